Source: an optimization exercise on an open RTL-to-GDS flow (aim: small area, a short achievable clock period and few clock cycles). Production flows keep margins and buffers that such runs may drop.
RTL that was checked went through simulation tests only; none was proved equivalent to the original.
Runs are listed by start time; runs that overlapped did not see each other's results, and the first one shown may already differ from the original design.
The series may have gaps, and a smaller design here may also do less where the tests do not look.
For run 2, only the layout was checked, not whether the RTL still works.
No activity file was given, so power comes from the tool's default toggle rates.

==> flow/design.v <==
package alu_pkg;
	typedef logic [4:0] alu_opcode_t;
	typedef struct packed {
		logic [32-1:0] hi;
		logic [32-1:0] lo;
	} alu_product_t;
	typedef struct packed {
		logic [32-1:0] remainder;  
		logic [32-1:0] quotient;
	} alu_quotient_t;
	typedef union packed {
		alu_product_t  prod;
		alu_quotient_t quot;
	} alu_wide_t;
endpackage
`timescale 1ns/10ps
module ripple_adder #(
	parameter int WIDTH = 32
) (
	input  logic [WIDTH-1:0] a,
	input  logic [WIDTH-1:0] b,
	input  logic             sub,
	output logic [WIDTH-1:0] sum
);
	logic [WIDTH-1:0] b_eff;
	logic [WIDTH-1:0] carry;
	assign b_eff = b ^ {WIDTH{sub}};
	assign carry[0] = sub;
	for (genvar i = 0; i < WIDTH; i++) begin : g_cell
		assign sum[i] = a[i] ^ b_eff[i] ^ carry[i];
		if (i < WIDTH - 1) begin : g_carry
			assign carry[i+1] = (a[i] & b_eff[i]) | (carry[i] & (a[i] ^ b_eff[i]));
		end
	end
endmodule
`timescale 1ns/10ps
module barrel_shifter (
	input  logic [32-1:0] value,
	input  logic [4:0]            amount,
	input  logic                  right,
	input  logic                  arith,
	input  logic                  rotate,
	output logic [32-1:0] result
);
	logic [32-1:0] stage [0:5];
	logic                  sign_fill;
	function automatic logic [32-1:0] reverse_bits(input logic [32-1:0] v);
		logic [32-1:0] r;
		for (int i = 0; i < 32; i++) begin
			r[i] = v[32-1-i];
		end
		reverse_bits = r;
	endfunction
	assign stage[0] = right ? value : reverse_bits(value);
	assign sign_fill = arith & right & value[32-1];
	for (genvar k = 0; k < 5; k++) begin : g_stage
		localparam int SHIFT = (32 / 2) >> k;
		logic [SHIFT-1:0] fill;
		assign fill = rotate ? stage[k][SHIFT-1:0] : {SHIFT{sign_fill}};
		assign stage[k+1] = amount[4-k] ? {fill, stage[k][32-1:SHIFT]} : stage[k];
	end
	assign result = right ? stage[5] : reverse_bits(stage[5]);
endmodule
`timescale 1ns/10ps
module booth_multiplier (
	input  logic                  clock,
	input  logic                  rst,
	input  logic                  start,
	input  logic [32-1:0] multiplicand,
	input  logic [32-1:0] multiplier,
	output logic                  busy,
	output logic                  done,
	output alu_pkg::alu_wide_t product
);
	localparam int W = 32;
	logic [W:0] acc;
	logic [W:0] mcand;
	logic [W:0] acc_sum;
	logic [W:0] acc_next;
	logic [W:0] mq;     
	logic [1:0] pair;
	logic [4:0] step;
	assign pair = mq[1:0];
	ripple_adder #(.WIDTH(W + 1)) u_add (
		.a   (acc),
		.b   (mcand),
		.sub (pair == 2'b10),
		.sum (acc_sum)
	);
	assign acc_next = (pair[1] ^ pair[0]) ? acc_sum : acc;
	always_ff @(posedge clock) begin
		if (rst) begin
			busy <= 1'b0;
			done <= 1'b0;
			step <= '0;
		end else begin
			done <= 1'b0;
			if (start && !busy) begin
				busy <= 1'b1;
				step <= '0;
			end else if (busy) begin
				step <= step + 5'd1;
				if (step == 5'd31) begin  
					busy <= 1'b0;
					done <= 1'b1;
				end
			end
		end
	end
	always_ff @(posedge clock) begin
		if (start && !busy) begin
			acc   <= '0;
			mq    <= {multiplier, 1'b0};
			mcand <= {multiplicand[W-1], multiplicand};
		end else if (busy) begin
			acc <= {acc_next[W], acc_next[W:1]};
			mq  <= {acc_next[0], mq[W:1]};
		end
	end
	always_comb begin
		product.prod.hi = acc[W-1:0];
		product.prod.lo = mq[W:1];
	end
endmodule
`timescale 1ns/10ps
module restoring_divider (
	input  logic                  clock,
	input  logic                  rst,
	input  logic                  start,
	input  logic [32-1:0] dividend,
	input  logic [32-1:0] divisor,
	output logic                  busy,
	output logic                  done,
	output alu_pkg::alu_wide_t result
);
	localparam int W = 32;
	logic [W-1:0] rem;
	logic [W-1:0] quo;          
	logic [W-1:0] dvs;          
	logic [W-1:0] dividend_q;
	logic         neg_q;
	logic         neg_r;
	logic         div_zero;
	logic [W:0]   shifted;
	logic [W:0]   diff;
	logic [4:0]   step;
	assign shifted = {rem, quo[W-1]};
	ripple_adder #(.WIDTH(W + 1)) u_trial (
		.a   (shifted),
		.b   ({1'b0, dvs}),
		.sub (1'b1),
		.sum (diff)
	);
	always_ff @(posedge clock) begin
		if (rst) begin
			busy <= 1'b0;
			done <= 1'b0;
			step <= '0;
		end else begin
			done <= 1'b0;
			if (start && !busy) begin
				busy <= 1'b1;
				step <= '0;
			end else if (busy) begin
				step <= step + 5'd1;
				if (step == 5'd31) begin
					busy <= 1'b0;
					done <= 1'b1;
				end
			end
		end
	end
	always_ff @(posedge clock) begin
		if (start && !busy) begin
			rem        <= '0;
			quo        <= dividend[W-1] ? -dividend : dividend;
			dvs        <= divisor[W-1] ? -divisor : divisor;
			dividend_q <= dividend;
			neg_q      <= dividend[W-1] ^ divisor[W-1];
			neg_r      <= dividend[W-1];  
			div_zero   <= (divisor == '0);
		end else if (busy) begin
			if (diff[W]) begin  
				rem <= shifted[W-1:0];
				quo <= {quo[W-2:0], 1'b0};
			end else begin
				rem <= diff[W-1:0];
				quo <= {quo[W-2:0], 1'b1};
			end
		end
	end
	always_comb begin
		if (div_zero) begin
			result.quot.remainder = dividend_q;
			result.quot.quotient  = '1;
		end else begin
			result.quot.remainder = neg_r ? -rem : rem;
			result.quot.quotient  = neg_q ? -quo : quo;
		end
	end
endmodule
`timescale 1ns/10ps
module alu (
	input  logic                    clock,
	input  logic                    rst,
	input  logic                    go,
	input  alu_pkg::alu_opcode_t opcode,
	input  logic [32-1:0]   a,
	input  logic [32-1:0]   b,
	output logic [2*32-1:0] z,
	output logic [32-1:0]   hi,
	output logic [32-1:0]   lo,
	output logic                    busy,
	output logic                    done
);
	logic                  accept;
	logic                  is_neg;
	logic                  is_multi;
	logic [32-1:0] add_result;
	logic [32-1:0] shift_result;
	logic [32-1:0] single_result;
	logic                  mul_busy, mul_done;
	logic                  div_busy, div_done;
	alu_pkg::alu_wide_t mul_product;
	alu_pkg::alu_wide_t div_result;
	assign busy = mul_busy | div_busy | mul_done | div_done;
	assign accept = go & ~busy;
	assign is_neg = (opcode == 5'd17);
	assign is_multi = (opcode == 5'd16) || (opcode == 5'd15);
	ripple_adder u_adder (
		.a   (is_neg ? '0 : a),
		.b   (is_neg ? a : b),
		.sub ((opcode == 5'd4) || is_neg),
		.sum (add_result)
	);
	barrel_shifter u_shifter (
		.value  (a),
		.amount (b[4:0]),
		.right  ((opcode == 5'd9) || (opcode == 5'd10) || (opcode == 5'd7)),
		.arith  (opcode == 5'd10),
		.rotate ((opcode == 5'd7) || (opcode == 5'd8)),
		.result (shift_result)
	);
	booth_multiplier u_mul (
		.clock        (clock),
		.rst          (rst),
		.start        (accept && (opcode == 5'd16)),
		.multiplicand (a),
		.multiplier   (b),
		.busy         (mul_busy),
		.done         (mul_done),
		.product      (mul_product)
	);
	restoring_divider u_div (
		.clock    (clock),
		.rst      (rst),
		.start    (accept && (opcode == 5'd15)),
		.dividend (a),
		.divisor  (b),
		.busy     (div_busy),
		.done     (div_done),
		.result   (div_result)
	);
	always_comb begin
		case (opcode)
			5'd5: single_result = a & b;
			5'd6: single_result = a | b;
			5'd18: single_result = ~a;
			5'd3, 5'd4, 5'd17: single_result = add_result;
			5'd9, 5'd10, 5'd11,
			5'd7, 5'd8: single_result = shift_result;
			default: single_result = '0;  
		endcase
	end
	always_ff @(posedge clock) begin
		if (rst) begin
			z    <= '0;
			hi   <= '0;
			lo   <= '0;
			done <= 1'b0;
		end else begin
			done <= 1'b0;
			if (mul_done) begin
				z    <= mul_product;
				hi   <= mul_product.prod.hi;
				lo   <= mul_product.prod.lo;
				done <= 1'b1;
			end else if (div_done) begin
				z    <= div_result;
				hi   <= div_result.quot.remainder;
				lo   <= div_result.quot.quotient;
				done <= 1'b1;
			end else if (accept && !is_multi) begin
				z    <= {{32{1'b0}}, single_result};  
				done <= 1'b1;
			end
		end
	end
endmodule
==> flow/run.sh <==
#!/bin/bash
# synth_recipe.tcl (not shown) runs the flow's synth.tcl, then flattens the netlist and writes it again
# the make line also repeats each setting of config.mk as NAME=value (left out here)
make -C /OpenROAD-flow-scripts/flow DESIGN_CONFIG=/design/flow/config.mk WORK_HOME=/design/flow/orfs CLKGATE_MAP_FILE= SYNTH_SCRIPT=/design/flow/synth_recipe.tcl finish
==> flow/config.mk <==
export PLATFORM = sky130hd
export DESIGN_NAME = alu
export DESIGN_NICKNAME = alu
export VERILOG_FILES = /design/flow/design.v
export SDC_FILE = /design/flow/constraint.sdc
export NUM_CORES = 4
export LEC_CHECK = 0
export CAP_MARGIN = 20
export CORE_MARGIN = 2
export CORE_UTILIZATION = 40
export SLEW_MARGIN = 20
==> flow/constraint.sdc <==
create_clock -name core_clock -period 18.0 [get_ports {clock}]
set_input_delay 3.6000 -clock core_clock [delete_from_list [all_inputs] [get_ports {clock}]]
set_output_delay 3.6000 -clock core_clock [all_outputs]
set_load 0.01 [all_outputs]
==> run notes, run 1 <==
detailed placer's ending HPWL=88,100 um; worst-margin pin slew=1.25 ns; Root Buffer=clkbuf_16; Clock Pin Slew Worst Setup and Hold Paths=0.06 ns; unique cell type count in the Yosys netlist=92; Final Non-Filler Cells=3,967; Yosys reg bits=370; WP buf/inv=4; Crit. End Element=flop; slowest stage delay, CP=0.54 ns; fin crit period=17.50 ns; largest net degree at the start of global routing=86; CTS Buf Count=42; initial antenna violation count=5; Tot Pwr=2.70 mW; CP top delay family=adder cells; final hold violations=0; outcome=finished clean; routability cong.=1.00; Fillers=6,153; area added between synthesis and finish=15.3%; Total GRT Usage=35.4%; post-cts sizing count=0; Synth warnings=5; Routed WL=121,000 um; Max VDD drop=0.0000486 V; initial core utilization=40.5%; post-CTS setup buffers=0; input/output buffers=201; Worst EP required=18.42 ns; CP max FO=85; CP Class=in2reg; final antenna-violating net count=0; final net count=3,255; Seq/Total Area, Yosys=34.5%; initial DRC count=3,227; die width=260 um; Yosys top cell by area=edfxtp_1; post-place setup slack=0.0716 ns; CTS tree=done; most area-consuming cells after synthesis=edfxtp_1 (19%), dfxtp_1 (16%), fa_1 (7.1%); max_cap viols=0; Die Area=0.0674 mm^2; Slew Viols, Final=0; Placed Cells=3,888; Syn Inst Count=3,041; Residual DRC=0; CTS Hold Bufs=0; first-pass GRT wire length=174,000 um; asr flop ratio synth=0%; Mapped Area=0.0261 mm^2; slowest CP cell=buf_4; PD cells=89.7 mW/mm^2; wire length per cell after detailed routing=30.4 um; number of H-tree levels=2; crit start category=input pin; fmax=0.0572 GHz; fin worst setup slack=0.503 ns; setup total negative slack=0 ns; final period utilization=97.2%; EDFF count, synth=162; I/O pin cnt=202; number of cell rows=93; Top cell by count, worst path=fa_1; total congestion overflow=0; post-synth top area share=18.6%; Mapped Avg Cell Area=8.59 um^2; Post-Syn Nets=3,218; Hold Path Class=reg2reg; core area=0.0646 mm^2; Leak=10.3 nW; Layout Skew=0.0169 ns; placed cell areas=0.0288 mm^2; Die H=260 um; unrepaired setup endpoints after global routing=no; share of layout cells above drive strength 1=8.04%; dominant synthesized flop cell=dfxtp_1; relative slew slack=15.5%; Clock Latency Late Sink=0.58 ns; setup violators final=0; DR vias/cell=6.41; CTS Sinks=370; total number of vias=25,400; design area=0.0301 mm^2; First-pass DRT Iterations=7; Clock Tree Buf Depth=3; crit path DAT=17.92 ns; vias in the first global route=24,300
final cells by class:
type,instances,area (um^2),area share (%)
antenna,1,2.50,0.00830
clock buffer,63,1210,4.02
clock inverter,14,121,0.403
inverter,93,352,1.17
multi-input combinational,2266,15600,51.7
sequential,370,9030,30.0
tap,855,1070,3.55
timing repair buffer,305,2780,9.23
worst reg2reg max path, delay by kind of cell, from the launching register on:
family | cells | cell delay [ns]
buf+inv | 1 | 0.06
flops | 1 | 0.37
xor+xnor | 1 | 0.24
fa+ha+maj | 32 | 14.29
compound gates | 2 | 0.14
simple gates | 1 | 0.11
cells in the mapped netlist, drive strengths merged, types with 82 or more instances:
library cell	n
fa	93
o211ai	82
inv	90
clkbuf	248
xnor2	145
a21oi	221
nor2	179
edfxtp	162
dfxtp	208
nand2	385
o31ai	103
o21ai	250
cells by family after synthesis:
kind of cell	Yosys count	synth area share, %
multiplexers	74	3.57
AO/OA/AOI/OAI	1029	26.4
AND/OR/NAND/NOR	868	15.4
XOR/XNOR	190	6.37
adder cells (fa/ha/maj)	105	7.70
flip-flops	370	34.5
buffers and inverters	405	6.03
sequential cells by signal, summed over array words and instances, names as in the netlist:
signal / flops
u_div.neg_q: 1
z: 64
u_div.dvs: 32
lo: 32
u_div.quo: 32
u_mul.mq: 33
u_mul.done: 1
done: 1
u_mul.mcand: 32
hi: 32
u_div.step: 5
u_div.div_zero: 1
u_mul.busy: 1
u_mul.acc: 32
u_div.done: 1
u_div.dividend_q: 31
u_div.rem: 32
u_mul.step: 5
u_div.busy: 1
u_div.neg_r: 1
routing by layer:
layer  vias up  routed length [um]  share of wire [%]  track usage [%]
met5         -                   8             0.0066                0
met4         2                9640                8.0             24.0
met3       340               11500                9.5             7.39
met2      1473               52400                 43             54.0
met1     12400               47100                 39             45.2
li1      11200                   -                  -                -
report_power, final:
| part | internal (mW) | leakage, nW | total, mW | switching, mW |
|---|---|---|---|---|
| Clock | 0.483 | 0.657 | 0.842 | 0.359 |
| Combinational | 0.296 | 6.46 | 0.841 | 0.546 |
| Sequential | 0.948 | 3.17 | 1.02 | 0.0720 |
| Total | 1.73 | 10.3 | 2.70 | 0.976 |
per-stage QoR:
step           utilization, %  hold WS (ns)
2_1_floorplan               -         0.450
3_3_place_gp             44.6         0.433
3_5_place_dp             44.6         0.438
4_1_cts                  46.6         0.449
5_1_grt                  46.7         0.466
6_report                 46.7         0.444
final timing paths:
| kind | startpoint | depth (start not counted) | to | slack, ns |
|---|---|---|---|---|
| max | opcode[1] | 42 | z[31] | 0.50 |
| min | z[63] | 2 | z[63] | 0.44 |
| max reg2reg | u_mul.mq[1] | 37 | u_mul.acc[30] | 2.66 |
| min reg2reg | z[63] | 2 | z[63] | 0.44 |
layout by cell type (no fill, tap or decap), types with 43 or more instances in the layout:
cell	Yosys	final
a221oi_1	57	57
inv_1	87	86
o21ai_0	249	248
clkdlybuf4s50_1	1	196
nor3_1	47	47
dfxtp_1	208	205
o31ai_1	100	100
a21oi_1	220	220
xor2_1	45	45
nand3_1	47	47
edfxtp_1	162	162
a211oi_1	43	43
fa_1	93	93
nor2_1	179	176
xnor2_1	145	144
o211ai_1	82	82
buf_4	5	104
nand2_1	385	384
clkbuf_16	0	44
Testbench counts, summed over its fixed seeds: cycles 12,582.
==> inputs of run 2 (changes only) <==
==> flow/design.v (replaced) <==
package alu_pkg;
	typedef logic [4:0] alu_opcode_t;
	typedef struct packed {
		logic [32-1:0] hi;
		logic [32-1:0] lo;
	} alu_product_t;
	typedef struct packed {
		logic [32-1:0] remainder;  
		logic [32-1:0] quotient;
	} alu_quotient_t;
	typedef union packed {
		alu_product_t  prod;
		alu_quotient_t quot;
	} alu_wide_t;
endpackage
`timescale 1ns/10ps
module alu (
	input  logic                    clock,
	input  logic                    rst,
	input  logic                    go,
	input  alu_pkg::alu_opcode_t    opcode,
	input  logic [32-1:0]   a,
	input  logic [32-1:0]   b,
	output logic [2*32-1:0] z,
	output logic [32-1:0]   hi,
	output logic [32-1:0]   lo,
	output logic                    busy,
	output logic                    done
);
	logic [31:0] hreg, lreg, zr;
	logic        busy_r, done_r, single_r;
	logic        is_div, fix;
	logic [3:0]  cnt;
	logic        qm1, neg_q, neg_r;
	assign busy = busy_r;
	assign done = done_r;
	assign hi   = hreg;
	assign lo   = lreg;
	assign z    = single_r ? {32'b0, zr} : {hreg, lreg};
	wire accept = go & ~busy_r;
	wire op_add  = (opcode == 5'd3);
	wire op_sub  = (opcode == 5'd4);
	wire op_and  = (opcode == 5'd5);
	wire op_or   = (opcode == 5'd6);
	wire op_ror  = (opcode == 5'd7);
	wire op_rol  = (opcode == 5'd8);
	wire op_shr  = (opcode == 5'd9);
	wire op_shra = (opcode == 5'd10);
	wire op_shl  = (opcode == 5'd11);
	wire op_div  = (opcode == 5'd15);
	wire op_mul  = (opcode == 5'd16);
	wire op_neg  = (opcode == 5'd17);
	wire op_not  = (opcode == 5'd18);
	wire op_multi = op_div | op_mul;
	wire        abs_a = op_div & a[31];
	wire        zx    = op_neg | abs_a;
	wire        sub   = op_sub | op_neg | abs_a;
	wire [31:0] ax    = zx ? 32'b0 : a;
	wire [31:0] ay    = (op_add | op_sub) ? b : (op_neg | abs_a) ? a : 32'b0;
	wire [32:0] asum  = {ax, 1'b1} + {ay ^ {32{sub}}, sub};
	wire [31:0] add_r = asum[32:1];
	wire        right = op_shr | op_shra | op_ror;
	wire        rot   = op_ror | op_rol;
	wire        fillb = op_shra & a[31];
	logic [31:0] st [0:5];
	always_comb begin
		for (int i = 0; i < 32; i++) st[0][i] = right ? a[i] : a[31-i];
	end
	for (genvar k = 0; k < 5; k++) begin : g_sh
		localparam int S = 16 >> k;
		wire [S-1:0] f = rot ? st[k][S-1:0] : {S{fillb}};
		assign st[k+1] = b[4-k] ? {f, st[k][31:S]} : st[k];
	end
	logic [31:0] sh_r;
	always_comb begin
		for (int i = 0; i < 32; i++) sh_r[i] = right ? st[5][i] : st[5][31-i];
	end
	logic [31:0] single;
	always_comb begin
		single = 32'b0;
		if (op_add | op_sub | op_neg) single = add_r;
		if (op_and) single = a & b;
		if (op_or)  single = a | b;
		if (op_not) single = ~a;
		if (op_ror | op_rol | op_shr | op_shra | op_shl) single = sh_r;
	end
	wire sb = zr[31];
	wire [33:0] m1 = {{2{zr[31]}}, zr};
	wire [33:0] m2 = {zr[31], zr, 1'b0};
	wire [2:0] bd0 = {lreg[1:0], qm1};
	wire [2:0] bd1 = lreg[3:1];
	function automatic logic [2:0] booth(input logic [2:0] x);
		booth[2] = x[1] ^ x[0];
		booth[1] = (x[2] & ~x[1] & ~x[0]) | (~x[2] & x[1] & x[0]);
		booth[0] = x[2] & ~(x[1] & x[0]);
	endfunction
	wire [2:0] bm0 = booth(bd0);
	wire [2:0] bm1 = booth(bd1);
	logic one1, two1, ng1, one2, two2, ng2;
	logic [33:0] a1, a2;
	logic [33:0] s1, s2;
	logic        q1, q2;
	logic [31:0] r1, r2;
	wire  nq = neg_q & ~(lreg[31] & lreg[30]);  
	always_comb begin
		if (fix) begin
			{one1, two1, ng1} = 3'b000;
			{one2, two2, ng2} = 3'b000;
		end else if (is_div) begin
			{one1, two1, ng1} = {2'b10, ~sb};
			{one2, two2, ng2} = {2'b10, ~sb};
		end else begin
			{one1, two1, ng1} = bm0;
			{one2, two2, ng2} = bm1;
		end
	end
	wire [33:0] b1 = ((one1 ? m1 : 34'b0) | (two1 ? m2 : 34'b0)) ^ {34{ng1}};
	wire [33:0] b2 = ((one2 ? m1 : 34'b0) | (two2 ? m2 : 34'b0)) ^ {34{ng2}};
	always_comb begin
		if (fix)         a1 = {2'b0, hreg ^ {32{neg_r}}};
		else if (is_div) a1 = {2'b0, hreg[30:0], lreg[31]};
		else             a1 = {{2{hreg[31]}}, hreg};
	end
	wire [34:0] s1x = {a1, 1'b1} + {b1, ng1 | (fix & neg_r)};
	assign s1 = s1x[34:1];
	assign q1 = ~s1[32];
	assign r1 = q1 ? s1[31:0] : a1[31:0];
	always_comb begin
		if (fix)         a2 = {2'b0, lreg ^ {32{nq}}};
		else if (is_div) a2 = {2'b0, r1[30:0], lreg[30]};
		else             a2 = {{2{s1[33]}}, s1[33:2]};
	end
	wire [34:0] s2x = {a2, 1'b1} + {b2, ng2 | (fix & nq)};
	assign s2 = s2x[34:1];
	assign q2 = ~s2[32];
	assign r2 = q2 ? s2[31:0] : a2[31:0];
	always_ff @(posedge clock) begin
		if (rst) begin
			busy_r   <= 1'b0;
			done_r   <= 1'b0;
			single_r <= 1'b0;
			fix      <= 1'b0;
			hreg     <= 32'b0;
			lreg     <= 32'b0;
		end else begin
			done_r <= 1'b0;
			if (!busy_r) begin
				if (go) begin
					if (op_multi) begin
						busy_r   <= 1'b1;
						single_r <= 1'b0;
						is_div   <= op_div;
						fix      <= 1'b0;
						cnt      <= 4'd0;
						qm1      <= 1'b0;
						hreg     <= 32'b0;
						lreg     <= add_r;
						zr       <= b;
						neg_q    <= a[31] ^ b[31];
						neg_r    <= a[31];
					end else begin
						single_r <= 1'b1;
						done_r   <= 1'b1;
						zr       <= single;
					end
				end
			end else if (fix) begin
				hreg   <= s1[31:0];
				lreg   <= s2[31:0];
				fix    <= 1'b0;
				busy_r <= 1'b0;
				done_r <= 1'b1;
			end else if (is_div) begin
				hreg <= r2;
				lreg <= {lreg[29:0], q1, q2};
				cnt  <= cnt + 4'd1;
				if (cnt == 4'd15) fix <= 1'b1;
			end else begin
				hreg <= s2[33:2];
				lreg <= {s2[1:0], s1[1:0], lreg[31:4]};
				qm1  <= lreg[3];
				cnt  <= cnt + 4'd1;
				if (cnt == 4'd7) begin
					busy_r <= 1'b0;
					done_r <= 1'b1;
				end
			end
		end
	end
endmodule
==> run notes, run 2 <==
outcome=finished clean; core area=0.0513 mm^2 (-21%); final period utilization=56.4% (-41 points); die width=232 um (-11%); max_cap viols=0 (unchanged); Die H=232 um (-11%); crit start category=flop; total number of vias=24,300 (-4.6%); Die Area=0.0537 mm^2 (-20%); setup total negative slack=0 ns (unchanged); most frequent cells after synthesis=nor2_1 (251), nand2_1 (242), a21oi_1 (210); post-place setup slack=7.92 ns (+7.84 ns); First-pass DRT Iterations=8 (+1); clock share of power=19.7% (-11 points); Clock Pin Slew Worst Setup and Hold Paths=0.09 ns (+0.03 ns); Root Buffer=clkbuf_16; Crit. End Element=flop; wire length per cell after detailed routing=30.2 um (-0.71%); dominant synthesized flop cell=dfxtp_1; CP top delay family=compound AO/OA/AOI/OAI gates; WP buf/inv=5 (+1); post-CTS setup buffers=0 (unchanged); Layout Skew=0.0142 ns (-0.00273 ns); initial antenna violation count=1 (-4); number of cell rows=83 (-11%); total congestion overflow=0 (unchanged); Mapped Area=0.0208 mm^2 (-21%); post-cts sizing count=0 (unchanged); Max VDD drop=0.0000361 V (-26%); largest net degree at the start of global routing=66 (-23%); initial DRC count=2,678 (-17%); Yosys reg bits=108 (-71%); crit path DAT=10.47 ns (-7.45 ns); unrepaired setup endpoints after global routing=no; unique cell type count in the Yosys netlist=105 (+14%); CTS tree=done; Power Internal=580 uW (-66%); Clock Latency Late Sink=0.41 ns (-0.17 ns); input/output buffers=201 (unchanged); I/O pin cnt=202 (unchanged); CTS Buf Count=9 (-79%); Top cell by count, worst path=buf_4; first-pass GRT wire length=154,000 um (-11%); fmax=0.0984 GHz (+72%); PD cells=48.5 mW/mm^2 (-46%); Mapped Avg Cell Area=7.36 um^2 (-14%); worst-margin pin slew=1.11 ns (-0.146 ns); Seq. cell area=0.00257 mm^2 (-72%); register share of total power=25.5% (-12 points); number of H-tree levels=3 (+1); detailed placer's ending HPWL=81,500 um (-7.5%); vias in the first global route=23,100 (-4.8%); Seq/Total Area, Yosys=12.3% (-22 points); Fillers=5,350 (-13%); post-synth top area share=6.56% (-12 points); switch share=48.6% (+13 points); commonest non-fill, non-tap cell in the layout=nand2_1; Synth warnings=7 (+2); Comb power frac=54.7% (+24 points); CTS Sinks=108 (-71%); CP max FO=32 (-62%); placed cell areas=0.0230 mm^2 (-20%); leading cell types in the layout, fill and taps excluded=nand2_1 (242), nor2_1 (239), a21oi_1 (207); area added between synthesis and finish=12.3%; asr flop ratio synth=0% (unchanged); relative slew slack=25.6% (+10 points); final net count=2,993 (-8.0%); Clock Tree Buf Depth=2 (-1); share of layout cells above drive strength 1=8.36% (+0.33 points); most area-consuming cells after synthesis=dfxtp_1 (6.6%), ha_1 (6.1%), edfxtp_1 (5.8%); Residual DRC=0 (unchanged); Multi-input gate area=0.0170 mm^2 (+9.2%); most common cell in the synthesized netlist=nor2_1; fin worst setup slack=7.84 ns (+7.34 ns); Worst EP required=18.31 ns (-0.11 ns); CTS Hold Bufs=0 (unchanged); Leak=9.15 nW (-11%); initial core utilization=40.5% (about the same); design area=0.0233 mm^2 (-23%); final core utilization=45.5% (-1.2 points); slowest CP cell=nor2_1; Hold Path Class=reg2reg; slowest stage delay, CP=0.67 ns (+0.13 ns); Post-Syn Nets=2,995 (-6.9%); final antenna-violating net count=0 (unchanged); routability cong.=1.03 (+2.6%); setup violators final=0 (unchanged); Total GRT Usage=38.1% (+2.7 points); final hold violations=0 (unchanged); Psw=550 uW (-44%); CP Class=reg2reg; Yosys top cell by area=dfxtp_1; DR vias/cell=6.92 (+8.0%); EDFF count, synth=40 (-75%); Slew Viols, Final=0 (unchanged); Syn Inst Count=2,819 (-7.3%); fin crit period=10.16 ns (-7.34 ns); Largest regs=hreg (32), lreg (32), zr (32); Routed WL=106,000 um (-12%)
==> run 2: cell count changes in the layout (fill, tap and decap cells not counted), sizes merged, moves of 86 or more <==
cell / previous run / this run
edfxtp: 162 / 40
a22oi: 33 / 120
ha: 12 / 102
nand2: 385 / 243
o21ai: 250 / 164
o31ai: 103 / 14
fa: 93 / 2
dfxtp: 208 / 68
==> run 2: layout make-up <==
cell class	instances	share of cell area (%)
clock buffers	9	0.966
inverters	50	0.805
clock inverters	7	0.381
multi-input cells	2391	72.9
diodes	1	0.0107
flip-flops and latches	108	11.0
well taps	680	3.65
repair buffers	257	10.3
==> run 2: final timing paths <==
kind | depth (start not counted) | end | from | slack, ns
min reg2reg | 2 | single_r | single_r | 0.48
min | 2 | single_r | single_r | 0.48
max | 32 | hreg[20] | is_div | 7.84
max reg2reg | 32 | hreg[20] | is_div | 7.84
==> run 2: metal layers <==
| metal | GRT usage, % | vias to the layer above | wire length [um] |
|---|---|---|---|
| li1 | - | 10800 | - |
| met1 | 44.5 | 11700 | 40200 |
| met4 | 27.7 | 0 | 8770 |
| met3 | 4.68 | 395 | 7240 |
| met2 | 64.4 | 1407 | 49600 |
| met5 | 0 | - | 0 |
==> run 2: cells by family (layout without fill, tap and decap cells) <==
family          count (synthesis)  count (layout)  share of synthesized area, %
buf+inv                       320             323                          6.32
simple gates                  816             816                          18.7
other cells                     0               1                             0
xor+xnor                      190             190                          8.02
flops                         108             108                          12.3
mux                           174             174                          10.2
compound gates               1107            1107                          38.1
fa+ha+maj                     104             104                          6.34
==> run 2: power groups by stage <==
stage | Combinational (mW) | Sequential [mW] | Clock [mW]
floorplan | 0.389 | 0.279 | 0
global placement | 0.597 | 0.293 | 0
detailed placement | 0.599 | 0.292 | 0
CTS | 0.602 | 0.287 | 0.223
global route | 0.652 | 0.288 | 0.233
finish | 0.619 | 0.288 | 0.223
==> run 2: metrics by stage <==
step / power [mW] / hold WS, ns / std cells
2_1_floorplan: 0.668 / 0.525 / 2819
3_3_place_gp: 0.889 / 0.443 / 3486
3_5_place_dp: 0.891 / 0.465 / 3486
4_1_cts: 1.11 / 0.478 / 3502
5_1_grt: 1.17 / 0.495 / 3502
6_report: 1.13 / 0.475 / 3503
==> run 2: tightest hold or removal path: cells and delay by family (launching register included) <==
family | cells | cell delay, ns
DFF | 1 | 0.32
and+or+nand+nor | 1 | 0.05
AOI/OAI and AO/OA | 1 | 0.06
==> inputs of run 3 (changes only) <==
--- a/flow/design.v
+++ b/flow/design.v
@@ -32,6 +32,8 @@
 	logic        is_div, fix;
 	logic [3:0]  cnt;
 	logic        qm1, neg_q, neg_r;
+	logic        mfs;     
+	logic [1:0]  fsc;
 	assign busy = busy_r;
 	assign done = done_r;
 	assign hi   = hreg;
@@ -62,18 +64,22 @@
 	wire        right = op_shr | op_shra | op_ror;
 	wire        rot   = op_ror | op_rol;
 	wire        fillb = op_shra & a[31];
+	wire [4:0]  s     = b[4:0];
+	wire [4:0]  rs    = right ? s : (~s + 5'd1);
 	logic [31:0] st [0:5];
-	always_comb begin
-		for (int i = 0; i < 32; i++) st[0][i] = right ? a[i] : a[31-i];
-	end
+	assign st[0] = a;
 	for (genvar k = 0; k < 5; k++) begin : g_sh
-		localparam int S = 16 >> k;
-		wire [S-1:0] f = rot ? st[k][S-1:0] : {S{fillb}};
-		assign st[k+1] = b[4-k] ? {f, st[k][31:S]} : st[k];
+		localparam int S = 1 << k;
+		assign st[k+1] = rs[k] ? {st[k][S-1:0], st[k][31:S]} : st[k];
 	end
 	logic [31:0] sh_r;
 	always_comb begin
-		for (int i = 0; i < 32; i++) sh_r[i] = right ? st[5][i] : st[5][31-i];
+		for (int i = 0; i < 32; i++) begin
+			if (rot | (right ? ({1'b0, s} <= 6'(31 - i)) : ({1'b0, s} <= 6'(i))))
+				sh_r[i] = st[5][i];
+			else
+				sh_r[i] = fillb;
+		end
 	end
 	logic [31:0] single;
 	always_comb begin
@@ -83,6 +89,31 @@
 		if (op_or)  single = a | b;
 		if (op_not) single = ~a;
 		if (op_ror | op_rol | op_shr | op_shra | op_shl) single = sh_r;
+	end
+	wire fa8  = a[31] ? &a[30:7]  : ~|a[30:8];
+	wire fa16 = a[31] ? &a[30:15] : ~|a[30:16];
+	wire fa24 = a[31] ? &a[30:23] : ~|a[30:24];
+	wire gb8  = b[31] ? ~&b[30:8]  : |b[30:8];
+	wire gb16 = b[31] ? ~&b[30:16] : |b[30:16];
+	wire gb24 = b[31] ? ~&b[30:24] : |b[30:24];
+	wire bz   = ~|b;
+	wire [1:0] ja = fa8 ? 2'd3 : fa16 ? 2'd2 : fa24 ? 2'd1 : 2'd0;
+	wire ma8  = a[31] ? &a[30:7]  : ~|a[30:7];
+	wire ma16 = a[31] ? &a[30:15] : ~|a[30:15];
+	wire ma24 = a[31] ? &a[30:23] : ~|a[30:23];
+	wire [1:0] jm = ma8 ? 2'd3 : ma16 ? 2'd2 : ma24 ? 2'd1 : 2'd0;
+	wire [1:0] jd = gb24 ? 2'd3 : gb16 ? 2'd2 : gb8 ? 2'd1 : 2'd0;
+	wire [2:0] jsum = {1'b0, ja} + {1'b0, jd};
+	wire [2:0] j = (~op_div | bz) ? 3'd0 : (jsum > 3'd4) ? 3'd4 : jsum;
+	logic [63:0] dload;
+	always_comb begin
+		case (j)
+			3'd0: dload = {32'b0, add_r};
+			3'd1: dload = {24'b0, add_r, 8'b0};
+			3'd2: dload = {16'b0, add_r, 16'b0};
+			3'd3: dload = {8'b0, add_r, 24'b0};
+			default: dload = {a, 32'b0};    
+		endcase
 	end
 	wire sb = zr[31];
 	wire [33:0] m1 = {{2{zr[31]}}, zr};
@@ -147,14 +178,17 @@
 			if (!busy_r) begin
 				if (go) begin
 					if (op_multi) begin
-						busy_r   <= 1'b1;
+						busy_r   <= ~(op_div & j[2]);
+						done_r   <= op_div & j[2];
 						single_r <= 1'b0;
 						is_div   <= op_div;
 						fix      <= 1'b0;
-						cnt      <= 4'd0;
+						cnt      <= op_div ? {j[1:0], 2'b00} : {1'b1, jm, 1'b0};
+						fsc      <= jm;
+						mfs      <= 1'b0;
 						qm1      <= 1'b0;
-						hreg     <= 32'b0;
-						lreg     <= add_r;
+						hreg     <= dload[63:32];
+						lreg     <= dload[31:0];
 						zr       <= b;
 						neg_q    <= a[31] ^ b[31];
 						neg_r    <= a[31];
@@ -174,15 +208,34 @@
 				hreg <= r2;
 				lreg <= {lreg[29:0], q1, q2};
 				cnt  <= cnt + 4'd1;
-				if (cnt == 4'd15) fix <= 1'b1;
+				if (cnt == 4'd15) begin
+					if (neg_q | neg_r) begin
+						fix <= 1'b1;
+					end else begin
+						busy_r <= 1'b0;
+						done_r <= 1'b1;
+					end
+				end
+			end else if (mfs) begin
+				hreg <= {{8{hreg[31]}}, hreg[31:8]};
+				lreg <= {hreg[7:0], lreg[31:8]};
+				fsc  <= fsc - 2'd1;
+				if (fsc == 2'd1) begin
+					busy_r <= 1'b0;
+					done_r <= 1'b1;
+				end
 			end else begin
 				hreg <= s2[33:2];
 				lreg <= {s2[1:0], s1[1:0], lreg[31:4]};
 				qm1  <= lreg[3];
 				cnt  <= cnt + 4'd1;
-				if (cnt == 4'd7) begin
-					busy_r <= 1'b0;
-					done_r <= 1'b1;
+				if (cnt == 4'd15) begin
+					if (fsc == 2'd0) begin
+						busy_r <= 1'b0;
+						done_r <= 1'b1;
+					end else begin
+						mfs <= 1'b1;
+					end
 				end
 			end
 		end
==> run notes, run 3 <==
first-pass GRT wire length=191,000 um (+23%); final antenna-violating net count=0 (unchanged); Post-Syn Nets=3,288 (+9.8%); core area=0.0549 mm^2 (+7.0%); relative slew slack=11.5% (-14 points); post-synth top area share=8.96% (+2.4 points); crit start category=input pin; setup total negative slack=0 ns (unchanged); max_cap viols=0 (unchanged); final period utilization=61.7% (+5.2 points); fin worst setup slack=6.90 ns (-0.941 ns); die width=239 um (+3.1%); wire length per cell after detailed routing=36.1 um (+20%); Residual DRC=0 (unchanged); commonest non-fill, non-tap cell in the layout=a21oi_1; PD cells=60.3 mW/mm^2 (+24%); Total GRT Usage=46.9% (+8.7 points); area added between synthesis and finish=12.9%; Die H=239 um (+3.1%); Clock Tree Buf Depth=2 (unchanged); Yosys reg bits=111 (+2.8%); most frequent cells after synthesis=a21oi_1 (318), nor2_1 (308), nand2_1 (237); Layout Skew=0.0142 ns (-0.0000165 ns); share of layout cells above drive strength 1=6.87% (-1.5 points); CP Class=in2reg; outcome=finished clean; initial DRC count=4,242 (+58%); initial antenna violation count=14 (+13); Hold Path Sink=single_r; setup violators final=0 (unchanged); fmax=0.0901 GHz (-8.5%); reg2reg start=is_div; EDFF count, synth=43 (+7.5%); final hold violations=0 (unchanged); design area=0.0250 mm^2 (+7.0%); total number of vias=27,500 (+13%); FF-to-FF End=hreg[21]; min-delay src=single_r; Seq/Total Area, Yosys=12.0% (-0.35 points); unique cell type count in the Yosys netlist=98 (-6.7%); I/O pin cnt=202 (unchanged); asr flop ratio synth=0% (unchanged); DR vias/cell=7.18 (+3.7%); CTS Buf Count=9 (unchanged); number of H-tree levels=3 (unchanged); detailed placer's ending HPWL=103,000 um (+27%); CP max FO=31 (-3.1%); leading cell types in the layout, fill and taps excluded=a21oi_1 (314), nor2_1 (300), nand2_1 (237); post-place setup slack=6.69 ns (-1.23 ns); Clock Latency Late Sink=0.40 ns (about the same); post-CTS setup buffers=0 (unchanged); Slew Viols, Final=0 (unchanged); Root Buffer=clkbuf_16; First-pass DRT Iterations=9 (+1); hold path depth=2 (unchanged); CTS Sinks=111 (+2.8%); CTS Hold Bufs=0 (unchanged); Syn Inst Count=3,103 (+10%); Crit. End Element=flop; Worst EP required=18.26 ns (-0.05 ns); Leak=9.97 nW (+8.9%); most common cell in the synthesized netlist=a21oi_1; crit path DAT=11.36 ns (+0.89 ns); Die Area=0.0572 mm^2 (+6.4%); CTS tree=done; Hold Path Class=reg2reg; routability cong.=1.08 (+5.2%); worst-margin pin slew=1.31 ns (+0.205 ns); most area-consuming cells after synthesis=mux2i_1 (9.0%), a21oi_1 (7.2%), xnor2_1 (6.6%); Mapped Avg Cell Area=7.13 um^2 (-3.2%); number of cell rows=86 (+3.6%); post-cts sizing count=0 (unchanged); dominant synthesized flop cell=dfxtp_1; Max VDD drop=0.0000433 V (+20%); largest net degree at the start of global routing=74 (+12%); unrepaired setup endpoints after global routing=no; initial core utilization=40.3% (-0.17 points); Yosys top cell by area=mux2i_1; final core utilization=45.5% (about the same); total congestion overflow=0 (unchanged); fin crit period=11.10 ns (+0.941 ns); Worst Reg-to-Reg Cells=31 (-3.1%); Synth warnings=2 (-5); placed cell areas=0.0246 mm^2 (+7.1%); vias in the first global route=24,900 (+7.9%); input/output buffers=201 (unchanged); Routed WL=138,000 um (+31%); Clock Pin Slew Worst Setup and Hold Paths=0.09 ns (about the same); final net count=3,295 (+10%); reg-to-reg slack, setup=7.16 ns (-0.68 ns); Mapped Area=0.0221 mm^2 (+6.5%); Largest regs=hreg (32), lreg (32), zr (32)
[run 3: changes by cell type in the layout (fill, tap and decap cells not counted), sizes merged, moves of 21 or more]
cell,previous run,this run
a21oi,214,320
mux2i,94,198
nor2,254,309
nor3,32,80
a22oi,120,73
a22o,36,2
xnor2,135,168
a211oi,63,91
mux4,24,0
nand3,67,46
[run 3: logic make-up (layout without fill, tap and decap cells)]
| group | Yosys count | after routing | share of synthesized area, % |
|---|---|---|---|
| muxes | 253 | 253 | 11.8 |
| xor gates and xnor gates | 220 | 220 | 8.80 |
| AOI/OAI and AO/OA | 1154 | 1154 | 35.4 |
| adders and majority gates | 113 | 113 | 6.50 |
| other | 0 | 6 | 0 |
| DFF | 111 | 111 | 12.0 |
| buffers and inverters | 320 | 332 | 5.52 |
| and+or+nand+nor | 932 | 932 | 20.0 |
[run 3: metrics by stage]
step	total power, mW	hold WS (ns)	instances
floorplan	0.837	0.545	3103
global placement	1.21	0.565	3803
detailed placement	1.22	0.574	3803
CTS	1.44	0.589	3819
global route	1.53	0.638	3819
finish	1.50	0.597	3825
[run 3: worst max-delay path, stage by stage]
cell and delay, ns:
clkdlybuf4s50_1 0.65, or3_1 0.46, a21oi_1 0.62, or2_2 0.77
nand2_1 0.68, buf_4 0.45, and2_1 0.20, ha_1 0.36
a21o_1 0.24, a21o_1 0.18, a21o_1 0.17, a21o_1 0.18
a21oi_1 0.32, o211ai_1 0.13, a2bb2oi_1 0.22, o31ai_1 0.35
mux2i_1 0.13, a2111oi_1 0.99, o221ai_1 0.27, a221oi_1 0.28
nor3_1 0.07
[run 3: power by group]
part	switching [mW]	internal, mW	total, mW
combinational	0.640	0.312	0.951
clock	0.125	0.100	0.225
sequential	0.0529	0.274	0.327
total	0.818	0.686	1.50
[run 3: cell type report]
cell class / instances / area (um^2)
diodes: 6 / 15.0
clock buffers: 9 / 225
clock inverters: 7 / 78.8
fillers: 5662 / 29900
inverters: 50 / 188
multi-input cells: 2672 / 18400
flip-flops and latches: 111 / 2660
well taps: 704 / 881
repair buffers: 266 / 2490
[run 3: how the worst max path moves through the flow]
stage	start	end	slack, ns	cells past startpoint
3_3_place_gp	opcode[1]	lreg[30]	6.84	21
4_1_cts	opcode[1]	lreg[30]	7.05	21
6_report	opcode[1]	lreg[30]	6.90	21
2_1_floorplan	opcode[3]	zr[30]	9.30	21
5_1_grt	opcode[1]	lreg[30]	6.44	21
3_5_place_dp	opcode[1]	zr[30]	6.69	20
[run 3: metal layers]
layer	vias to the layer above	track usage [%]	part of all wire, %
li1	11700	-	-
met1	13000	54.3	35
met2	2104	69.3	42
met3	605	15.5	13
met4	18	40.6	10
met5	-	0	0.083
Testbench counts for the RTL of run 3, summed over its fixed seeds: cycles 4,243.
==> inputs of run 4 (changes only) <==
==> flow/flow/run.sh (new file) <==
#!/bin/bash
set -euo pipefail
bash standard.sh SETUP_SLACK_MARGIN=10 finish > flow_make.log 2>&1
==> flow/standard.sh (new file) <==
#!/bin/bash
# synth_recipe.tcl (not shown) runs the flow's synth.tcl, then flattens the netlist and writes it again
# the make line also repeats each setting of config.mk as NAME=value (left out here)
make -C /OpenROAD-flow-scripts/flow DESIGN_CONFIG=/design/flow/config.mk WORK_HOME=/design/flow/orfs CLKGATE_MAP_FILE= SYNTH_SCRIPT=/design/flow/synth_recipe.tcl "${@:-finish}"
removed: flow/run.sh
==> run notes, run 4 <==
routability cong.=1.14 (+5.8%); Top cell by count, worst path=buf_4; Worst Reg-to-Reg Cells=32 (+3.2%); total congestion overflow=0 (unchanged); CTS Hold Bufs=0 (unchanged); Total GRT Usage=45.4% (-1.5 points); leading cell types in the layout, fill and taps excluded=nor2_1 (290), a21oi_1 (287), nand2_1 (234); CP max FO=29 (-6.5%); Die Area=0.0572 mm^2 (unchanged); max_cap viols=0 (unchanged); CTS Sinks=111 (unchanged); unrepaired setup endpoints after global routing=yes; Root Buffer=clkbuf_16; slowest stage delay, CP=0.70 ns (-0.29 ns); final core utilization=50.1% (+4.6 points); worst-margin pin slew=1.27 ns (-0.0449 ns); die width=239 um (unchanged); CP Capture Point=hreg[28]; Layout Skew=0.0190 ns (+0.00475 ns); fin crit period=8.11 ns (-2.99 ns); I/O pin cnt=202 (unchanged); Mapped Area=0.0221 mm^2 (unchanged); reg2reg start=is_div; core area=0.0549 mm^2 (unchanged); initial antenna violation count=14 (unchanged); Clock Pin Slew Worst Setup and Hold Paths=0.09 ns (about the same); setup total negative slack=0 ns (unchanged); WP buf/inv=6 (+4); area added between synthesis and finish=24.3%; PD cells=58.3 mW/mm^2 (-3.3%); most frequent cells after synthesis=a21oi_1 (318), nor2_1 (308), nand2_1 (237); number of H-tree levels=3 (unchanged); final hold violations=0 (unchanged); Fillers=5,385 (-4.9%); final net count=3,409 (+3.5%); outcome=finished clean; final period utilization=45.1% (-17 points); fin worst setup slack=9.89 ns (+2.99 ns); DR vias/cell=7.26 (+1.2%); Crit. End Element=flop; initial DRC count=4,944 (+17%); Seq. cell area=0.00266 mm^2 (+0.19%); share of layout cells above drive strength 1=16.6% (+9.8 points); Seq/Total Area, Yosys=12.0% (unchanged); CP Depth=32 (+52%); Clock Latency Late Sink=0.40 ns (about the same); Hold Path Class=reg2reg; detailed placer's ending HPWL=97,800 um (-5.4%); Worst Hold Slack=0.560 ns (-0.0369 ns); Yosys reg bits=111 (unchanged); dominant synthesized flop cell=dfxtp_1; wire length per cell after detailed routing=34.6 um (-4.2%); Clock Tree Buf Depth=2 (unchanged); Tot Pwr=1.60 mW (+6.5%); Largest regs=hreg (32), lreg (32), zr (32); reg-to-reg slack, setup=9.89 ns (+2.73 ns); EDFF count, synth=43 (unchanged); Routed WL=136,000 um (-1.4%); FF-to-FF End=hreg[28]; final antenna-violating net count=0 (unchanged); largest net degree at the start of global routing=84 (+14%); CP Class=reg2reg; Worst EP required=18.25 ns (about the same); CTS tree=done; total number of vias=28,600 (+4.1%); post-place setup slack=7.97 ns (+1.28 ns); Yosys top cell by area=mux2i_1; Multi-input gate area=0.0199 mm^2 (+8.0%); Slew Viols, Final=0 (unchanged); most area-consuming cells after synthesis=mux2i_1 (9.0%), a21oi_1 (7.2%), xnor2_1 (6.6%); asr flop ratio synth=0% (unchanged); commonest non-fill, non-tap cell in the layout=nor2_1; Synth warnings=2 (unchanged); crit start category=flop; fmax=0.123 GHz (+37%); post-synth top area share=8.96% (unchanged); initial core utilization=40.3% (unchanged); CTS Buf Count=9 (unchanged); number of cell rows=86 (unchanged); Mapped Avg Cell Area=7.13 um^2 (unchanged); input/output buffers=201 (unchanged); CP top delay family=compound AO/OA/AOI/OAI gates; Residual DRC=0 (unchanged); Post-Syn Nets=3,288 (unchanged); slowest CP cell=o211ai_1; first-pass GRT wire length=187,000 um (-2.1%); crit path DAT=8.37 ns (-2.99 ns); Worst Setup SP=is_div; Syn Inst Count=3,103 (unchanged); First-pass DRT Iterations=11 (+2); Max VDD drop=0.0000357 V (-18%); unique cell type count in the Yosys netlist=98 (unchanged); relative slew slack=14.8% (+3.3 points); Die H=239 um (unchanged); Leak=11.0 nW (+9.9%); most common cell in the synthesized netlist=a21oi_1; setup violators final=0 (unchanged); vias in the first global route=25,400 (+1.7%)
## run 4: cell families (layout without fill, tap and decap cells)
group / Yosys count / in the layout / synth area share, %
buffers and inverters: 320 / 442 / 5.52
other: 0 / 4 / 0
AND/OR/NAND/NOR: 932 / 935 / 20.0
flip-flops: 111 / 111 / 12.0
multiplexers: 253 / 253 / 11.8
AO/OA/AOI/OAI: 1154 / 1154 / 35.4
XOR/XNOR: 220 / 221 / 8.80
adder cells (fa/ha/maj): 113 / 113 / 6.50
## run 4: worst register-to-register path: cells and delay by family (launching register included)
family | cells | cell delay, ns
flip-flops | 1 | 0.43
AND/OR/NAND/NOR | 7 | 1.74
buffers and inverters | 6 | 1.05
adder cells (fa/ha/maj) | 2 | 0.62
AO/OA/AOI/OAI | 14 | 3.61
XOR/XNOR | 3 | 0.53
## run 4: metal layers
| layer | track usage [%] | up-vias | wire length, um |
|---|---|---|---|
| met5 | 1.90 | - | 253 |
| met4 | 36.2 | 24 | 13900 |
| met3 | 17.9 | 739 | 20100 |
| met2 | 64.3 | 2497 | 54200 |
| met1 | 53.9 | 13400 | 47700 |
| li1 | - | 11900 | - |
## run 4: worst min-delay path by stage
| stage | start | to | slack, ns | cells after the start |
|---|---|---|---|---|
| after detailed placement | busy_r | lreg[14] | 0.55 | 2 |
| after CTS | busy_r | lreg[14] | 0.57 | 2 |
| after global routing | busy_r | lreg[14] | 0.58 | 2 |
| final | busy_r | lreg[14] | 0.56 | 2 |
| after floorplan | lreg[16] | lreg[16] | 0.54 | 2 |
| after global placement | busy_r | lreg[14] | 0.57 | 2 |
## run 4: final cells by class
class,count,area share (%)
flip-flops and latches,111,9.69
repair buffers,376,12.9
inverters,50,0.706
clock buffers,10,0.869
diodes,4,0.0364
multi-input cells,2676,72.3
clock inverters,6,0.241
well taps,704,3.20
## run 4: stage by stage
| stage | std cells | area, um^2 |
|---|---|---|
| 3_3_place_gp | 3803 | 24600 |
| 3_5_place_dp | 3803 | 24600 |
| 4_1_cts | 3860 | 26000 |
| 2_1_floorplan | 3103 | 22200 |
| 5_1_grt | 3934 | 27500 |
| 6_report | 3937 | 27500 |
## run 4: timing repair
item	CTS	global route
setup buffers	35	69
endpoints found under the hold margin	0	0
cloned	6	4
resized for setup	187	177
endpoints found under the setup margin	92	77
pin swaps	35	76
## run 4: power breakdown
group | switching, mW | leakage (nW) | internal (mW)
Sequential | 0.0510 | 0.965 | 0.274
Combinational | 0.675 | 9.84 | 0.377
Clock | 0.112 | 0.155 | 0.113
==> inputs of run 5 (changes only) <==
--- a/flow/design.v
+++ b/flow/design.v
@@ -40,30 +40,26 @@
 	assign lo   = lreg;
 	assign z    = single_r ? {32'b0, zr} : {hreg, lreg};
 	wire accept = go & ~busy_r;
-	wire op_add  = (opcode == 5'd3);
-	wire op_sub  = (opcode == 5'd4);
-	wire op_and  = (opcode == 5'd5);
-	wire op_or   = (opcode == 5'd6);
-	wire op_ror  = (opcode == 5'd7);
-	wire op_rol  = (opcode == 5'd8);
-	wire op_shr  = (opcode == 5'd9);
-	wire op_shra = (opcode == 5'd10);
-	wire op_shl  = (opcode == 5'd11);
-	wire op_div  = (opcode == 5'd15);
-	wire op_mul  = (opcode == 5'd16);
-	wire op_neg  = (opcode == 5'd17);
-	wire op_not  = (opcode == 5'd18);
+	wire [4:0] op = opcode;
+	wire op_div   = (op == 5'd15);
+	wire op_mul   = (op == 5'd16);
 	wire op_multi = op_div | op_mul;
-	wire        abs_a = op_div & a[31];
-	wire        zx    = op_neg | abs_a;
-	wire        sub   = op_sub | op_neg | abs_a;
-	wire [31:0] ax    = zx ? 32'b0 : a;
-	wire [31:0] ay    = (op_add | op_sub) ? b : (op_neg | abs_a) ? a : 32'b0;
-	wire [32:0] asum  = {ax, 1'b1} + {ay ^ {32{sub}}, sub};
+	wire op_valid = (op == 5'd3) | (op == 5'd4) | (op == 5'd5) |
+	                (op == 5'd6) | (op == 5'd7) | (op == 5'd8) |
+	                (op == 5'd9) | (op == 5'd10) | (op == 5'd11) |
+	                (op == 5'd17) | (op == 5'd18);
+	wire sel_sh  = op[3] | (op[2] & op[1] & op[0]);
+	wire sel_and = op[2] & ~op[1] & op[0];
+	wire sel_or  = op[2] & op[1] & ~op[0];
+	wire sel_not = op[4] & op[1];
+	wire        sub   = op[2] & ~op[3];
+	wire        useb  = ~op[4] & ~op[3];
+	wire        inv   = (op[4] & op[0]) | (op[3] & a[31]);
+	wire [32:0] asum  = {a ^ {32{inv}}, 1'b1} + {(b & {32{useb}}) ^ {32{sub}}, inv | sub};
 	wire [31:0] add_r = asum[32:1];
-	wire        right = op_shr | op_shra | op_ror;
-	wire        rot   = op_ror | op_rol;
-	wire        fillb = op_shra & a[31];
+	wire        right = ~op[3] | (op[1] ^ op[0]);    
+	wire        rot   = ~op[3] | (~op[1] & ~op[0]);  
+	wire        fillb = op[3] & op[1] & ~op[0] & a[31];  
 	wire [4:0]  s     = b[4:0];
 	wire [4:0]  rs    = right ? s : (~s + 5'd1);
 	logic [31:0] st [0:5];
@@ -83,12 +79,11 @@
 	end
 	logic [31:0] single;
 	always_comb begin
-		single = 32'b0;
-		if (op_add | op_sub | op_neg) single = add_r;
-		if (op_and) single = a & b;
-		if (op_or)  single = a | b;
-		if (op_not) single = ~a;
-		if (op_ror | op_rol | op_shr | op_shra | op_shl) single = sh_r;
+		if (sel_sh)       single = sh_r;
+		else if (sel_and) single = a & b;
+		else if (sel_or)  single = a | b;
+		else if (sel_not) single = ~a;
+		else              single = add_r;    
 	end
 	wire fa8  = a[31] ? &a[30:7]  : ~|a[30:8];
 	wire fa16 = a[31] ? &a[30:15] : ~|a[30:16];
@@ -176,6 +171,7 @@
 		end else begin
 			done_r <= 1'b0;
 			if (!busy_r) begin
+				zr <= op_multi ? b : op_valid ? single : 32'b0;
 				if (go) begin
 					if (op_multi) begin
 						busy_r   <= ~(op_div & j[2]);
@@ -189,13 +185,11 @@
 						qm1      <= 1'b0;
 						hreg     <= dload[63:32];
 						lreg     <= dload[31:0];
-						zr       <= b;
 						neg_q    <= a[31] ^ b[31];
 						neg_r    <= a[31];
 					end else begin
 						single_r <= 1'b1;
 						done_r   <= 1'b1;
-						zr       <= single;
 					end
 				end
 			end else if (fix) begin
==> run notes, run 5 <==
outcome=finished clean; Die H=241 um (+0.89%); First-pass DRT Iterations=6 (-5); post-synth top area share=8.76% (-0.21 points); crit start category=input pin; CTS Buf Count=9 (unchanged); Seq/Total Area, Yosys=11.8% (-0.22 points); relative slew slack=30.7% (+16 points); setup total negative slack=0 ns (unchanged); crit path DAT=8.22 ns (-0.15 ns); detailed placer's ending HPWL=99,300 um (+1.5%); first-pass GRT wire length=188,000 um (+0.67%); most frequent cells after synthesis=nor2_1 (421), a21oi_1 (306), nand2_1 (281); Tot Pwr=1.88 mW (+17%); design area=0.0271 mm^2 (-1.5%); slowest stage delay, CP=0.48 ns (-0.22 ns); final hold violations=0 (unchanged); final period utilization=44.0% (-1.1 points); Worst EP required=18.30 ns (+0.05 ns); commonest non-fill, non-tap cell in the layout=nor2_1; Max VDD drop=0.0000389 V (+8.8%); Clock Pin Slew Worst Setup and Hold Paths=0.09 ns (about the same); fin crit period=7.92 ns (-0.194 ns); number of H-tree levels=3 (unchanged); CTS Sinks=111 (unchanged); total congestion overflow=0 (unchanged); slowest CP cell=clkdlybuf4s50_1; Yosys top cell by area=mux2i_1; Yosys reg bits=111 (unchanged); unique cell type count in the Yosys netlist=90 (-8.2%); Clock Tree Buf Depth=2 (unchanged); area added between synthesis and finish=20.2%; leading cell types in the layout, fill and taps excluded=nor2_1 (404), a21oi_1 (278), nand2_1 (274); Largest regs=hreg (32), lreg (32), zr (32); EDFF count, synth=43 (unchanged); vias in the first global route=25,800 (+1.7%); Root Buffer=clkbuf_16; dominant synthesized flop cell=dfxtp_1; most common cell in the synthesized netlist=nor2_1; Die Area=0.0582 mm^2 (+1.8%); Multi-input gate area=0.0195 mm^2 (-2.2%); critical path cell sequence=clkdlybuf4s50_1 > buf_6 > a22oi_2 > buf_12 > buf_4 > buf_4 > xnor2_1 > ha_1 > and4_1 > nand2_1 > o221ai_1 > nor2_1 > a21o_1 > o31a_1 > nor2b_1 > a21boi_0 > xor2_2 > nor2_1 > a211oi_2 > a2111oi_2 > o221a_2; routability cong.=1.07 (-6.8%); asr flop ratio synth=0% (unchanged); final net count=3,548 (+4.1%); Routed WL=136,000 um (-0.32%); wire length per cell after detailed routing=33.0 um (-4.6%); Clock Latency Late Sink=0.42 ns (+0.02 ns); number of cell rows=86 (unchanged); Crit. End Element=flop; Slew Viols, Final=0 (unchanged); most area-consuming cells after synthesis=mux2i_1 (8.8%), xnor2_1 (8.0%), nor2_1 (7.0%); input/output buffers=201 (unchanged); fmax=0.126 GHz (+2.4%); final antenna-violating net count=0 (unchanged); reg-to-reg slack, setup=10.15 ns (+0.26 ns); initial core utilization=40.6% (+0.34 points); Placed Cells=4,035 (+6.1%); worst-margin pin slew=1.04 ns (-0.230 ns); Mapped Area=0.0225 mm^2 (+1.8%); setup violators final=0 (unchanged); share of layout cells above drive strength 1=12.3% (-4.3 points); CP max FO=13 (-55%); initial antenna violation count=11 (-3); Fillers=5,645 (+4.8%); Post-Syn Nets=3,463 (+5.3%); Total GRT Usage=45.1% (-0.23 points); unrepaired setup endpoints after global routing=yes; max_cap viols=0 (unchanged); Final Non-Filler Cells=4,112 (+4.4%); Mapped Avg Cell Area=6.88 um^2 (-3.5%); Layout Skew=0.0285 ns (+0.00957 ns); DR vias/cell=6.88 (-5.3%); Syn Inst Count=3,273 (+5.5%); die width=241 um (+0.89%); CP Class=in2reg; Hold Path Class=reg2reg; Leak=10.6 nW (-3.0%); CTS tree=done; total number of vias=28,300 (-1.1%); Residual DRC=0 (unchanged); Seq. cell area=0.00266 mm^2 (about the same); I/O pin cnt=202 (unchanged); initial DRC count=4,134 (-16%); core area=0.0554 mm^2 (+0.98%); Synth warnings=2 (unchanged); PD cells=69.5 mW/mm^2 (+19%); largest net degree at the start of global routing=65 (-23%); placed cell areas=0.0252 mm^2 (+2.3%)
## run 5: cell types whose count changed after synthesis, moves of 19 or more
cell     delta
a221o_1    -53
o21ai_0    +64
nand2_1    +44
nor2b_1    +34
and2_1     -30
a22oi_1    +19
a21o_1     -29
nor2_1    +113
xnor2_1    +39
## run 5: through the flow
| stage | hold slack (ns) | worst slack (ns) | util, % |
|---|---|---|---|
| floorplan | 0.545 | 10.05 | - |
| global placement | 0.499 | 8.45 | 45.4 |
| detailed placement | 0.499 | 8.38 | 45.5 |
| CTS | 0.509 | 9.94 | 47.4 |
| global route | 0.538 | 9.92 | 48.8 |
| finish | 0.510 | 10.08 | 48.8 |
## run 5: layer usage
layer / GRT usage, % / wire length, um / vias up
met3: 14.4 / 17300 / 565
met2: 68.0 / 56800 / 2151
met5: 0 / 82 / -
met1: 53.0 / 48700 / 13400
met4: 35.4 / 12900 / 12
li1: - / - / 12200
## run 5: kinds of logic after synthesis
family	count (synthesis)	share of synthesized area [%]
fa+ha+maj	118	6.69
mux	254	11.7
simple gates	1109	22.6
flops	111	11.8
xor+xnor	256	9.99
buf+inv	336	5.77
compound gates	1089	31.5
## run 5: final cells by class
type,count,area share [%]
multi-input combinational,2826,71.9
inverter,57,0.869
clock inverter,7,0.259
sequential,111,9.84
antenna,1,0.00924
tap,748,3.46
timing repair buffer,353,12.9
clock buffer,9,0.832
## run 5: repair_timing
item	4_1_cts	5_1_grt
hold buffers	0	0
pin swaps	18	28
setup buffers	21	33
resized for setup	116	120
endpoints found under the setup margin	96	83
gates cloned	4	2
## run 5: critical path, delay by kind of cell
kind / cells / cell delay, ns
buf+inv: 5 / 1.15
xor+xnor: 2 / 0.46
fa+ha+maj: 1 / 0.38
simple gates: 5 / 0.75
compound gates: 8 / 1.83
## run 5: worst paths after layout
kind	startpoint	to	cells after the start
min reg2reg	lreg[12]	lreg[12]	2
max reg2reg	lreg[0]	lreg[30]	34
max	a[31]	hreg[22]	21
min	lreg[12]	lreg[12]	2
## run 5: power by group
part | leakage, nW | internal [mW] | switching [mW]
Combinational | 9.50 | 0.475 | 0.848
Sequential | 0.983 | 0.276 | 0.0582
Clock | 0.142 | 0.0986 | 0.124
Testbench counts for the RTL of run 5, summed over its fixed seeds: cycles 4,243.
==> inputs of run 6 (changes only) <==
--- a/flow/config.mk
+++ b/flow/config.mk
@@ -8,4 +8,5 @@
 export CAP_MARGIN = 20
 export CORE_MARGIN = 2
 export CORE_UTILIZATION = 40
+export PLACE_DENSITY = 0.45
 export SLEW_MARGIN = 20
==> run notes, run 6 <==
final antenna-violating net count=0 (unchanged); CP Class=in2reg; FF-to-FF End=hreg[0]; final hold violations=0 (unchanged); Yosys reg bits=111 (unchanged); reg2reg start=lreg[0]; Worst Reg-to-Reg Cells=32 (-5.9%); unique cell type count in the Yosys netlist=90 (unchanged); unrepaired setup endpoints after global routing=no; share of layout cells above drive strength 1=12.0% (-0.27 points); asr flop ratio synth=0% (unchanged); initial core utilization=40.6% (unchanged); met1 global-route usage=52.9% (-0.076 points); Seq/Total Area, Yosys=11.8% (unchanged); number of H-tree levels=3 (unchanged); Root Buffer=clkbuf_16; CTS tree=done; CP max FO=8 (-5); final net count=3,549 (+0.028%); Crit. End Element=flop; crit path DAT=8.24 ns (+0.02 ns); number of cell rows=86 (unchanged); Post-Syn Nets=3,463 (unchanged); core area=0.0554 mm^2 (unchanged); reg-to-reg slack, setup=10.22 ns (+0.07 ns); fmax=0.126 GHz (-0.53%); most frequent cells after synthesis=nor2_1 (421), a21oi_1 (306), nand2_1 (281); leading cell types in the layout, fill and taps excluded=nor2_1 (408), a21oi_1 (283), nand2_1 (277); Max VDD drop=0.0000519 V (+33%); design area=0.0270 mm^2 (-0.20%); setup total negative slack=0 ns (unchanged); Largest regs=hreg (32), lreg (32), zr (32); Clock Latency Late Sink=0.39 ns (-0.03 ns); Die Area=0.0582 mm^2 (unchanged); I/O pin cnt=202 (unchanged); total number of vias=28,200 (-0.38%); Clock Pin Slew Worst Setup and Hold Paths=0.09 ns (about the same); DR vias/cell=6.85 (-0.43%); CP Capture Point=hreg[23]; Worst Setup SP=a[31]; routability cong.=1.07 (+0.39%); worst-margin pin slew=1.21 ns (+0.176 ns); vias in the first global route=25,600 (-0.66%); total congestion overflow=0 (unchanged); Slew Viols, Final=0 (unchanged); Die H=241 um (unchanged); Synth warnings=2 (unchanged); setup violators final=0 (unchanged); GRT met3 Usage=9.23% (-5.2 points); Yosys top cell by area=mux2i_1; Total GRT Usage=44.5% (-0.62 points); most area-consuming cells after synthesis=mux2i_1 (8.8%), xnor2_1 (8.0%), nor2_1 (7.0%); Residual DRC=0 (unchanged); outcome=finished clean; Worst EP required=18.28 ns (-0.02 ns); First-pass DRT Iterations=7 (+1); Leak=10.6 nW (-0.39%); EDFF count, synth=43 (unchanged); dominant synthesized flop cell=dfxtp_1; CTS Hold Bufs=0 (unchanged); PD cells=70.3 mW/mm^2 (+1.1%); Clock Tree Buf Depth=2 (unchanged); Hold Path Class=reg2reg; GR Util met2=69.3% (+1.3 points); max_cap viols=0 (unchanged); largest net degree at the start of global routing=74 (+14%); first-pass GRT wire length=186,000 um (-1.2%); area added between synthesis and finish=20.0%; post-synth top area share=8.76% (unchanged); CTS Sinks=111 (unchanged); Syn Inst Count=3,273 (unchanged); fin crit period=7.96 ns (+0.0420 ns); commonest non-fill, non-tap cell in the layout=nor2_1; initial DRC count=4,270 (+3.3%); relative slew slack=18.5% (-12 points); Mapped Area=0.0225 mm^2 (unchanged); final period utilization=44.2% (+0.23 points); input/output buffers=201 (unchanged); wire length per cell after detailed routing=32.7 um (-0.79%); die width=241 um (unchanged); crit start category=input pin; placed cell areas=0.0251 mm^2 (-0.55%); detailed placer's ending HPWL=99,700 um (+0.44%); initial antenna violation count=7 (-4); Routed WL=135,000 um (-0.74%); most common cell in the synthesized netlist=nor2_1; Mapped Avg Cell Area=6.88 um^2 (unchanged); Layout Skew=0.0167 ns (-0.0118 ns); final core utilization=48.8% (-0.097 points); gr busiest metal=met2; CTS Buf Count=9 (unchanged)
==> run 6: cell counts after synthesis <==
No cell type changed its count.
==> run 6: metrics by stage <==
step	setup slack, ns	hold slack [ns]	instances	total power, mW
after global routing	9.94	0.549	4112	1.94
after CTS	9.99	0.525	4061	1.77
after global placement	8.31	0.496	4017	1.48
after floorplan	10.05	0.545	3273	1.03
after detailed placement	8.15	0.513	4017	1.49
final	10.04	0.529	4114	1.90
==> run 6: layer usage <==
| layer | wire length, um | vias up |
|---|---|---|
| li1 | - | 12200 |
| met1 | 48300 | 13200 |
| met2 | 57600 | 2151 |
| met3 | 14500 | 643 |
| met4 | 14200 | 6 |
| met5 | 40 | - |
==> run 6: where the power goes <==
part	internal, mW	leakage (nW)	switching [mW]
combinational	0.478	9.45	0.864
sequential	0.276	0.983	0.0548
clock	0.110	0.147	0.115
==> run 6: worst min path at each step <==
stage                         from  slack (ns)  cells past startpoint       end
after floorplan           lreg[28]        0.54                      2  lreg[28]
after global placement    single_r        0.50                      2  single_r
after detailed placement  single_r        0.51                      2  single_r
after CTS                 single_r        0.52                      2  single_r
after global routing      single_r        0.55                      2  single_r
final                     single_r        0.53                      2  single_r
==> run 6: kinds of logic after synthesis <==
family / after synthesis / share of synthesized area (%)
AO/OA/AOI/OAI: 1089 / 31.5
XOR/XNOR: 256 / 9.99
adder cells (fa/ha/maj): 118 / 6.69
buffers and inverters: 336 / 5.77
flip-flops: 111 / 11.8
multiplexers: 254 / 11.7
AND/OR/NAND/NOR: 1109 / 22.6
==> run 6: final cells by class <==
cell class | instances | area (um^2)
Clock buffer | 10 | 229
Fill cell | 5607 | 28400
Sequential cell | 111 | 2660
Clock inverter | 6 | 68.8
Multi-Input combinational cell | 2828 | 19400
Timing Repair Buffer | 352 | 3440
Antenna cell | 2 | 5.00
Tap cell | 748 | 936
Inverter | 57 | 226
==> run 6: timing repair <==
action / CTS / global route
setup endpoints to repair: 96 / 87
gates resized for setup: 104 / 113
setup buffers: 26 / 46
gates cloned: 2 / 5
pin swaps: 14 / 33
==> run 6: critical path, stage by stage <==
cell,delay (ns)
clkdlybuf4s50_1,0.51
buf_12,0.15
a22oi_2,0.09
buf_4,0.17
buf_12,0.14
xnor2_1,0.12
ha_1,0.35
nor2b_1,0.14
o21ai_1,0.21
a21oi_2,0.11
o21ai_2,0.25
a21oi_2,0.12
o21ai_2,0.19
a21o_1,0.25
o21ai_2,0.10
a221o_1,0.39
a21oi_2,0.21
xnor2_2,0.13
buf_4,0.18
buf_4,0.14
a221o_1,0.40
o211ai_1,0.14
o21ai_0,0.10
==> inputs of run 7 (changes only) <==
--- a/flow/design.v
+++ b/flow/design.v
@@ -31,7 +31,8 @@
 	logic        busy_r, done_r, single_r;
 	logic        is_div, fix;
 	logic [3:0]  cnt;
-	logic        qm1, neg_q, neg_r;
+	logic        neg_q, neg_r;
+	logic        m_div;   
 	logic        mfs;     
 	logic [1:0]  fsc;
 	assign busy = busy_r;
@@ -113,8 +114,8 @@
 	wire sb = zr[31];
 	wire [33:0] m1 = {{2{zr[31]}}, zr};
 	wire [33:0] m2 = {zr[31], zr, 1'b0};
-	wire [2:0] bd0 = {lreg[1:0], qm1};
-	wire [2:0] bd1 = lreg[3:1];
+	wire [2:0] bd0 = busy_r ? lreg[5:3] : {a[1:0], 1'b0};
+	wire [2:0] bd1 = busy_r ? lreg[7:5] : a[3:1];
 	function automatic logic [2:0] booth(input logic [2:0] x);
 		booth[2] = x[1] ^ x[0];
 		booth[1] = (x[2] & ~x[1] & ~x[0]) | (~x[2] & x[1] & x[0]);
@@ -122,39 +123,29 @@
 	endfunction
 	wire [2:0] bm0 = booth(bd0);
 	wire [2:0] bm1 = booth(bd1);
-	logic one1, two1, ng1, one2, two2, ng2;
+	logic [2:0] bc1, bc2;
+	wire one1 = bc1[2], two1 = bc1[1], ng1 = bc1[0];
+	wire one2 = bc2[2], two2 = bc2[1], ng2 = bc2[0];
 	logic [33:0] a1, a2;
 	logic [33:0] s1, s2;
 	logic        q1, q2;
 	logic [31:0] r1, r2;
 	wire  nq = neg_q & ~(lreg[31] & lreg[30]);  
-	always_comb begin
-		if (fix) begin
-			{one1, two1, ng1} = 3'b000;
-			{one2, two2, ng2} = 3'b000;
-		end else if (is_div) begin
-			{one1, two1, ng1} = {2'b10, ~sb};
-			{one2, two2, ng2} = {2'b10, ~sb};
-		end else begin
-			{one1, two1, ng1} = bm0;
-			{one2, two2, ng2} = bm1;
-		end
-	end
 	wire [33:0] b1 = ((one1 ? m1 : 34'b0) | (two1 ? m2 : 34'b0)) ^ {34{ng1}};
 	wire [33:0] b2 = ((one2 ? m1 : 34'b0) | (two2 ? m2 : 34'b0)) ^ {34{ng2}};
 	always_comb begin
-		if (fix)         a1 = {2'b0, hreg ^ {32{neg_r}}};
-		else if (is_div) a1 = {2'b0, hreg[30:0], lreg[31]};
-		else             a1 = {{2{hreg[31]}}, hreg};
+		if (fix)        a1 = {2'b0, hreg ^ {32{neg_r}}};
+		else if (m_div) a1 = {2'b0, hreg[30:0], lreg[31]};
+		else            a1 = {{2{hreg[31]}}, hreg};
 	end
 	wire [34:0] s1x = {a1, 1'b1} + {b1, ng1 | (fix & neg_r)};
 	assign s1 = s1x[34:1];
 	assign q1 = ~s1[32];
 	assign r1 = q1 ? s1[31:0] : a1[31:0];
 	always_comb begin
-		if (fix)         a2 = {2'b0, lreg ^ {32{nq}}};
-		else if (is_div) a2 = {2'b0, r1[30:0], lreg[30]};
-		else             a2 = {{2{s1[33]}}, s1[33:2]};
+		if (fix)        a2 = {2'b0, lreg ^ {32{nq}}};
+		else if (m_div) a2 = {2'b0, r1[30:0], lreg[30]};
+		else            a2 = {{2{s1[33]}}, s1[33:2]};
 	end
 	wire [34:0] s2x = {a2, 1'b1} + {b2, ng2 | (fix & nq)};
 	assign s2 = s2x[34:1];
@@ -166,23 +157,28 @@
 			done_r   <= 1'b0;
 			single_r <= 1'b0;
 			fix      <= 1'b0;
+			m_div    <= 1'b0;
+			bc1      <= 3'b000;
+			bc2      <= 3'b000;
 			hreg     <= 32'b0;
 			lreg     <= 32'b0;
 		end else begin
 			done_r <= 1'b0;
 			if (!busy_r) begin
 				zr <= op_multi ? b : op_valid ? single : 32'b0;
+				bc1 <= op_div ? {2'b10, ~b[31]} : bm0;
+				bc2 <= op_div ? {2'b10, ~b[31]} : bm1;
 				if (go) begin
 					if (op_multi) begin
 						busy_r   <= ~(op_div & j[2]);
 						done_r   <= op_div & j[2];
 						single_r <= 1'b0;
 						is_div   <= op_div;
+						m_div    <= op_div & ~j[2];
 						fix      <= 1'b0;
 						cnt      <= op_div ? {j[1:0], 2'b00} : {1'b1, jm, 1'b0};
 						fsc      <= jm;
 						mfs      <= 1'b0;
-						qm1      <= 1'b0;
 						hreg     <= dload[63:32];
 						lreg     <= dload[31:0];
 						neg_q    <= a[31] ^ b[31];
@@ -196,6 +192,7 @@
 				hreg   <= s1[31:0];
 				lreg   <= s2[31:0];
 				fix    <= 1'b0;
+				m_div  <= 1'b0;
 				busy_r <= 1'b0;
 				done_r <= 1'b1;
 			end else if (is_div) begin
@@ -203,8 +200,11 @@
 				lreg <= {lreg[29:0], q1, q2};
 				cnt  <= cnt + 4'd1;
 				if (cnt == 4'd15) begin
+					m_div <= 1'b0;
 					if (neg_q | neg_r) begin
 						fix <= 1'b1;
+						bc1 <= 3'b000;
+						bc2 <= 3'b000;
 					end else begin
 						busy_r <= 1'b0;
 						done_r <= 1'b1;
@@ -221,7 +221,8 @@
 			end else begin
 				hreg <= s2[33:2];
 				lreg <= {s2[1:0], s1[1:0], lreg[31:4]};
-				qm1  <= lreg[3];
+				bc1  <= bm0;
+				bc2  <= bm1;
 				cnt  <= cnt + 4'd1;
 				if (cnt == 4'd15) begin
 					if (fsc == 2'd0) begin
==> run notes, run 7 <==
fin crit period=7.90 ns (-0.0593 ns); unique cell type count in the Yosys netlist=96 (+6.7%); initial core utilization=40.4% (-0.19 points); initial DRC count=4,073 (-4.6%); CTS Hold Bufs=0 (unchanged); Fillers=5,752 (+2.6%); Layout Skew=0.0176 ns (+0.000890 ns); crit path DAT=8.28 ns (+0.04 ns); Clock Latency Late Sink=0.47 ns (+0.08 ns); setup violators final=0 (unchanged); die width=243 um (+0.62%); unrepaired setup endpoints after global routing=no; Hold Path Class=reg2reg; Yosys reg bits=117 (+5.4%); total number of vias=28,600 (+1.4%); EDFF count, synth=42 (-2.3%); Synth warnings=2 (unchanged); Final Non-Filler Cells=4,107 (-0.17%); CTS Buf Count=17 (+8); vias in the first global route=26,300 (+2.5%); Mapped Area=0.0228 mm^2 (+1.3%); CTS Sinks=117 (+5.4%); hold path depth=2 (unchanged); Seq/Total Area, Yosys=12.1% (+0.33 points); leading cell types in the layout, fill and taps excluded=nor2_1 (359), a21oi_1 (298), o21ai_0 (264); detailed placer's ending HPWL=102,000 um (+2.2%); Yosys top cell by area=mux2i_1; Residual DRC=0 (unchanged); Die Area=0.0589 mm^2 (+1.3%); wire length per cell after detailed routing=33.3 um (+1.7%); number of H-tree levels=4 (+1); dominant synthesized flop cell=dfxtp_1; final core utilization=48.0% (-0.71 points); initial antenna violation count=9 (+2); routability cong.=1.14 (+6.1%); CP max FO=14 (+6); outcome=finished clean; final net count=3,520 (-0.82%); Slew Viols, Final=0 (unchanged); share of layout cells above drive strength 1=10.5% (-1.5 points); final period utilization=43.9% (-0.33 points); relative slew slack=11.9% (-6.6 points); Clock Pin Slew Worst Setup and Hold Paths=0.06 ns (-0.03 ns); Routed WL=137,000 um (+1.5%); First-pass DRT Iterations=6 (-1); worst-margin pin slew=1.31 ns (+0.0937 ns); Crit. End Element=flop; Placed Cells=4,027 (+0.25%); Die H=243 um (+0.62%); post-synth top area share=8.52% (-0.24 points); first-pass GRT wire length=191,000 um (+2.8%); core area=0.0564 mm^2 (+1.8%); setup total negative slack=0 ns (unchanged); largest net degree at the start of global routing=91 (+23%); Syn Inst Count=3,289 (+0.49%); most area-consuming cells after synthesis=mux2i_1 (8.5%), xnor2_1 (8.1%), a21oi_1 (6.8%); input/output buffers=201 (unchanged); most common cell in the synthesized netlist=nor2_1; Worst EP required=18.38 ns (+0.10 ns); Worst Reg-to-Reg Cells=26 (-19%); Total GRT Usage=44.4% (-0.13 points); number of cell rows=87 (+1.2%); CTS tree=done; post-place setup slack=8.17 ns (+0.0187 ns); I/O pin cnt=202 (unchanged); Clock Tree Buf Depth=2 (unchanged); total congestion overflow=0 (unchanged); final hold violations=0 (unchanged); max_cap viols=0 (unchanged); asr flop ratio synth=0% (unchanged); fin worst setup slack=10.10 ns (+0.0593 ns); fmax=0.127 GHz (+0.75%); Mapped Avg Cell Area=6.93 um^2 (+0.78%); commonest non-fill, non-tap cell in the layout=nor2_1; Max VDD drop=0.0000692 V (+33%); area added between synthesis and finish=18.8%; crit start category=input pin; final antenna-violating net count=0 (unchanged); DR vias/cell=6.96 (+1.6%); PD cells=81.5 mW/mm^2 (+16%); Leak=10.5 nW (-0.82%); Largest regs=hreg (32), lreg (32), zr (32); most frequent cells after synthesis=nor2_1 (366), a21oi_1 (309), o21ai_0 (274); Root Buffer=clkbuf_16; Post-Syn Nets=3,478 (+0.43%); CP Class=in2reg
## run 7: cell families after synthesis
| logic type | after synthesis | synth area share, % |
|---|---|---|
| XOR/XNOR | 246 | 9.45 |
| buffers and inverters | 347 | 5.83 |
| multiplexers | 251 | 11.4 |
| flip-flops | 117 | 12.1 |
| adder cells (fa/ha/maj) | 120 | 6.69 |
| AND/OR/NAND/NOR | 1008 | 20.3 |
| AO/OA/AOI/OAI | 1200 | 34.2 |
## run 7: what timing repair did
action / 4_1_cts / 5_1_grt
cloned: 2 / 5
gates resized for setup: 77 / 110
endpoints found under the setup margin: 94 / 94
pin swaps: 5 / 10
setup buffers: 13 / 21
## run 7: through the flow
stage          cell area, um^2  power (mW)  hold slack [ns]
6_report                 27100        2.21            0.492
5_1_grt                  27100        2.26            0.535
4_1_cts                  26300        2.08            0.490
3_5_place_dp             25300        1.66            0.477
3_3_place_gp             25300        1.66            0.472
2_1_floorplan            22800        1.13            0.554
## run 7: power breakdown
| part | switching [mW] | leakage (nW) | internal (mW) |
|---|---|---|---|
| Combinational | 0.966 | 9.17 | 0.504 |
| Clock | 0.146 | 0.297 | 0.234 |
| Sequential | 0.0643 | 1.03 | 0.293 |
## run 7: per-layer routing
layer | share of wire (%) | vias to the layer above | global-route usage [%]
met2 | 43 | 2101 | 69.1
li1 | - | 12300 | -
met3 | 11 | 639 | 11.4
met5 | 0.0095 | - | 0
met4 | 10 | 2 | 35.2
met1 | 36 | 13600 | 51.7
## run 7: worst paths after layout
kind | from | end | slack, ns
worst max-delay path | b[2] | hreg[12] | 10.10
worst min-delay path | single_r | single_r | 0.49
worst max register to register | m_div | hreg[20] | 10.16
worst min register to register | single_r | single_r | 0.49
## run 7: layout make-up
class	instances	area (um^2)	share of cell area [%]
clock inverters	14	183	0.674
repair buffers	312	3000	11.1
well taps	756	946	3.49
repair inverters	1	5.00	0.0185
inverters	54	210	0.776
clock buffers	18	439	1.62
multi-input cells	2828	19500	72.0
diodes	7	17.5	0.0647
flip-flops and latches	117	2770	10.2
## run 7: worst max-delay path, stage by stage
cell and delay (ns):
clkdlybuf4s50_1 0.60, inv_1 0.29, or3_1 0.38, a21oi_1 0.21, ha_1 0.24, a21o_1 0.17
a21oi_4 0.08, a32oi_1 0.29, o31ai_4 0.17, o21ai_2 0.29, a32oi_2 0.19, nand2b_1 0.22
a21oi_2 0.10, xnor2_2 0.55, a221oi_2 0.14, a21oi_1 0.41, a31oi_1 0.10, a41oi_1 0.21
Testbench counts for the RTL of run 7, summed over its fixed seeds: cycles 4,243.
==> inputs of run 8 (changes only) <==
==> flow/flow/run.sh (replaced) <==
#!/bin/bash
set -euo pipefail
bash standard.sh SETUP_SLACK_MARGIN=12 finish > flow_make.log 2>&1
==> run notes, run 8 <==
Mapped Avg Cell Area=6.93 um^2 (unchanged); Clock Latency Late Sink=0.47 ns (about the same); Syn Inst Count=3,289 (unchanged); total congestion overflow=0 (unchanged); initial antenna violation count=11 (+2); wire length per cell after detailed routing=34.8 um (+4.6%); Synth warnings=2 (unchanged); Residual DRC=0 (unchanged); gr busiest metal=met2; routability cong.=1.15 (+1.6%); CP max FO=5 (-9); Mapped Area=0.0228 mm^2 (unchanged); share of layout cells above drive strength 1=33.4% (+23 points); Clock Tree Buf Depth=2 (unchanged); setup violators final=0 (unchanged); PD cells=82.7 mW/mm^2 (+1.5%); area added between synthesis and finish=52.0%; Worst EP required=18.39 ns (about the same); Slew Viols, Final=0 (unchanged); most frequent cells after synthesis=nor2_1 (366), a21oi_1 (309), o21ai_0 (274); die width=243 um (unchanged); reg2reg start=neg_r; relative slew slack=14.2% (+2.3 points); outcome=finished clean; largest net degree at the start of global routing=91 (unchanged); Post-Syn Nets=3,478 (unchanged); unique cell type count in the Yosys netlist=96 (unchanged); leading cell types in the layout, fill and taps excluded=buf_4 (323), nor2_1 (320), nand2_1 (242); setup total negative slack=0 ns (unchanged); final hold violations=0 (unchanged); commonest non-fill, non-tap cell in the layout=buf_4; fin worst setup slack=10.88 ns (+0.785 ns); Fillers=4,972 (-14%); core area=0.0564 mm^2 (unchanged); First-pass DRT Iterations=9 (+3); Leak=13.3 nW (+27%); final period utilization=39.5% (-4.4 points); CP Class=in2reg; Clock Pin Slew Worst Setup and Hold Paths=0.07 ns (about the same); most area-consuming cells after synthesis=mux2i_1 (8.5%), xnor2_1 (8.1%), a21oi_1 (6.8%); asr flop ratio synth=0% (unchanged); GRT met3 Usage=15.7% (+4.3 points); Root Buffer=clkbuf_16; Worst Setup SP=opcode[3]; Seq/Total Area, Yosys=12.1% (unchanged); Largest regs=hreg (32), lreg (32), zr (32); crit start category=input pin; first-pass GRT wire length=212,000 um (+11%); initial core utilization=40.4% (unchanged); initial DRC count=5,134 (+26%); Total GRT Usage=49.4% (+5.0 points); EDFF count, synth=42 (unchanged); fin crit period=7.12 ns (-0.785 ns); input/output buffers=201 (unchanged); crit path DAT=7.50 ns (-0.78 ns); number of cell rows=87 (unchanged); GR Util met2=74.5% (+5.4 points); unrepaired setup endpoints after global routing=yes; CTS tree=done; post-synth top area share=8.52% (unchanged); reg-to-reg slack, setup=11.11 ns (+0.95 ns); Die H=243 um (unchanged); max_cap viols=0 (unchanged); Max VDD drop=0.0000689 V (-0.55%); Crit. End Element=flop; Routed WL=155,000 um (+13%); min-delay src=single_r; total number of vias=31,700 (+11%); final net count=3,871 (+10%); fmax=0.141 GHz (+11%); CTS Sinks=117 (unchanged); Die Area=0.0589 mm^2 (unchanged); CTS Buf Count=17 (unchanged); met1 global-route usage=56.4% (+4.7 points); DR vias/cell=7.12 (+2.3%); vias in the first global route=29,200 (+11%); Layout Skew=0.0147 ns (-0.00284 ns); most common cell in the synthesized netlist=nor2_1; Hold Path Class=reg2reg; Yosys top cell by area=mux2i_1; worst-margin pin slew=1.28 ns (-0.0243 ns); final antenna-violating net count=0 (unchanged); I/O pin cnt=202 (unchanged); Yosys reg bits=117 (unchanged); number of H-tree levels=4 (unchanged); detailed placer's ending HPWL=103,000 um (+0.80%); dominant synthesized flop cell=dfxtp_1; post-place setup slack=8.83 ns (+0.660 ns)
==> run 8: cell count changes in the layout (fill, tap and decap cells not counted), moves of 55 or more <==
cell,before,now
a21oi_1,298,230
clkdlybuf4s50_1,190,135
ha_1,108,52
buf_6,3,77
buf_4,97,323
o21ai_0,264,187
==> run 8: logic make-up (layout without fill, tap and decap cells) <==
kind of cell    Yosys count  after routing  synth area share, %
compound gates         1200           1200                 34.2
simple gates           1008           1012                 20.3
buf+inv                 347            745                 5.83
mux                     251            255                 11.4
xor+xnor                246            246                 9.45
fa+ha+maj               120            120                 6.69
flops                   117            117                 12.1
other cells               0              2                    0
==> run 8: what timing repair did <==
action                                  CTS  global route
hold buffers                              0             0
setup buffers                           270            95
pin swaps                               213           209
endpoints found under the setup margin  112           125
gates cloned                             27             4
gates resized for setup                 893           305
==> run 8: report_power, final <==
part,internal [mW],leakage (nW),switching (mW)
clock,0.198,0.290,0.162
sequential,0.292,1.04,0.0709
combinational,0.904,12.0,1.24
==> run 8: per-stage QoR <==
step                hold slack, ns  power [mW]  instances  util (%)  instance area (um^2)
floorplan                    0.554        1.17       3289         -                 23700
global placement             0.470        1.68       4022      45.7                 25800
detailed placement           0.485        1.69       4023      45.7                 25800
CTS                          0.500        2.55       4352      57.7                 32500
global route                 0.544        2.91       4451      61.5                 34700
finish                       0.509        2.87       4453      61.5                 34700
==> run 8: path summary, 6_finish.rpt <==
kind               to  cells past startpoint
max           hreg[5]                     27
min          single_r                      2
max reg2reg  hreg[22]                     31
min reg2reg  single_r                      2
==> run 8: routing by layer <==
layer	wire length (um)	share of wire, %
met1	52100	34
met2	64400	42
met3	21000	14
met4	17500	11
met5	80	0.052
==> run 8: critical path: stages <==
cell and delay (ns):
buf_12 0.10, buf_12 0.12, a22oi_2 0.29, buf_4 0.19, clkbuf_16 0.16, xnor2_4 0.11, inv_1 0.08, fa_2 0.40
nor2b_4 0.14, o21bai_2 0.09, a21boi_2 0.21, o22ai_4 0.12, o21ai_4 0.20, buf_6 0.14, buf_6 0.09, buf_6 0.08
buf_6 0.08, buf_6 0.08, buf_6 0.10, xor2_4 0.21, buf_12 0.16, nand2_2 0.06, o21ai_2 0.08, a22oi_2 0.08
a21oi_2 0.26, o22ai_1 0.13, o22ai_1 0.14
==> run 8: area by class of cell <==
| class | count | area, um^2 | share of cell area (%) |
|---|---|---|---|
| repair buffers | 658 | 6750 | 19.5 |
| inverters | 54 | 249 | 0.718 |
| flip-flops and latches | 117 | 2780 | 8.03 |
| multi-input cells | 2833 | 23300 | 67.3 |
| clock inverters | 14 | 143 | 0.412 |
| well taps | 756 | 946 | 2.73 |
| clock buffers | 18 | 439 | 1.27 |
| diodes | 2 | 5.00 | 0.0144 |
| repair inverters | 1 | 6.26 | 0.0181 |
==> inputs of run 9 (changes only) <==
--- a/flow/design.v
+++ b/flow/design.v
@@ -53,6 +53,7 @@
 	wire sel_and = op[2] & ~op[1] & op[0];
 	wire sel_or  = op[2] & op[1] & ~op[0];
 	wire sel_not = op[4] & op[1];
+	wire sel_add = ~op[3] & ((op[2] & ~op[1] & ~op[0]) | (~op[2] & op[0]));
 	wire        sub   = op[2] & ~op[3];
 	wire        useb  = ~op[4] & ~op[3];
 	wire        inv   = (op[4] & op[0]) | (op[3] & a[31]);
@@ -78,14 +79,14 @@
 				sh_r[i] = fillb;
 		end
 	end
-	logic [31:0] single;
-	always_comb begin
-		if (sel_sh)       single = sh_r;
-		else if (sel_and) single = a & b;
-		else if (sel_or)  single = a | b;
-		else if (sel_not) single = ~a;
-		else              single = add_r;    
-	end
+	wire k_mul = op_multi;
+	wire k_sh  = op_valid & sel_sh;
+	wire k_and = op_valid & sel_and;
+	wire k_or  = op_valid & sel_or;
+	wire k_not = op_valid & sel_not;
+	wire k_add = op_valid & sel_add;
+	wire [31:0] zr_next = ({32{k_mul}} & b) | ({32{k_sh}} & sh_r) | ({32{k_and}} & (a & b)) |
+	                      ({32{k_or}} & (a | b)) | ({32{k_not}} & ~a) | ({32{k_add}} & add_r);
 	wire fa8  = a[31] ? &a[30:7]  : ~|a[30:8];
 	wire fa16 = a[31] ? &a[30:15] : ~|a[30:16];
 	wire fa24 = a[31] ? &a[30:23] : ~|a[30:24];
@@ -165,7 +166,7 @@
 		end else begin
 			done_r <= 1'b0;
 			if (!busy_r) begin
-				zr <= op_multi ? b : op_valid ? single : 32'b0;
+				zr <= zr_next;
 				bc1 <= op_div ? {2'b10, ~b[31]} : bm0;
 				bc2 <= op_div ? {2'b10, ~b[31]} : bm1;
 				if (go) begin
==> flow/flow/run.sh (replaced) <==
#!/bin/bash
# The standard layout (standard synthesis, floorplan, placement, CTS, routing)
# with two changes: the port buffers are sky130_fd_sc_hd__buf_1 instead of the
# delay buffer buffer_ports picks by default, and timing repair aims for a
# setup slack of SETUP_SLACK_MARGIN ns at the design's clock period, so that
# it also works on paths that already meet it. make's full output goes to
# flow_make.log here; ORFS keeps each step's log under orfs/logs.
set -euo pipefail
bash standard.sh "BUFFER_PORTS_ARGS=-buffer_cell sky130_fd_sc_hd__buf_1" SETUP_SLACK_MARGIN=10 finish > flow_make.log 2>&1
==> run notes, run 9 <==
detailed placer's ending HPWL=100,000 um (-2.3%); Worst Hold Slack=0.528 ns (+0.0185 ns); Placed Cells=3,918 (-2.6%); Mapped Avg Cell Area=7.11 um^2 (+2.6%); DR vias/cell=6.88 (-3.3%); CTS Hold Bufs=0 (unchanged); Yosys reg bits=117 (unchanged); Routed WL=132,000 um (-15%); Worst EP required=18.34 ns (-0.05 ns); core area=0.0552 mm^2 (-2.1%); EDFF count, synth=42 (unchanged); vias in the first global route=24,800 (-15%); I/O pin cnt=202 (unchanged); most area-consuming cells after synthesis=mux2i_1 (9.1%), xnor2_1 (7.5%), dfxtp_1 (6.7%); Seq/Total Area, Yosys=12.3% (+0.22 points); Clock Latency Late Sink=0.46 ns (about the same); final net count=3,403 (-12%); Syn Inst Count=3,149 (-4.3%); fmax=0.127 GHz (-9.4%); crit path DAT=8.19 ns (+0.69 ns); max_cap viols=0 (unchanged); initial core utilization=40.6% (+0.13 points); Layout Skew=0.0168 ns (+0.00204 ns); asr flop ratio synth=0% (unchanged); setup total negative slack=0 ns (unchanged); share of layout cells above drive strength 1=10.3% (-23 points); initial DRC count=3,770 (-27%); first-pass GRT wire length=181,000 um (-15%); min-delay src=lreg[6]; post-synth top area share=9.12% (+0.60 points); final antenna-violating net count=0 (unchanged); Multi-input gate area=0.0188 mm^2 (-19%); Slew Viols, Final=0 (unchanged); Die Area=0.0579 mm^2 (-1.7%); initial antenna violation count=4 (-7); relative slew slack=14.9% (+0.69 points); worst-margin pin slew=1.27 ns (-0.0163 ns); Final Non-Filler Cells=3,976 (-11%); slowest CP cell=a22oi_1; number of H-tree levels=4 (unchanged); Hold Path Class=reg2reg; Die H=241 um (-0.88%); PD cells=81.3 mW/mm^2 (-1.7%); commonest non-fill, non-tap cell in the layout=nor2_1; CTS Sinks=117 (unchanged); Worst Setup SP=m_div; most frequent cells after synthesis=nor2_1 (310), a21oi_1 (276), nand2_1 (265); routability cong.=1.05 (-8.9%); Residual DRC=0 (unchanged); CP max FO=39 (+34); CP Class=reg2reg; hold path depth=2 (unchanged); dominant synthesized flop cell=dfxtp_1; unique cell type count in the Yosys netlist=98 (+2.1%); Yosys top cell by area=mux2i_1; total number of vias=27,400 (-14%); Synth warnings=2 (unchanged); total congestion overflow=0 (unchanged); First-pass DRT Iterations=7 (-2); Largest regs=hreg (32), lreg (32), zr (32); Leak=10.1 nW (-24%); slowest stage delay, CP=0.45 ns (+0.05 ns); reg2reg start=m_div; Root Buffer=clkbuf_16; Fillers=5,722 (+15%); die width=241 um (-0.88%); input/output buffers=201 (unchanged); Worst Reg-to-Reg Cells=31 (unchanged); leading cell types in the layout, fill and taps excluded=nor2_1 (303), a21oi_1 (265), nand2_1 (262); setup violators final=0 (unchanged); final period utilization=43.6% (+4.1 points); most common cell in the synthesized netlist=nor2_1; Clock Pin Slew Worst Setup and Hold Paths=0.07 ns (about the same); Clock Tree Buf Depth=2 (unchanged); Max VDD drop=0.0000702 V (+2.0%); Total GRT Usage=43.8% (-5.6 points); fin crit period=7.85 ns (+0.736 ns); crit start category=flop; Seq. cell area=0.00277 mm^2 (-0.50%); largest net degree at the start of global routing=75 (-18%); outcome=finished clean; number of cell rows=86 (-1.1%); Mapped Area=0.0224 mm^2 (-1.8%); CTS tree=done; wire length per cell after detailed routing=33.1 um (-4.9%); Top cell by count, worst path=a21oi_1; reg-to-reg slack, setup=10.15 ns (-0.96 ns); Crit. End Element=flop; final hold violations=0 (unchanged); FF-to-FF End=hreg[0]; unrepaired setup endpoints after global routing=yes; Post-Syn Nets=3,338 (-4.0%); area added between synthesis and finish=12.3%; Hold Path Sink=lreg[6]; CTS Buf Count=17 (unchanged)
-- run 9: changes by cell type after synthesis, sizes merged, moves of 26 or more --
| cell | change |
|---|---|
| a221o | +44 |
| a211oi | -58 |
| o22ai | -29 |
| o21ai | -47 |
| nor2 | -56 |
| clkbuf | -26 |
| a21oi | -31 |
-- run 9: through the flow --
stage	utilization (%)	power [mW]	instance area (um^2)	worst slack (ns)
floorplan	-	1.09	22400	10.15
global placement	43.1	1.56	23800	9.01
detailed placement	43.1	1.57	23800	8.97
CTS	44.5	1.93	24600	10.00
global route	45.5	2.09	25100	9.90
finish	45.5	2.04	25100	10.15
-- run 9: kinds of logic after synthesis --
| family | share of synthesized area [%] |
|---|---|
| compound gates | 32.6 |
| simple gates | 21.1 |
| buf+inv | 5.64 |
| mux | 12.1 |
| xor+xnor | 9.50 |
| fa+ha+maj | 6.82 |
| flops | 12.3 |
-- run 9: cell type report --
class                      count  share of cell area, %
antenna                        1                0.00995
timing repair buffer         315                   7.17
clock buffer                  19                   1.85
clock inverter                13                  0.433
tap                          748                   3.72
inverter                      57                  0.886
multi-input combinational   2706                   74.9
sequential                   117                   11.0
-- run 9: layer usage --
metal | wire length (um) | global-route usage (%) | part of all wire (%) | up-vias
li1 | - | - | - | 11900
met1 | 48200 | 51.6 | 37 | 13100
met2 | 56600 | 67.2 | 43 | 1887
met3 | 13700 | 10.2 | 10 | 546
met4 | 13200 | 37.4 | 10 | 4
met5 | 27 | 0 | 0.020 | -
-- run 9: power by group --
group	total, mW	leakage (nW)	switching (mW)	internal [mW]
clock	0.348	0.282	0.156	0.192
sequential	0.358	1.03	0.0641	0.294
combinational	1.34	8.80	0.895	0.443
-- run 9: critical path, delay by kind of cell (launching register included) --
kind / cells / cell delay, ns
XOR/XNOR: 1 / 0.29
flip-flops: 1 / 0.36
AO/OA/AOI/OAI: 18 / 3.84
buffers and inverters: 4 / 0.77
AND/OR/NAND/NOR: 4 / 0.91
adder cells (fa/ha/maj): 3 / 1.16
multiplexers: 1 / 0.34
-- run 9: worst max path at each step --
stage / endpoint / slack (ns)
detailed placement: hreg[0] / 8.97
global placement: hreg[0] / 9.01
finish: hreg[0] / 10.15
global route: hreg[4] / 9.90
CTS: hreg[17] / 10.00
floorplan: hreg[12] / 10.15
-- run 9: what timing repair did --
action / CTS / global route
endpoints found under the setup margin: 54 / 64
pin swaps: 1 / 17
gates resized for setup: 48 / 79
setup buffers: 0 / 20
gates cloned: 0 / 4
Testbench counts for the RTL of run 9, summed over its fixed seeds: cycles 4,243.
==> inputs of run 10 (changes only) <==
--- a/flow/design.v
+++ b/flow/design.v
@@ -34,11 +34,13 @@
 	logic        neg_q, neg_r;
 	logic        m_div;   
 	logic        mfs;     
+	logic        m_mul;   
 	logic [1:0]  fsc;
+	logic        hv;      
 	assign busy = busy_r;
 	assign done = done_r;
-	assign hi   = hreg;
-	assign lo   = lreg;
+	assign hi   = hreg & {32{hv}};
+	assign lo   = lreg & {32{hv}};
 	assign z    = single_r ? {32'b0, zr} : {hreg, lreg};
 	wire accept = go & ~busy_r;
 	wire [4:0] op = opcode;
@@ -102,16 +104,13 @@
 	wire [1:0] jd = gb24 ? 2'd3 : gb16 ? 2'd2 : gb8 ? 2'd1 : 2'd0;
 	wire [2:0] jsum = {1'b0, ja} + {1'b0, jd};
 	wire [2:0] j = (~op_div | bz) ? 3'd0 : (jsum > 3'd4) ? 3'd4 : jsum;
-	logic [63:0] dload;
-	always_comb begin
-		case (j)
-			3'd0: dload = {32'b0, add_r};
-			3'd1: dload = {24'b0, add_r, 8'b0};
-			3'd2: dload = {16'b0, add_r, 16'b0};
-			3'd3: dload = {8'b0, add_r, 24'b0};
-			default: dload = {a, 32'b0};    
-		endcase
-	end
+	wire ld = ~busy_r & go & op_multi;
+	wire [4:0] ldj = {5{ld}} & {j == 3'd4, j == 3'd3, j == 3'd2, j == 3'd1, j == 3'd0};
+	wire [63:0] dload = ({64{ldj[0]}} & {32'b0, add_r}) |
+	                    ({64{ldj[1]}} & {24'b0, add_r, 8'b0}) |
+	                    ({64{ldj[2]}} & {16'b0, add_r, 16'b0}) |
+	                    ({64{ldj[3]}} & {8'b0, add_r, 24'b0}) |
+	                    ({64{ldj[4]}} & {a, 32'b0});    
 	wire sb = zr[31];
 	wire [33:0] m1 = {{2{zr[31]}}, zr};
 	wire [33:0] m2 = {zr[31], zr, 1'b0};
@@ -161,8 +160,9 @@
 			m_div    <= 1'b0;
 			bc1      <= 3'b000;
 			bc2      <= 3'b000;
-			hreg     <= 32'b0;
-			lreg     <= 32'b0;
+			m_mul    <= 1'b0;
+			mfs      <= 1'b0;
+			hv       <= 1'b0;
 		end else begin
 			done_r <= 1'b0;
 			if (!busy_r) begin
@@ -180,8 +180,8 @@
 						cnt      <= op_div ? {j[1:0], 2'b00} : {1'b1, jm, 1'b0};
 						fsc      <= jm;
 						mfs      <= 1'b0;
-						hreg     <= dload[63:32];
-						lreg     <= dload[31:0];
+						m_mul    <= op_mul;
+						hv       <= 1'b1;
 						neg_q    <= a[31] ^ b[31];
 						neg_r    <= a[31];
 					end else begin
@@ -190,15 +190,11 @@
 					end
 				end
 			end else if (fix) begin
-				hreg   <= s1[31:0];
-				lreg   <= s2[31:0];
 				fix    <= 1'b0;
 				m_div  <= 1'b0;
 				busy_r <= 1'b0;
 				done_r <= 1'b1;
 			end else if (is_div) begin
-				hreg <= r2;
-				lreg <= {lreg[29:0], q1, q2};
 				cnt  <= cnt + 4'd1;
 				if (cnt == 4'd15) begin
 					m_div <= 1'b0;
@@ -212,20 +208,18 @@
 					end
 				end
 			end else if (mfs) begin
-				hreg <= {{8{hreg[31]}}, hreg[31:8]};
-				lreg <= {hreg[7:0], lreg[31:8]};
 				fsc  <= fsc - 2'd1;
 				if (fsc == 2'd1) begin
+					mfs    <= 1'b0;
 					busy_r <= 1'b0;
 					done_r <= 1'b1;
 				end
 			end else begin
-				hreg <= s2[33:2];
-				lreg <= {s2[1:0], s1[1:0], lreg[31:4]};
 				bc1  <= bm0;
 				bc2  <= bm1;
 				cnt  <= cnt + 4'd1;
 				if (cnt == 4'd15) begin
+					m_mul <= 1'b0;
 					if (fsc == 2'd0) begin
 						busy_r <= 1'b0;
 						done_r <= 1'b1;
@@ -236,4 +230,21 @@
 			end
 		end
 	end
+	wire hold = ~busy_r & ~ld;
+	wire [31:0] hreg_d = dload[63:32] |
+	                     ({32{fix}}   & s1[31:0]) |
+	                     ({32{m_div}} & r2) |
+	                     ({32{mfs}}   & {{8{hreg[31]}}, hreg[31:8]}) |
+	                     ({32{m_mul}} & s2[33:2]) |
+	                     ({32{hold}}  & hreg);
+	wire [31:0] lreg_d = dload[31:0] |
+	                     ({32{fix}}   & s2[31:0]) |
+	                     ({32{m_div}} & {lreg[29:0], q1, q2}) |
+	                     ({32{mfs}}   & {hreg[7:0], lreg[31:8]}) |
+	                     ({32{m_mul}} & {s2[1:0], s1[1:0], lreg[31:4]}) |
+	                     ({32{hold}}  & lreg);
+	always_ff @(posedge clock) begin
+		hreg <= hreg_d;
+		lreg <= lreg_d;
+	end
 endmodule
==> run notes, run 10 <==
outcome=finished clean; die width=241 um (+0.29%); Max VDD drop=0.0000888 V (+27%); Worst Setup SP=zr[13]; Psw=2.59 mW (+130%); reg2reg start=zr[13]; total congestion overflow=0 (unchanged); number of cell rows=86 (unchanged); post-synth top area share=7.23% (-1.9 points); critical path cell sequence=a22oi_1 > xnor2_1 > ha_1 > nand4_1 > or3_1 > a211o_1 > a211oi_1 > a211o_1 > buf_4 > mux2_1 > mux2i_1 > o21ai_1 > ha_1 > nand2_1 > a211oi_1 > o311a_2 > o21ai_0 > or2_2 > mux2_4 > a221oi_2 > o211ai_1; CP Class=reg2reg; Fillers=5,658 (-1.1%); input/output buffers=201 (unchanged); Multi-input gate area=0.0186 mm^2 (-1.1%); Power Internal=1.59 mW (+71%); final antenna-violating net count=0 (unchanged); share of layout cells above drive strength 1=10.2% (-0.042 points); area added between synthesis and finish=10.4%; Leak=9.28 nW (-8.3%); Worst EP required=18.33 ns (about the same); final period utilization=43.6% (about the same); Largest regs=hreg (32), lreg (32), zr (32); Seq/Total Area, Yosys=12.4% (+0.061 points); final core utilization=44.9% (-0.66 points); Root Buffer=clkbuf_16; relative slew slack=15.3% (+0.39 points); Die Area=0.0582 mm^2 (+0.57%); Mapped Area=0.0225 mm^2 (+0.59%); Clock Latency Late Sink=0.47 ns (about the same); leading cell types in the layout, fill and taps excluded=nand2_1 (290), a21oi_1 (223), nor2_1 (220); unrepaired setup endpoints after global routing=no; Clock Tree Buf Depth=2 (unchanged); crit path DAT=8.18 ns (about the same); asr flop ratio synth=0% (unchanged); Hold Path Class=reg2reg; final net count=3,300 (-3.0%); dominant synthesized flop cell=dfxtp_1; CTS Hold Bufs=0 (unchanged); largest net degree at the start of global routing=71 (-5.3%); Worst Reg-to-Reg Cells=21 (-32%); PD cells=168 mW/mm^2 (+110%); I/O pin cnt=202 (unchanged); crit start category=flop; detailed placer's ending HPWL=98,900 um (-1.5%); GRT met3 Usage=13.9% (+3.8 points); Comb power frac=74.5% (+9.0 points); met1 global-route usage=53.4% (+1.8 points); vias in the first global route=25,100 (+1.2%); routability cong.=1.05 (-0.19%); min-delay src=bc1[0]; switch share=62.0% (+7.5 points); Synth warnings=2 (unchanged); EDFF count, synth=41 (-2.4%); gr busiest metal=met2; first-pass GRT wire length=187,000 um (+3.4%); Post-Syn Nets=3,247 (-2.7%); most frequent cells after synthesis=nand2_1 (290), nor2_1 (225), a21oi_1 (224); worst-margin pin slew=1.27 ns (+0.00327 ns); First-pass DRT Iterations=11 (+4); fin crit period=7.85 ns (+0.00210 ns); Total GRT Usage=45.2% (+1.4 points); slowest CP cell=edfxtp_1; final hold violations=0 (unchanged); unique cell type count in the Yosys netlist=98 (unchanged); number of H-tree levels=4 (unchanged); initial DRC count=3,998 (+6.0%); Layout Skew=0.0161 ns (-0.000637 ns); Final Non-Filler Cells=3,876 (-2.5%); Crit. End Element=flop; Mapped Avg Cell Area=7.37 um^2 (+3.6%); Clock Pin Slew Worst Setup and Hold Paths=0.07 ns (about the same); CTS Sinks=119 (+1.7%); most area-consuming cells after synthesis=xnor2_1 (7.2%), dfxtp_1 (6.9%), ha_1 (6.3%); fmax=0.127 GHz (about the same); slowest stage delay, CP=0.80 ns (+0.35 ns); DR vias/cell=7.12 (+3.4%); Slew Viols, Final=0 (unchanged); register share of total power=16.4% (-1.1 points); most common cell in the synthesized netlist=nand2_1; Residual DRC=0 (unchanged); Routed WL=135,000 um (+2.6%); initial core utilization=40.7% (+0.080 points); Placed Cells=3,834 (-2.1%); total number of vias=27,600 (+0.78%); CP max FO=34 (-13%); Yosys reg bits=119 (+1.7%); Die H=241 um (+0.29%); GR Util met2=67.9% (+0.70 points); wire length per cell after detailed routing=34.9 um (+5.3%); setup violators final=0 (unchanged); CTS tree=done; max_cap viols=0 (unchanged); commonest non-fill, non-tap cell in the layout=nand2_1; core area=0.0554 mm^2 (+0.39%); Seq. cell area=0.00281 mm^2 (+1.5%); Yosys top cell by area=xnor2_1; setup total negative slack=0 ns (unchanged); CTS Buf Count=17 (unchanged); Syn Inst Count=3,057 (-2.9%); hold path depth=2 (unchanged); initial antenna violation count=9 (+5); clock share of power=9.1% (-7.9 points)
## run 10: changes by cell type after synthesis, sizes merged, moves of 33 or more
| cell | delta |
|---|---|
| buf | +34 |
| a21oi | -52 |
| nor2 | -85 |
| mux2i | -81 |
| o21ai | -38 |
| a222oi | +46 |
| xor2 | +33 |
| and2 | +57 |
## run 10: final cells by class
class | instances | area share (%)
multi-input combinational | 2609 | 74.9
clock buffer | 20 | 1.93
inverter | 47 | 0.719
sequential | 119 | 11.3
timing repair buffer | 316 | 6.77
antenna | 5 | 0.0503
tap | 748 | 3.76
clock inverter | 12 | 0.548
## run 10: worst paths after layout
path	slack, ns	end
max	10.15	hreg[0]
min	0.46	bc1[0]
max reg2reg	10.15	hreg[0]
min reg2reg	0.46	bc1[0]
## run 10: through the flow
step                hold WS (ns)  worst slack, ns  power [mW]  cell area (um^2)
floorplan                  0.513            10.59        2.29             22500
global placement           0.446             9.33        3.53             24000
detailed placement         0.449             9.18        3.52             24000
CTS                        0.459            10.03        3.92             24700
global route               0.495            10.01        4.27             24900
finish                     0.463            10.15        4.18             24900
## run 10: kinds of logic after synthesis
| group | after synthesis | synth area share [%] |
|---|---|---|
| adders and majority gates | 118 | 6.69 |
| buffers and inverters | 329 | 5.82 |
| muxes | 215 | 11.7 |
| and+or+nand+nor | 1009 | 21.9 |
| DFF | 119 | 12.4 |
| xor gates and xnor gates | 269 | 10.5 |
| AOI/OAI and AO/OA | 998 | 31.1 |
## run 10: layer usage
layer / wire [um] / part of all wire [%] / up-vias
met4: 13000 / 9.6 / 12
li1: - / - / 11700
met1: 48900 / 36 / 13200
met3: 16500 / 12 / 675
met2: 56700 / 42 / 2077
met5: 90 / 0.067 / -
## run 10: power by group through the flow
stage	clock [mW]	sequential (mW)	combinational, mW
final	0.382	0.685	3.11
after CTS	0.379	0.651	2.89
after global routing	0.390	0.663	3.22
after global placement	0	0.654	2.88
after floorplan	0	0.462	1.83
after detailed placement	0	0.657	2.87
## run 10: repair_timing
| action | 4_1_cts | 5_1_grt |
|---|---|---|
| resized for setup | 6 | 30 |
| pin swaps | 0 | 1 |
| endpoints found under the setup margin | 42 | 57 |
| setup buffers | 1 | 4 |
## run 10: critical path: cells and delay by family (launching register included)
kind / cells / cell delay (ns)
buffers and inverters: 1 / 0.42
flip-flops: 1 / 0.80
multiplexers: 3 / 0.98
AND/OR/NAND/NOR: 4 / 1.55
XOR/XNOR: 1 / 0.18
adder cells (fa/ha/maj): 2 / 0.99
AO/OA/AOI/OAI: 10 / 2.75
Testbench counts for the RTL of run 10, summed over its fixed seeds: cycles 4,243.
==> inputs of run 11 (changes only) <==
--- a/flow/flow/run.sh
+++ b/flow/flow/run.sh
@@ -6,4 +6,4 @@
 # it also works on paths that already meet it. make's full output goes to
 # flow_make.log here; ORFS keeps each step's log under orfs/logs.
 set -euo pipefail
-bash standard.sh "BUFFER_PORTS_ARGS=-buffer_cell sky130_fd_sc_hd__buf_1" SETUP_SLACK_MARGIN=10 finish > flow_make.log 2>&1
+bash standard.sh "BUFFER_PORTS_ARGS=-buffer_cell sky130_fd_sc_hd__buf_1" SETUP_SLACK_MARGIN=11 finish > flow_make.log 2>&1
==> run notes, run 11 <==
outcome=finished clean; Crit. End Element=flop; final antenna-violating net count=0 (unchanged); max_cap viols=0 (unchanged); Comb power frac=74.4% (about the same); Clock Latency Late Sink=0.47 ns (about the same); complex-gate fraction of the synthesized area=31.1% (unchanged); Seq/Total Area, Yosys=12.4% (unchanged); switch share=60.7% (-1.4 points); Post-Syn Nets=3,247 (unchanged); XOR/XNOR share of the synthesized area=10.5% (unchanged); dominant synthesized flop cell=dfxtp_1; crit path DAT=7.39 ns (-0.79 ns); critical path cell sequence=buf_6 > buf_12 > a22oi_2 > buf_6 > buf_12 > buf_6 > xnor2_1 > ha_2 > and3_4 > a221oi_4 > buf_4 > a221oi_4 > a22oi_2 > buf_4 > a311oi_4 > nor2_1 > nand4_1 > nand3_2 > a211o_1; area added between synthesis and finish=18.0%; post-synth top area share=7.23% (unchanged); share of layout cells above drive strength 1=15.8% (+5.5 points); CP max FO=8 (-76%); routability cong.=1.03 (-2.2%); PD cells=155 mW/mm^2 (-7.6%); Total GRT Usage=43.8% (-1.4 points); Power Internal=1.62 mW (+2.2%); First-pass DRT Iterations=10 (-1); CTS tree=done; Clock Pin Slew Worst Setup and Hold Paths=0.07 ns (about the same); WP buf/inv=7 (+6); Worst EP required=18.35 ns (+0.02 ns); leading cell types in the layout, fill and taps excluded=nand2_1 (288), nor2_1 (216), a21oi_1 (209); Routed WL=134,000 um (-0.97%); Max VDD drop=0.0000921 V (+3.7%); Layout Skew=0.0129 ns (-0.00326 ns); Top cell by count, worst path=buf_6; Mapped Area=0.0225 mm^2 (unchanged); Leak=9.91 nW (+6.8%); relative slew slack=25.5% (+10 points); detailed placer's ending HPWL=96,300 um (-2.7%); I/O pin cnt=202 (unchanged); vias in the first global route=25,300 (+0.68%); total congestion overflow=0 (unchanged); largest net degree at the start of global routing=67 (-5.6%); final net count=3,375 (+2.3%); number of cell rows=86 (unchanged); initial DRC count=4,013 (+0.38%); Largest regs=hreg (32), lreg (32), zr (32); most common cell in the synthesized netlist=nand2_1; slowest stage delay, CP=0.40 ns (-0.40 ns); EDFF count, synth=41 (unchanged); asr flop ratio synth=0% (unchanged); register share of total power=17.2% (+0.8 points); placed cell areas=0.0240 mm^2 (about the same); main combinational cell family by area after synthesis=compound AO/OA/AOI/OAI gates; fmax=0.142 GHz (+12%); Die Area=0.0582 mm^2 (unchanged); post-synthesis mux area share=11.7% (unchanged); unrepaired setup endpoints after global routing=yes; slowest CP cell=a311oi_4; most area-consuming cells after synthesis=xnor2_1 (7.2%), dfxtp_1 (6.9%), ha_1 (6.3%); CTS Sinks=119 (unchanged); first-pass GRT wire length=183,000 um (-2.1%); input/output buffers=201 (unchanged); Mapped Avg Cell Area=7.37 um^2 (unchanged); Yosys top cell by area=xnor2_1; Residual DRC=0 (unchanged); Root Buffer=clkbuf_16; Yosys reg bits=119 (unchanged); CP Class=in2reg; Clock Tree Buf Depth=2 (unchanged); most frequent cells after synthesis=nand2_1 (290), nor2_1 (225), a21oi_1 (224); Die H=241 um (unchanged); setup violators final=0 (unchanged); commonest non-fill, non-tap cell in the layout=nand2_1; number of H-tree levels=4 (unchanged); post-synthesis simple-gate area fraction=21.9% (unchanged); design area=0.0266 mm^2 (+6.9%); Slew Viols, Final=0 (unchanged); crit start category=input pin; initial antenna violation count=3 (-6); final period utilization=39.1% (-4.5 points); Psw=2.50 mW (-3.5%); wire length per cell after detailed routing=33.9 um (-2.9%); clock share of power=8.4% (-0.7 points); initial core utilization=40.7% (unchanged); CP top delay family=compound AO/OA/AOI/OAI gates; Tot Pwr=4.12 mW (-1.3%); setup total negative slack=0 ns (unchanged); unique cell type count in the Yosys netlist=98 (unchanged); die width=241 um (unchanged); Synth warnings=2 (unchanged); total number of vias=27,700 (+0.37%); CTS Buf Count=17 (unchanged); final hold violations=0 (unchanged); core area=0.0554 mm^2 (unchanged); Syn Inst Count=3,057 (unchanged); fin crit period=7.04 ns (-0.811 ns); adder-cell share of the synthesized area=6.69% (unchanged); worst-margin pin slew=1.11 ns (-0.156 ns); DR vias/cell=7.01 (-1.6%); Hold Path Class=reg2reg
## run 11: changes by cell type in the layout (fill, tap and decap cells not counted), sizes merged
cell / change
and3: +1
buf: +61
bufbuf: +3
bufinv: -2
clkbuf: +8
clkinv: -1
clkinvlp: +5
diode: +1
## run 11: cell type report
class	instances	area [um^2]
sequential	119	2820
multi-input combinational	2610	19300
antenna	6	15.0
fill	5661	28800
timing repair buffer	390	2730
clock buffer	18	450
tap	748	936
clock inverter	14	115
inverter	47	186
## run 11: final timing paths
kind,from,endpoint,slack [ns],depth (start not counted)
worst max-delay path,a[31],hreg[13],10.96,19
worst min-delay path,cnt[0],cnt[0],0.61,1
worst max register to register,fix,hreg[26],11.12,27
worst min register to register,cnt[0],cnt[0],0.61,1
## run 11: power groups by stage
stage          Combinational (mW)  Clock [mW]  Sequential (mW)
2_1_floorplan                1.83           0            0.462
3_5_place_dp                 2.73           0            0.678
3_3_place_gp                 2.74           0            0.680
4_1_cts                      2.81       0.344            0.672
6_report                     3.07       0.347            0.708
5_1_grt                      3.20       0.354            0.689
## run 11: metrics by stage
stage               std cells  utilization [%]  setup slack (ns)  hold slack (ns)
floorplan                3057                -             10.97            0.513
global placement         3830             43.3              9.27            0.588
detailed placement       3830             43.3              9.10            0.603
CTS                      3891             45.8             10.92            0.617
global route             3946             47.9             10.89            0.641
finish                   3952             48.0             10.96            0.613
## run 11: logic make-up after synthesis
| logic type | after synthesis |
|---|---|
| mux | 215 |
| fa+ha+maj | 118 |
| xor+xnor | 269 |
| flops | 119 |
| compound gates | 998 |
| simple gates | 1009 |
| buf+inv | 329 |
## run 11: repair_timing
action	CTS	global route
setup buffers	25	45
setup endpoints to repair	89	69
hold buffers	0	0
gates cloned	4	10
gates resized for setup	111	136
pin swaps	13	39
## run 11: per-layer routing
layer	wire length, um	up-vias	global-route usage [%]
li1	-	11800	-
met4	13000	2	35.2
met5	10	-	0
met2	58600	2015	68.2
met1	47900	13300	51.3
met3	14400	603	10.8
==> inputs of run 12 (changes only) <==
--- a/flow/design.v
+++ b/flow/design.v
@@ -82,12 +82,23 @@
 		end
 	end
 	wire k_mul = op_multi;
+	wire ma8  = a[31] ? &a[30:7]  : ~|a[30:7];
+	wire ma16 = a[31] ? &a[30:15] : ~|a[30:15];
+	wire ma24 = a[31] ? &a[30:23] : ~|a[30:23];
+	wire [1:0] jma = ma8 ? 2'd3 : ma16 ? 2'd2 : ma24 ? 2'd1 : 2'd0;
+	wire mb8  = b[31] ? &b[30:7]  : ~|b[30:7];
+	wire mb16 = b[31] ? &b[30:15] : ~|b[30:15];
+	wire mb24 = b[31] ? &b[30:23] : ~|b[30:23];
+	wire [1:0] jmb = mb8 ? 2'd3 : mb16 ? 2'd2 : mb24 ? 2'd1 : 2'd0;
+	wire swap = op_mul & (jmb > jma);
+	wire [1:0] jm = swap ? jmb : jma;
+	wire [31:0] mplier = swap ? b : a;
 	wire k_sh  = op_valid & sel_sh;
 	wire k_and = op_valid & sel_and;
 	wire k_or  = op_valid & sel_or;
 	wire k_not = op_valid & sel_not;
 	wire k_add = op_valid & sel_add;
-	wire [31:0] zr_next = ({32{k_mul}} & b) | ({32{k_sh}} & sh_r) | ({32{k_and}} & (a & b)) |
+	wire [31:0] zr_next = ({32{k_mul & ~swap}} & b) | ({32{swap}} & a) | ({32{k_sh}} & sh_r) | ({32{k_and}} & (a & b)) |
 	                      ({32{k_or}} & (a | b)) | ({32{k_not}} & ~a) | ({32{k_add}} & add_r);
 	wire fa8  = a[31] ? &a[30:7]  : ~|a[30:8];
 	wire fa16 = a[31] ? &a[30:15] : ~|a[30:16];
@@ -97,16 +108,14 @@
 	wire gb24 = b[31] ? ~&b[30:24] : |b[30:24];
 	wire bz   = ~|b;
 	wire [1:0] ja = fa8 ? 2'd3 : fa16 ? 2'd2 : fa24 ? 2'd1 : 2'd0;
-	wire ma8  = a[31] ? &a[30:7]  : ~|a[30:7];
-	wire ma16 = a[31] ? &a[30:15] : ~|a[30:15];
-	wire ma24 = a[31] ? &a[30:23] : ~|a[30:23];
-	wire [1:0] jm = ma8 ? 2'd3 : ma16 ? 2'd2 : ma24 ? 2'd1 : 2'd0;
 	wire [1:0] jd = gb24 ? 2'd3 : gb16 ? 2'd2 : gb8 ? 2'd1 : 2'd0;
 	wire [2:0] jsum = {1'b0, ja} + {1'b0, jd};
 	wire [2:0] j = (~op_div | bz) ? 3'd0 : (jsum > 3'd4) ? 3'd4 : jsum;
 	wire ld = ~busy_r & go & op_multi;
 	wire [4:0] ldj = {5{ld}} & {j == 3'd4, j == 3'd3, j == 3'd2, j == 3'd1, j == 3'd0};
-	wire [63:0] dload = ({64{ldj[0]}} & {32'b0, add_r}) |
+	wire ldm = ld & op_mul;
+	wire [63:0] dload = ({64{ldj[0] & ~op_mul}} & {32'b0, add_r}) |
+	                    ({64{ldm}} & {32'b0, mplier}) |
 	                    ({64{ldj[1]}} & {24'b0, add_r, 8'b0}) |
 	                    ({64{ldj[2]}} & {16'b0, add_r, 16'b0}) |
 	                    ({64{ldj[3]}} & {8'b0, add_r, 24'b0}) |
@@ -114,8 +123,8 @@
 	wire sb = zr[31];
 	wire [33:0] m1 = {{2{zr[31]}}, zr};
 	wire [33:0] m2 = {zr[31], zr, 1'b0};
-	wire [2:0] bd0 = busy_r ? lreg[5:3] : {a[1:0], 1'b0};
-	wire [2:0] bd1 = busy_r ? lreg[7:5] : a[3:1];
+	wire [2:0] bd0 = busy_r ? lreg[5:3] : {mplier[1:0], 1'b0};
+	wire [2:0] bd1 = busy_r ? lreg[7:5] : mplier[3:1];
 	function automatic logic [2:0] booth(input logic [2:0] x);
 		booth[2] = x[1] ^ x[0];
 		booth[1] = (x[2] & ~x[1] & ~x[0]) | (~x[2] & x[1] & x[0]);
==> run notes, run 12 <==
post-synth top area share=7.41% (+0.18 points); min-delay src=m_mul; reg2reg start=fix; CP max FO=32 (+24); Multi-input gate area=0.0200 mm^2 (+3.2%); area added between synthesis and finish=19.7%; number of H-tree levels=4 (unchanged); initial DRC count=3,952 (-1.5%); crit path DAT=7.36 ns (-0.03 ns); CTS Sinks=119 (unchanged); Worst EP required=18.29 ns (-0.06 ns); commonest non-fill, non-tap cell in the layout=a21oi_1; GR Util met2=64.9% (-3.3 points); Worst Reg-to-Reg Cells=25 (-7.4%); post-synthesis mux area share=13.6% (+1.9 points); vias in the first global route=25,400 (+0.48%); design area=0.0273 mm^2 (+2.8%); most common cell in the synthesized netlist=a21oi_1; share of layout cells above drive strength 1=17.1% (+1.3 points); wire length per cell after detailed routing=32.9 um (-3.0%); relative slew slack=16.9% (-8.5 points); input/output buffers=201 (unchanged); gr busiest metal=met2; I/O pin cnt=202 (unchanged); Total GRT Usage=42.1% (-1.7 points); CTS tree=done; initial antenna violation count=6 (+3); routability cong.=1.03 (+0.28%); Placed Cells=3,850 (+0.52%); setup violators final=0 (unchanged); Crit. End Element=flop; Final Non-Filler Cells=3,991 (+0.99%); CTS Hold Bufs=0 (unchanged); Clock Tree Buf Depth=2 (unchanged); Slew Viols, Final=0 (unchanged); unrepaired setup endpoints after global routing=yes; complex-gate fraction of the synthesized area=32.0% (+0.90 points); Largest regs=hreg (32), lreg (32), zr (32); total number of vias=27,700 (+0.014%); core area=0.0564 mm^2 (+1.8%); Hold Path Sink=m_mul; most frequent cells after synthesis=a21oi_1 (297), nand2_1 (262), nor2_1 (227); Yosys reg bits=119 (unchanged); FF-to-FF End=hreg[17]; XOR/XNOR share of the synthesized area=10.6% (+0.18 points); Mapped Area=0.0228 mm^2 (+1.3%); CTS Buf Count=17 (unchanged); final hold violations=0 (unchanged); placed cell areas=0.0242 mm^2 (+0.87%); Seq. cell area=0.00281 mm^2 (-0.35%); First-pass DRT Iterations=10 (unchanged); Hold Path Class=reg2reg; Die H=243 um (+0.63%); Die Area=0.0590 mm^2 (+1.3%); Max VDD drop=0.0000832 V (-9.7%); met1 global-route usage=54.7% (+3.4 points); largest net degree at the start of global routing=67 (unchanged); Clock Pin Slew Worst Setup and Hold Paths=0.06 ns (about the same); adder-cell share of the synthesized area=6.71% (+0.025 points); reg-to-reg slack, setup=11.02 ns (-0.10 ns); die width=243 um (+0.63%); Yosys top cell by area=xnor2_1; Root Buffer=clkbuf_16; Layout Skew=0.0118 ns (-0.00110 ns); most area-consuming cells after synthesis=xnor2_1 (7.4%), mux2i_1 (7.4%), dfxtp_1 (6.8%); number of cell rows=87 (+1.2%); Clock Latency Late Sink=0.46 ns (about the same); PD cells=155 mW/mm^2 (about the same); leading cell types in the layout, fill and taps excluded=a21oi_1 (279), nand2_1 (258), nor2_1 (221); Fillers=5,730 (+1.2%); max_cap viols=0 (unchanged); fmax=0.141 GHz (-0.48%); first-pass GRT wire length=183,000 um (about the same); Seq/Total Area, Yosys=12.2% (-0.16 points); initial core utilization=40.5% (-0.19 points); setup total negative slack=0 ns (unchanged); post-synthesis simple-gate area fraction=18.9% (-3.0 points); crit start category=input pin; Syn Inst Count=3,088 (+1.0%); Residual DRC=0 (unchanged); Post-Syn Nets=3,280 (+1.0%); Leak=10.6 nW (+7.0%); total congestion overflow=0 (unchanged); EDFF count, synth=41 (unchanged); main combinational cell family by area after synthesis=compound AO/OA/AOI/OAI gates; hold path depth=2 (+1); Routed WL=131,000 um (-2.0%); Mapped Avg Cell Area=7.39 um^2 (+0.26%); outcome=finished clean; Synth warnings=2 (unchanged); final net count=3,412 (+1.1%); dominant synthesized flop cell=dfxtp_1; unique cell type count in the Yosys netlist=91 (-7.1%); final antenna-violating net count=0 (unchanged); detailed placer's ending HPWL=95,200 um (-1.1%); final period utilization=39.3% (+0.19 points); DR vias/cell=6.94 (-0.96%); CP Class=in2reg; fin crit period=7.08 ns (+0.0336 ns); GRT met3 Usage=7.60% (-3.2 points); asr flop ratio synth=0% (unchanged); worst-margin pin slew=1.24 ns (+0.123 ns)
==> run 12: logic make-up after synthesis <==
group,after synthesis
DFF,119
and+or+nand+nor,895
adders and majority gates,120
buffers and inverters,348
AOI/OAI and AO/OA,1068
muxes,261
xor gates and xnor gates,277
==> run 12: timing repair <==
item	CTS	global route
setup buffers	25	70
pin swaps	15	35
setup endpoints to repair	105	90
gates resized for setup	144	163
cloned	7	5
==> run 12: area by class of cell <==
cell class,count,area share (%)
clock buffer,19,1.58
tap,756,3.46
sequential,119,10.3
clock inverter,13,0.563
timing repair buffer,394,10.1
inverter,64,0.939
multi-input combinational,2623,73.0
antenna,2,0.0183
timing repair inverter,1,0.0183
==> run 12: worst max path at each step <==
stage	slack, ns	depth (start not counted)	endpoint	from
after floorplan	11.01	15	lreg[27]	a[31]
after global placement	9.20	24	hreg[17]	fix
after detailed placement	9.11	24	hreg[17]	fix
after CTS	10.92	24	hreg[17]	fix
after global routing	10.81	16	lreg[31]	opcode[3]
final	10.92	15	hreg[7]	b[12]
==> run 12: per-layer routing <==
metal | vias up | part of all wire [%]
met5 | - | 0.035
met4 | 8 | 7.5
met3 | 466 | 11
met2 | 2023 | 43
met1 | 13300 | 39
li1 | 11900 | -
==> run 12: metrics by stage <==
| step | total power [mW] | hold WS (ns) | setup slack, ns | utilization [%] |
|---|---|---|---|---|
| after floorplan | 2.34 | 0.514 | 11.01 | - |
| after global placement | 3.48 | 0.472 | 9.20 | 42.9 |
| after detailed placement | 3.46 | 0.476 | 9.11 | 43.0 |
| after CTS | 3.96 | 0.484 | 10.92 | 45.9 |
| after global routing | 4.37 | 0.515 | 10.81 | 48.4 |
| final | 4.24 | 0.483 | 10.92 | 48.4 |
==> run 12: critical path, cell delays in order <==
cell,delay [ns]
buf_1,0.23
or4_1,0.62
nor2_4,0.15
and2_2,0.24
o22ai_1,0.16
ha_1,0.25
fa_2,0.39
o211ai_1,0.18
a311oi_4,0.09
buf_12,0.19
a222oi_1,0.26
a21boi_2,0.20
o211ai_1,0.12
a221oi_2,0.43
o211ai_1,0.22
==> run 12: power by group <==
| group | switching (mW) | total (mW) | internal (mW) |
|---|---|---|---|
| combinational | 2.06 | 3.19 | 1.13 |
| sequential | 0.318 | 0.685 | 0.367 |
| clock | 0.149 | 0.365 | 0.217 |
Testbench counts for the RTL of run 12, summed over its fixed seeds: cycles 4,131.

re-timing with driven ports:
The flow's constraints put no driver on any port. The routed layouts listed below were extracted and timed again, unchanged, in two steps. Step 1 (the two cells are an assumption about what drives the block):
set clk [get_ports {clock}]
set_driving_cell -lib_cell sky130_fd_sc_hd__clkbuf_16 $clk
set_driving_cell -lib_cell sky130_fd_sc_hd__buf_2 [delete_from_list [all_inputs] $clk]
Step 2 also shifts input and output timing later by t, the mid clock arrival at the registers, as if the neighbouring blocks saw the same clock. Slacks: no drivers / after step 1 / after step 2; pairs: no drivers / after step 1.
run	t, ns	setup slack, ns	hold slack, ns	worst setup path after step 2	worst register clock-pin slew, ns
run 1	0.633	0.503 / 0.533 / -0.099	0.444 / 0.444 / 0.444	input to register	0.06 / 0.06
run 2	0.453	7.841 / 7.841 / 7.721	0.475 / 0.475 / 0.475	input to register	0.09 / 0.09
run 3	0.453	6.900 / 6.940 / 6.487	0.597 / 0.597 / 0.597	input to register	0.10 / 0.10
run 4	0.439	9.888 / 9.888 / 9.619	0.560 / 0.560 / 0.560	input to register	0.09 / 0.09
run 5	0.459	10.082 / 10.117 / 9.658	0.510 / 0.510 / 0.510	input to register	0.10 / 0.10
run 6	0.439	10.040 / 10.073 / 9.634	0.529 / 0.529 / 0.529	input to register	0.09 / 0.09
run 7	0.514	10.099 / 10.129 / 9.615	0.492 / 0.492 / 0.492	input to register	0.07 / 0.07
run 8	0.516	10.884 / 10.870 / 10.354	0.509 / 0.509 / 0.509	input to register	0.07 / 0.07
run 9	0.501	10.148 / 10.148 / 9.680	0.528 / 0.528 / 0.528	input to register	0.07 / 0.07
run 10	0.514	10.146 / 10.146 / 9.753	0.463 / 0.463 / 0.463	input to register	0.07 / 0.07
run 11	0.518	10.957 / 10.973 / 10.454	0.613 / 0.613 / 0.613	input to register	0.07 / 0.07
run 12	0.508	10.924 / 10.954 / 10.446	0.483 / 0.483 / 0.483	input to register	0.07 / 0.07
With both steps, setup timing fails in run 1, where it was met with ideal ports. The setup slack of run 1, which loses most, moves by +0.030 ns with the drivers and by -0.602 ns with both steps.
